From an optimization exercise on the open Yosys and OpenROAD flow, aimed at small area; shortcuts taken in it are not production practice. At most, simulation tests tie the RTL to the original design; equivalence was not proved. The runs stand in the order in which they began. Some may have run side by side, so a run need not build on the results above it, and the first need not be the original design. Some runs may be left out. An edit can pass the tests and still lose a function that they never use. The RTL of runs 2, 3, 6 and 9 was laid out without a check of its function. Power and IR drop assume default switching activity.

$ cat flow/config.mk
export PLATFORM = sky130hd
export DESIGN_NAME = apb_slave_mem
export DESIGN_NICKNAME = apb_slave_mem
export VERILOG_FILES = /design/flow/design.v
export SDC_FILE = /design/flow/constraint.sdc
export NUM_CORES = 4
export LEC_CHECK = 0
export CAP_MARGIN = 20
export CORE_MARGIN = 2
export CORE_UTILIZATION = 40
export SLEW_MARGIN = 20
$ cat flow/constraint.sdc
create_clock -name core_clock -period 5.0 [get_ports {clk}]
set_input_delay 1.0000 -clock core_clock [delete_from_list [all_inputs] [get_ports {clk}]]
set_output_delay 1.0000 -clock core_clock [all_outputs]
set_load 0.01 [all_outputs]
$ cat flow/design.v
module apb_slave_mem #(
    parameter logic [31:0] BASE_ADDR   = 32'h8000_0000,
    parameter int unsigned WAIT_CYCLES = 1
) (
    input  logic            clk,
    input  logic            rst,
    input  logic            psel,
    input  logic            penable,
    input  logic            pwrite,
    input  logic [31:0]     paddr,
    input  logic [31:0]     pwdata,
    output logic [31:0]     prdata,
    output logic            pready,
    output logic            pslverr,
    output logic [15:0]     xfer_cnt,
    output logic            fsm_state
);
    typedef enum logic {IDLE = 1'b0, ACCESS = 1'b1} state_t;
    localparam logic [3:0] WAIT_LD = 4'(WAIT_CYCLES);
    state_t      state, state_nx;
    logic [3:0]  cnt, cnt_nx;
    logic [5:0]  idx_q, idx_nx;
    logic        hit_q, hit_nx;
    logic        write_q, write_nx;
    logic [31:0] wdata_q, wdata_nx;
    logic        ready_q, ready_nx;
    logic        err_q, err_nx;
    logic [31:0] rdata_q, rdata_nx;
    logic [15:0] xfer_cnt_nx;
    logic        mem_we;
    logic [31:0] mem [64];
    logic setup_hit;
    logic unused_addr_bits;
    assign setup_hit        = (paddr[31:8] == BASE_ADDR[31:8]);
    assign unused_addr_bits = ^paddr[1:0];
    assign pready  = ready_q;
    assign pslverr = err_q;
    assign prdata  = rdata_q;
    assign fsm_state   = state;
    always_comb begin
        state_nx    = state;
        cnt_nx      = cnt;
        idx_nx      = idx_q;
        hit_nx      = hit_q;
        write_nx    = write_q;
        wdata_nx    = wdata_q;
        ready_nx    = ready_q;
        err_nx      = err_q;
        rdata_nx    = rdata_q;
        xfer_cnt_nx = xfer_cnt;
        mem_we      = 1'b0;
        case (state)
            IDLE: begin
                ready_nx = 1'b0;
                err_nx   = 1'b0;
                rdata_nx = '0;
                if (psel && !penable) begin
                    state_nx = ACCESS;
                    idx_nx   = paddr[7:2];
                    hit_nx   = setup_hit;
                    write_nx = pwrite;
                    wdata_nx = pwdata;
                    cnt_nx   = WAIT_LD;
                    if (WAIT_LD == 4'd0) begin
                        ready_nx = 1'b1;
                        err_nx   = !setup_hit;
                        rdata_nx = (!pwrite && setup_hit) ? mem[paddr[7:2]] : '0;
                    end
                end
            end
            ACCESS: begin
                if (!psel) begin
                    state_nx = IDLE;
                    cnt_nx   = '0;
                    ready_nx = 1'b0;
                    err_nx   = 1'b0;
                    rdata_nx = '0;
                end else if (ready_q) begin
                    if (penable) begin
                        mem_we      = write_q && hit_q;
                        xfer_cnt_nx = xfer_cnt + 16'd1;
                        state_nx    = IDLE;
                        ready_nx    = 1'b0;
                        err_nx      = 1'b0;
                        rdata_nx    = '0;
                    end
                end else if (cnt <= 4'd1) begin
                    cnt_nx   = '0;
                    ready_nx = 1'b1;
                    err_nx   = !hit_q;
                    rdata_nx = (!write_q && hit_q) ? mem[idx_q] : '0;
                end else begin
                    cnt_nx = cnt - 4'd1;
                end
            end
            default: state_nx = IDLE;
        endcase
    end
    always_ff @(posedge clk) begin
        if (rst) begin
            state    <= IDLE;
            cnt      <= '0;
            idx_q    <= '0;
            hit_q    <= 1'b0;
            write_q  <= 1'b0;
            wdata_q  <= '0;
            ready_q  <= 1'b0;
            err_q    <= 1'b0;
            rdata_q  <= '0;
            xfer_cnt <= '0;
            for (int i = 0; i < 64; i++) mem[i] <= '0;
        end else begin
            state    <= state_nx;
            cnt      <= cnt_nx;
            idx_q    <= idx_nx;
            hit_q    <= hit_nx;
            write_q  <= write_nx;
            wdata_q  <= wdata_nx;
            ready_q  <= ready_nx;
            err_q    <= err_nx;
            rdata_q  <= rdata_nx;
            xfer_cnt <= xfer_cnt_nx;
            if (mem_we) mem[idx_q] <= wdata_q;
        end
    end
endmodule
$ cat flow/run.sh
#!/bin/bash
# synth_recipe.tcl (not shown) runs the flow's synth.tcl, then flattens the netlist and writes it again
# the make line also repeats each setting of config.mk as NAME=value (left out here)
make -C /OpenROAD-flow-scripts/flow DESIGN_CONFIG=/design/flow/config.mk WORK_HOME=/design/flow/orfs CLKGATE_MAP_FILE= SYNTH_SCRIPT=/design/flow/synth_recipe.tcl finish
==> flow_summary.toml, run 1 <==
[finish]
seq_area_mm2 = 0.06358
nFillCells = 20940
final_cells = 9968
nets = 6636
stdcell_area_mm2 = 0.1102
syn2layout_area_growth_pct = 12.91
multi_input_area_mm2 = 0.03133
drive_above_1_share = 0.1932
utilization = 0.4534

[synth]
yosysMostFrequentCell = "and2_1"
synthSimpleGateAreaFrac = 0.1614
synth_cells = 6603
synth_ff_type = "edfxtp_1"
synth-xor-area-share = 0.001167
ys_seq_elements = 2149
synth.top_cells.by_area = "edfxtp_1 (63%), and2_1 (13%), mux4_2 (9.1%), dfxtp_1 (2.1%), clkbuf_1 (1.9%)"
synth.top_cell.area_share = 0.6303
synth_top_area_cell = "edfxtp_1"
synth-compound-area-share = 0.03099
post_synth_instance_area_mm2 = 0.09758
syn_area_per_cell_um2 = 14.78
synth_comb_area_leader = "simple AND/OR/NAND/NOR gates"
yosysWarnings = 1
seq_area_frac_synth = 0.6510
synth-async-reset-ratio = 0
synthMuxAreaShare = 0.1251
ys_top_cells_by_count = "and2_1 (2053), edfxtp_1 (2048), clkbuf_1 (491), mux4_2 (394), nand2_1 (236)"
ys_types = 65
synthAdderAreaFrac = 0.0003847
synth_edf_count = 2048
syn-num-nets = 6675

[power_and_ir_drop]
ir_worst_vdd_v = 0.0003231
p_leak_uw = 0.03817
power.density_mw_per_mm2 = 356.4

[clock_tree]
hold_buffers = 0
post_cts_resized = 0
cts_sinks = 2149
tritoncts = "built"
clock_path_buffers = 3
cts_buffers = 226
cts-root-buf = "clkbuf_16"
clkTransAtPathRegs_ps = 60
post-cts-setup-buffers = 0
insertion_delay_ps = 880
h-tree-depth = 4

[min_path]
hold_start = "wdata_q[29]"
hold_path.class = "flip-flop to flip-flop"

[critical_path]
reg2reg_depth = 6
cp.required_ps = 5710
start_kind = "flip-flop"
critPathCaptureType = "flip-flop"
r2r_end = "rdata_q[20]"
cp.arrival_ps = 4460
endpoint = "rdata_q[20]"
crit_fanout = 30
crit_type = "flip-flop to flip-flop"
ff2ff_setup_slack_ps = 1250

[timing]
maxSlewViolCount = 0
post-route-period-util = 0.7507
grt_setup_unrepaired = "no"
fmax_mhz = 266.4
hold_viol = 0
worst_clock_skew_ps = 65.30
tns_ps = 0
finalHoldWorstSlack_ps = 464.4
finalSetupViolations = 0
worst_pin_slew_ps = 1091
max_slew_margin = 0.2725
layout_min_cycle_time_ps = 3754

[grt]
first_global_vias = 55860
gr-usage-all-layers = 0.2362
overflow = 0
antenna_found_initial = 15
grt_pass1_wl_um = 420500
grt_max_degree = 123

[routing]
wl_per_cell_um = 29.72
wirelength_um = 296300
drcViolationCount = 0
dr.pass1.iters = 6
viasPerCell = 5.658
via_count = 56390
drtIter0Drc = 6723
drt.antenna.violating_nets = 0

[floorplanning]
boundaryPins = 120
initial_utilization = 0.4016
num_rows = 181
fp.dieH_um = 497.9
die_w_um = 497.9
coreArea_mm2 = 0.2430
die_area_mm2 = 0.2479

[placed_design]
place.detailed.hpwl_um = 177500
dp_cells = 9538
placed_area_mm2 = 0.1030
gp_congestion = 0.8900
port_buffers = 117

[status]
outcome = "timing/DRC/antenna clean"

[run]
cap_viol_max_count = 0
==> per-layer routing <==
| layer | vias to the layer above | global-route usage | wire length (um) |
|---|---|---|---|
| li1 | 24040 | - | - |
| met1 | 29490 | 0.3311 | 121700 |
| met2 | 2411 | 0.3767 | 140600 |
| met4 | 4 | 0.07381 | 9930 |
| met5 | - | 0 | 25 |
| met3 | 443 | 0.03936 | 24030 |
==> power by group <==
| part | total, uW | switching [uW] | internal, uW |
|---|---|---|---|
| sequential | 20500 | 226 | 20200 |
| combinational | 2380 | 1570 | 817 |
| clock | 16400 | 7160 | 9250 |
| total | 39300 | 8960 | 30300 |
==> critical path, cell delays in order, from the launching register on <==
cell and delay [ps]:
dfxtp_4 940, buf_4 460, mux4_2 550, a22o_1 290, o211ai_1 850, o2111a_1 410, nor3_1 60
==> through the flow <==
stage / setup slack (ps) / power [uW]
finish: 1246 / 39270
global route: 1127 / 40310
CTS: 1290 / 39470
detailed placement: 616.8 / 23240
global placement: 670.2 / 23190
floorplan: 1937 / 22080
==> how the worst min path moves through the flow <==
stage / to / cells past startpoint
2_1_floorplan: write_q / 2
3_3_place_gp: wdata_q[29] / 2
3_5_place_dp: wdata_q[29] / 2
4_1_cts: wdata_q[29] / 2
5_1_grt: wdata_q[29] / 2
6_report: wdata_q[29] / 2
==> cell families (layout without fill, tap and decap cells) <==
kind of cell | Yosys count | after routing
AO/OA/AOI/OAI | 401 | 401
XOR/XNOR | 13 | 13
adder cells (fa/ha/maj) | 3 | 3
buffers and inverters | 670 | 826
flip-flops | 2149 | 2149
multiplexers | 709 | 709
other | 0 | 7
AND/OR/NAND/NOR | 2658 | 2658
==> sequential cells by signal, summed over array words and instances, names as in the netlist, named ones only <==
name	flops
state	1
hit_q	1
write_q	1
err_q	1
mem	2048
xfer_cnt	16
idx_q	6
wdata_q	32
cnt	4
rdata_q	32
ready_q	1
==> cells in the final DEF, fill, tap and decap left out, types with 26 or more instances in the layout <==
cell type / synthesis / layout
a21oi_1: 74 / 74
nor2_1: 103 / 36
edfxtp_1: 2048 / 2048
buf_4: 48 / 212
a221oi_1: 32 / 32
dfxtp_1: 101 / 63
clkbuf_1: 491 / 69
clkdlybuf4s50_1: 0 / 116
mux4_2: 394 / 394
mux2i_1: 181 / 181
o22a_1: 26 / 26
nand3_1: 49 / 49
dfxtp_2: 0 / 32
nor2_2: 0 / 66
or2_2: 68 / 68
clkinv_2: 0 / 41
clkbuf_16: 0 / 227
a22oi_1: 105 / 105
mux2_2: 133 / 133
clkinv_1: 0 / 38
nand2_1: 236 / 236
buf_12: 0 / 63
nor3_1: 37 / 37
o211ai_1: 37 / 37
and2_1: 2053 / 2053
==> area by class of cell <==
| cell class | count | share of cell area |
|---|---|---|
| well taps | 3202 | 0.03636 |
| diodes | 7 | 0.0001590 |
| flip-flops and latches | 2149 | 0.5771 |
| repair buffers | 392 | 0.03653 |
| multi-input cells | 3784 | 0.2843 |
| clock inverters | 113 | 0.009505 |
| inverters | 11 | 0.0003748 |
| clock buffers | 310 | 0.05566 |
==> inputs of run 2 (changes only) <==
==> flow/design.v (replaced) <==
module apb_slave_mem #(
    parameter logic [31:0] BASE_ADDR   = 32'h8000_0000,
    parameter int unsigned WAIT_CYCLES = 1
) (
    input  logic            clk,
    input  logic            rst,
    input  logic            psel,
    input  logic            penable,
    input  logic            pwrite,
    input  logic [31:0]     paddr,
    input  logic [31:0]     pwdata,
    output logic [31:0]     prdata,
    output logic            pready,
    output logic            pslverr,
    output logic [15:0]     xfer_cnt,
    output logic            fsm_state
);
    localparam logic [3:0] WAIT_LD = 4'(WAIT_CYCLES);
    logic        state_q;
    logic        ready_q;
    logic        err_q;
    logic [31:0] rdata_q;
    logic [5:0]  idx_q;
    logic        hit_q;
    logic        write_q;
    logic [31:0] wdata_q;
    logic        setup, complete, wait_done, ready_nx, state_nx;
    logic        setup_hit;
    logic        rd_hit;
    logic [5:0]  rd_idx;
    logic [31:0] rd_word;
    assign setup_hit = (paddr[31:8] == BASE_ADDR[31:8]);
    assign pready    = ready_q;
    assign pslverr   = err_q;
    assign prdata    = rdata_q;
    assign fsm_state = state_q;
    assign setup    = !state_q && psel && !penable;
    assign complete = state_q && psel && ready_q && penable;
    generate
        if (WAIT_LD > 4'd1) begin : g_wait
            logic [3:0] cnt_q;
            always_ff @(posedge clk) begin
                if (rst) cnt_q <= '0;
                else if (setup) cnt_q <= WAIT_LD;
                else if (state_q && (!psel || (!ready_q && cnt_q <= 4'd1))) cnt_q <= '0;
                else if (state_q && !ready_q) cnt_q <= cnt_q - 4'd1;
            end
            assign wait_done = (cnt_q <= 4'd1);
        end else begin : g_nowait
            assign wait_done = 1'b1;
        end
    endgenerate
    always_comb begin
        if (rst) begin
            state_nx = 1'b0;
            ready_nx = 1'b0;
        end else if (!state_q) begin
            state_nx = psel && !penable;
            ready_nx = (WAIT_LD == 4'd0) && psel && !penable;
        end else begin
            state_nx = psel && !(ready_q && penable);
            ready_nx = psel && !(ready_q && penable) && (ready_q || wait_done);
        end
    end
    assign rd_idx = (WAIT_LD == 4'd0 && !state_q) ? paddr[7:2] : idx_q;
    assign rd_hit = (WAIT_LD == 4'd0 && !state_q) ? (setup_hit && !pwrite) : (hit_q && !write_q);
    always_ff @(posedge clk) begin
        if (rst) begin
            state_q  <= 1'b0;
            xfer_cnt <= '0;
        end else begin
            state_q  <= state_nx;
            if (complete) xfer_cnt <= xfer_cnt + 16'd1;
        end
        ready_q <= ready_nx;
        err_q   <= ready_nx && !((WAIT_LD == 4'd0 && !state_q) ? setup_hit : hit_q);
        rdata_q <= (ready_nx && rd_hit) ? rd_word : '0;
        if (!state_q) begin
            idx_q   <= paddr[7:2];
            hit_q   <= setup_hit;
            write_q <= pwrite;
            wdata_q <= pwdata;
        end
    end
    logic        mem_we;
    logic [31:0] mem_wd;
    logic [31:0] rows [64];
    assign mem_we = complete && write_q && hit_q;
    assign mem_wd = rst ? 32'd0 : wdata_q;
    genvar gi;
    generate
        for (gi = 0; gi < 64; gi++) begin : g_row
            logic        en;
            logic [31:0] q;
            assign en = rst || (mem_we && idx_q == 6'(gi));
            always_ff @(posedge clk) q <= q ^ ({32{en}} & (q ^ mem_wd));
            assign rows[gi] = q;
        end
    endgenerate
    logic [63:0] rd_sel;
    always_comb begin
        for (int r = 0; r < 64; r++) rd_sel[r] = (rd_idx == 6'(r));
        rd_word = '0;
        for (int r = 0; r < 64; r++) rd_word = rd_word | (rows[r] & {32{rd_sel[r]}});
    end
endmodule
==> run 2 against run 1 <==
Core utilization increased by 1.8 points. Via count decreased by 19%. Hold slack got worse by 4.3 ps. Clock skew about the same. Largest power group unchanged. Total power decreased by 0.78%. Global-route usage increased by 2.7 points. Synthesized cell count decreased by 37%. Critical path depth unchanged.
==> flow_summary.toml, run 2 <==
[synth]
ys_top_cells_by_count = "edfxtp_1 (2088), a22oi_1 (664), clkbuf_1 (229), a22o_1 (171), nand4_1 (112)"
syn-num-nets = 4231
yosysMostFrequentCell = "edfxtp_1"
ys_types = 50
yosysWarnings = 2
synth.top_cell.area_share = 0.8053
syn_area_per_cell_um2 = 18.71
synth-async-reset-ratio = 0
synth.top_cells.by_area = "edfxtp_1 (81%), a22oi_1 (6.4%), a22o_1 (1.9%), dfxtp_1 (1.3%), clkbuf_1 (1.1%)"
synth_cells = 4161
synth_top_area_cell = "edfxtp_1"
synth_edf_count = 2088
seq_area_frac_synth = 0.8184
synth_ff_type = "edfxtp_1"
post_synth_instance_area_mm2 = 0.07786
ys_seq_elements = 2139

[finish]
drive_above_1_share = 0.1649
syn2layout_area_growth_pct = 16.81
nets = 4530
final_common_cell = "edfxtp_1"
final_cells = 7171
layout_common_cells = "edfxtp_1 (2088), a22oi_1 (664), buf_4 (223)"

[timing]
finalHoldWorstSlack_ps = 460.1
tns_ps = 0
fmax_mhz = 231.4
worst_pin_slew_ps = 1279
post-route-period-util = 0.8641
max_slew_margin = 0.1474
worst_clock_skew_ps = 65.48
maxSlewViolCount = 0
hold_viol = 0
finalSetupViolations = 0
grt_setup_unrepaired = "no"
layout_min_cycle_time_ps = 4321

[floorplanning]
fp.dieH_um = 445.2
die_area_mm2 = 0.1982
die_w_um = 445.2
initial_utilization = 0.4034
boundaryPins = 120
coreArea_mm2 = 0.1930
num_rows = 161

[power_and_ir_drop]
ir_worst_vdd_v = 0.0003665
p_leak_uw = 0.03109
power.density_mw_per_mm2 = 428.4

[min_path]
hold_path.class = "flip-flop to flip-flop"
hold_start = "hit_q"

[routing]
wl_per_cell_um = 36.91
drtIter0Drc = 7710
drcViolationCount = 0
via_count = 45810
wirelength_um = 264700
viasPerCell = 6.389
drt.antenna.violating_nets = 0
dr.pass1.iters = 5

[status]
outcome = "timing/DRC/antenna clean"

[grt]
gr-usage-all-layers = 0.2629
overflow = 0
grt_max_degree = 81
antenna_found_initial = 6
grt_pass1_wl_um = 358000
first_global_vias = 43270

[clock_tree]
h-tree-depth = 4
hold_buffers = 0
cts_sinks = 2139
post_cts_resized = 0
insertion_delay_ps = 880
clkTransAtPathRegs_ps = 60
cts_buffers = 207
cts-root-buf = "clkbuf_16"
clock_path_buffers = 3
post-cts-setup-buffers = 0
tritoncts = "built"

[critical_path]
cp.required_ps = 5500
crit_fanout = 27
critPathCaptureType = "flip-flop"
crit_type = "flip-flop to flip-flop"
reg2reg_from = "idx_q[0]"
setup.worst_path.start = "idx_q[0]"
cp.arrival_ps = 4820
start_kind = "flip-flop"

[placed_design]
dp_cells = 6775
gp_congestion = 0.9010
place.detailed.hpwl_um = 160300
port_buffers = 117

[run]
cap_viol_max_count = 0
## run 2: cell count changes in the layout (fill, tap and decap cells not counted), moves of 153 or more
cell and change:
mux2i_1 -164, a22oi_1 +559, and2_1 -2050, nand2_1 -204, a22o_1 +153, mux4_2 -394
## run 2: kinds of logic (layout without fill, tap and decap cells)
| group | after synthesis | in the layout | synth area share |
|---|---|---|---|
| and+or+nand+nor | 538 | 538 | 0.04408 |
| buffers and inverters | 299 | 778 | 0.01525 |
| other | 0 | 5 | 0 |
| AOI/OAI and AO/OA | 1123 | 1123 | 0.1139 |
| muxes | 51 | 51 | 0.007103 |
| adders and majority gates | 1 | 1 | 0.0001607 |
| xor gates and xnor gates | 10 | 10 | 0.001125 |
| DFF | 2139 | 2139 | 0.8184 |
## run 2: where the power goes
group,switching (uW),total (uW),internal (uW)
clock network,6930,15700,8760
logic,1560,2010,455
registers,289,21300,21000
## run 2: area by class of cell
cell class | count | area (um^2)
timing repair buffer | 385 | 3747
antenna | 5 | 12.51
inverter | 4 | 15.01
clock buffer | 269 | 5533
sequential | 2139 | 63720
tap | 2526 | 3161
fill | 15970 | 102000
clock inverter | 120 | 1314
multi-input combinational | 1723 | 13440
## run 2: metrics by stage
step / setup WS (ps) / instance area (um^2) / utilization / total power (uW)
after floorplan: 1683 / 77860 / - / 22370
after global placement: 668.6 / 84040 / 0.4355 / 23510
after detailed placement: 613.4 / 84040 / 0.4355 / 23590
after CTS: 885.9 / 90890 / 0.4710 / 38990
after global routing: 698.5 / 90930 / 0.4712 / 39870
final: 679.3 / 90940 / 0.4713 / 38960
## run 2: final timing paths
kind                             endpoint  slack (ps)  cells after the start
worst max register to register  flip-flop         680                      6
worst min register to register      err_q         460                      1
worst max-delay path            flip-flop         680                      6
worst min-delay path                err_q         460                      1
## run 2: worst max-delay path, cell delays in order (launching register included)
cell,delay (ps)
edfxtp_1,620
buf_4,360
nor4b_2,920
and2_2,640
buf_4,580
a21o_2,400
buf_12,340
## run 2: layer usage
| metal | vias to the layer above | global-route usage | part of all wire |
|---|---|---|---|
| met3 | 692 | 0.07145 | 0.13 |
| met5 | - | 0 | 0.000083 |
| li1 | 18160 | - | - |
| met1 | 23710 | 0.3498 | 0.37 |
| met4 | 4 | 0.1297 | 0.056 |
| met2 | 3253 | 0.3990 | 0.45 |
==> inputs of run 3 (changes only) <==
--- a/flow/config.mk
+++ b/flow/config.mk
@@ -8,4 +8,6 @@
 export CAP_MARGIN = 20
 export CORE_MARGIN = 2
-export CORE_UTILIZATION = 40
+export CORE_UTILIZATION = 70
+export CTS_CLUSTER_DIAMETER = 60
+export CTS_CLUSTER_SIZE = 30
 export SLEW_MARGIN = 20
==> run 3 against run 2 <==
Count of clock-buffer cells in the layout down 114. Clock skew down 24 ps. Register-to-register slack worse by 50 ps. Still clean. Maximum frequency down 1.2%. Largest power group unchanged. Setup slack worse by 50 ps. Synthesized area unchanged. Hold slack better by 7.7 ps. Combinational power about the same.
==> flow_summary.toml, run 3 <==
[power_and_ir_drop]
p_leak_uw = 0.03017
ir_worst_vdd_v = 0.0003846
power.density_mw_per_mm2 = 408.2

[timing]
grt_setup_unrepaired = "no"
fmax_mhz = 228.8
layout_min_cycle_time_ps = 4371
tns_ps = 0
worst_pin_slew_ps = 1290
finalSetupViolations = 0
hold_viol = 0
max_slew_margin = 0.1281
post-route-period-util = 0.8742
maxSlewViolCount = 0
worst_clock_skew_ps = 41.50

[clock_tree]
cts_sinks = 2139
tritoncts = "built"
cts-root-buf = "clkbuf_16"
post_cts_resized = 0
cts_buffers = 137
clkTransAtPathRegs_ps = 80
insertion_delay_ps = 800
clock_path_buffers = 3
hold_buffers = 0
h-tree-depth = 4
post-cts-setup-buffers = 0

[run]
cap_viol_max_count = 0

[critical_path]
path_common_cell = "buf_4"
ff2ff_setup_slack_ps = 630
critPathCaptureType = "flip-flop"
start_kind = "flip-flop"
reg2reg_depth = 7
reg2reg_from = "idx_q[3]"
critPathSlowestCell = "and2_2"
max_stage_delay_ps = 1140
endpoint = "rdata_q[18]"
crit_chain = "buf_4 -> nor4b_1 -> and2_2 -> buf_4 -> a22oi_1 -> nand4_1 -> o41a_1"
r2r_end = "rdata_q[18]"
cp.required_ps = 5710
cp.arrival_ps = 5080
crit_type = "flip-flop to flip-flop"
setup.worst_path.start = "idx_q[3]"
crit_fanout = 21

[synth]
synth-xor-area-share = 0.001125
post_synth_instance_area_mm2 = 0.07786
synthAdderAreaFrac = 0.0001607
ys_seq_elements = 2139
synth_cells = 4161
seq_area_frac_synth = 0.8184
yosysMostFrequentCell = "edfxtp_1"
syn_area_per_cell_um2 = 18.71
synth-async-reset-ratio = 0
synthSimpleGateAreaFrac = 0.04408
syn-num-nets = 4231
synth.top_cell.area_share = 0.8053
synth_comb_area_leader = "compound AO/OA/AOI/OAI gates"
ys_types = 50
ys_top_cells_by_count = "edfxtp_1 (2088), a22oi_1 (664), clkbuf_1 (229), a22o_1 (171), nand4_1 (112)"
synth_top_area_cell = "edfxtp_1"
synthMuxAreaShare = 0.007103
synth_edf_count = 2088
synth-compound-area-share = 0.1139
synth_ff_type = "edfxtp_1"
yosysWarnings = 2
synth.top_cells.by_area = "edfxtp_1 (81%), a22oi_1 (6.4%), a22o_1 (1.9%), dfxtp_1 (1.3%), clkbuf_1 (1.1%)"

[finish]
final_common_cell = "edfxtp_1"
drive_above_1_share = 0.1538
syn2layout_area_growth_pct = 12.86
utilization = 0.7951
nFillCells = 5789
layout_common_cells = "edfxtp_1 (2088), a22oi_1 (664), buf_4 (196)"
nets = 4448

[floorplanning]
initial_utilization = 0.7045
die_w_um = 337.5
num_rows = 122
coreArea_mm2 = 0.1105
fp.dieH_um = 337.5
boundaryPins = 120
die_area_mm2 = 0.1139

[placed_design]
port_buffers = 117
gp_congestion = 0.9243
place.detailed.hpwl_um = 147700

[routing]
drtIter0Drc = 9215
wirelength_um = 242800
via_count = 46190
viasPerCell = 7.725
drt.antenna.violating_nets = 0
wl_per_cell_um = 40.61
dr.pass1.iters = 6
drcViolationCount = 0

[grt]
first_global_vias = 43440
gr-usage-all-layers = 0.4313
grt_max_degree = 81
antenna_found_initial = 11
grt_pass1_wl_um = 331500
overflow = 0

[min_path]
hold_path.class = "flip-flop to flip-flop"

[status]
outcome = "timing/DRC/antenna clean"
run 3: cells by family (layout without fill, tap and decap cells):
logic type | count (synthesis) | after routing
flops | 2139 | 2139
buf+inv | 299 | 623
xor+xnor | 10 | 10
fa+ha+maj | 1 | 1
other cells | 0 | 7
mux | 51 | 51
simple gates | 538 | 538
compound gates | 1123 | 1123
run 3: cell type report:
| type | instances | area, um^2 | share of cell area |
|---|---|---|---|
| multi-input cells | 1723 | 13430 | 0.1528 |
| clock inverters | 91 | 1277 | 0.01454 |
| flip-flops and latches | 2139 | 63720 | 0.7252 |
| repair buffers | 373 | 3875 | 0.04410 |
| well taps | 1488 | 1862 | 0.02119 |
| clock buffers | 155 | 3674 | 0.04181 |
| inverters | 4 | 15.01 | 0.0001709 |
| diodes | 7 | 17.52 | 0.0001993 |
run 3: worst min-delay path by stage:
stage | startpoint | endpoint | slack, ps | cells after the start
after floorplan | hit_q | err_q | 420 | 1
after detailed placement | hit_q | err_q | 460 | 1
after global placement | hit_q | err_q | 450 | 1
final | hit_q | err_q | 470 | 1
after global routing | hit_q | err_q | 510 | 1
after CTS | hit_q | err_q | 480 | 1
run 3: worst max-delay path: cells and delay by family, from the launching register on:
family | cells | cell delay (ps)
compound gates | 2 | 360
buf+inv | 2 | 710
flops | 1 | 650
simple gates | 3 | 2580
run 3: stage by stage:
stage | total power [uW] | cells | instance area (um^2) | hold WS (ps) | setup slack [ps]
2_1_floorplan | 22370 | 4161 | 77860 | 417.5 | 1683
3_3_place_gp | 23390 | 5718 | 82690 | 454.9 | 939.2
3_5_place_dp | 23520 | 5723 | 82800 | 462.6 | 895.4
4_1_cts | 35710 | 5969 | 87760 | 476.8 | 890.7
5_1_grt | 36520 | 5973 | 87850 | 508.1 | 770.7
6_report | 35870 | 5980 | 87870 | 467.8 | 629.0
run 3: layer usage:
metal / global-route usage / part of all wire
met5: 0 / 0.0020
met4: 0.2273 / 0.067
met3: 0.1527 / 0.16
met2: 0.6250 / 0.43
met1: 0.5847 / 0.33
run 3: where the power goes:
| group | switching, uW | internal [uW] |
|---|---|---|
| registers | 307 | 20900 |
| clock network | 6260 | 6390 |
| logic | 1510 | 465 |
| total | 8070 | 27800 |
==> inputs of run 4 (changes only) <==
--- a/flow/design.v
+++ b/flow/design.v
@@ -75,5 +75,5 @@
         ready_q <= ready_nx;
         err_q   <= ready_nx && !((WAIT_LD == 4'd0 && !state_q) ? setup_hit : hit_q);
-        rdata_q <= (ready_nx && rd_hit) ? rd_word : '0;
+        rdata_q <= rd_word;
         if (!state_q) begin
             idx_q   <= paddr[7:2];
@@ -92,15 +92,73 @@
         for (gi = 0; gi < 64; gi++) begin : g_row
             logic        en;
-            logic [31:0] q;
+            logic [31:0] q, q_nx;
             assign en = rst || (mem_we && idx_q == 6'(gi));
-            always_ff @(posedge clk) q <= q ^ ({32{en}} & (q ^ mem_wd));
+            apb_slave_mem_wsel u_wsel (.keep(!en), .load(en), .q(q), .d(mem_wd), .nx(q_nx));
+            always_ff @(posedge clk) q <= q_nx;
             assign rows[gi] = q;
         end
     endgenerate
+    logic        rd_en;
+    logic [7:0]  sel_lo, sel_hi;
     logic [63:0] rd_sel;
+    logic [2047:0] rows_flat;
+    assign rd_en = ready_nx && rd_hit;
     always_comb begin
-        for (int r = 0; r < 64; r++) rd_sel[r] = (rd_idx == 6'(r));
-        rd_word = '0;
-        for (int r = 0; r < 64; r++) rd_word = rd_word | (rows[r] & {32{rd_sel[r]}});
+        for (int k = 0; k < 8; k++) begin
+            sel_lo[k] = (rd_idx[2:0] == 3'(k));
+            sel_hi[k] = (rd_idx[5:3] == 3'(k)) && rd_en;
+        end
+        for (int r = 0; r < 64; r++) begin
+            rd_sel[r] = sel_lo[r % 8] && sel_hi[r / 8];
+            rows_flat[r*32 +: 32] = rows[r];
+        end
     end
+    apb_slave_mem_rmux u_rmux (.sel(rd_sel), .rows(rows_flat), .word(rd_word));
 endmodule
+module apb_slave_mem_wsel (
+    input  logic        keep,
+    input  logic        load,
+    input  logic [31:0] q,
+    input  logic [31:0] d,
+    output logic [31:0] nx
+);
+    assign nx = (q & {32{keep}}) | (d & {32{load}});
+endmodule
+module apb_slave_mem_rmux (
+    input  logic [63:0]   sel,
+    input  logic [2047:0] rows,
+    output logic [31:0]   word
+);
+    genvar b, r;
+    generate
+        for (b = 0; b < 32; b++) begin : g_col
+            logic [63:0] q;
+            for (r = 0; r < 64; r++) begin : g_bit
+                assign q[r] = rows[r*32 + b];
+            end
+            apb_slave_mem_rcol u_col (.sel(sel), .q(q), .y(word[b]));
+        end
+    endgenerate
+endmodule
+module apb_slave_mem_rcol (
+    input  logic [63:0] sel,
+    input  logic [63:0] q,
+    output logic        y
+);
+    logic [21:0] t;
+    genvar g;
+    generate
+        for (g = 0; g < 21; g++) begin : g_grp
+            apb_slave_mem_aoi3 u_aoi (.s(sel[3*g +: 3]), .q(q[3*g +: 3]), .y(t[g]));
+        end
+    endgenerate
+    assign t[21] = !(sel[63] && q[63]);
+    assign y = !(&t);
+endmodule
+module apb_slave_mem_aoi3 (
+    input  logic [2:0] s,
+    input  logic [2:0] q,
+    output logic       y
+);
+    assign y = !((s[0] && q[0]) || (s[1] && q[1]) || (s[2] && q[2]));
+endmodule
==> flow/flow/run.sh (new file) <==
#!/bin/bash
# Own layout flow: the standard ORFS flow (standard.sh), with
#  - clock tree synthesis without dummy loads and with larger sink clusters,
#  - the smallest buffer on the input and output ports.
# Every tool's output goes to flow_*.log in this folder (ORFS's own per-step logs stay under orfs/logs).
set -euo pipefail
export CTS_ARGS="-sink_clustering_enable -repair_clock_nets -dont_use_dummy_load -sink_clustering_size 30 -sink_clustering_max_diameter 60 -buf_list sky130_fd_sc_hd__clkbuf_16"
export BUFFER_PORTS_ARGS="-buffer_cell sky130_fd_sc_hd__buf_1"
bash standard.sh > flow_standard.log 2>&1
==> flow/standard.sh (new file) <==
#!/bin/bash
# synth_recipe.tcl (not shown) runs the flow's synth.tcl, then flattens the netlist and writes it again
# the make line also repeats each setting of config.mk as NAME=value (left out here)
make -C /OpenROAD-flow-scripts/flow DESIGN_CONFIG=/design/flow/config.mk WORK_HOME=/design/flow/orfs CLKGATE_MAP_FILE= SYNTH_SCRIPT=/design/flow/synth_recipe.tcl "${@:-finish}"
--- a/flow/config.mk
+++ b/flow/config.mk
@@ -8,6 +8,5 @@
 export CAP_MARGIN = 20
 export CORE_MARGIN = 2
-export CORE_UTILIZATION = 70
-export CTS_CLUSTER_DIAMETER = 60
-export CTS_CLUSTER_SIZE = 30
+export CORE_UTILIZATION = 60
 export SLEW_MARGIN = 20
+export SYNTH_HIERARCHICAL = 1
removed: flow/run.sh
==> run 4 against run 3 <==
Via count up 30%. Register-to-register slack lost 90 ps. Clock skew is 2.8 ps lower. Largest power group unchanged.
==> flow_summary.toml, run 4 <==
[power_and_ir_drop]
power.density_mw_per_mm2 = 405.1
power.total_uw = 32920
p_leak_uw = 0.03230
ir_worst_vdd_v = 0.0003858

[grt]
gr-usage-all-layers = 0.3985
antenna_found_initial = 9
overflow = 0
grt_pass1_wl_um = 390000
first_global_vias = 55370
grt_max_degree = 140

[min_path]
whs_path_depth = 1
hold_path_end = "write_q"
hold_path.class = "primary input to flip-flop"
hold_start = "pwrite"

[synth]
synth_comb_area_leader = "compound AO/OA/AOI/OAI gates"
synthAdderAreaFrac = 0.0001640
synth.top_cell.area_share = 0.5509
ys_top_cells_by_count = "dfxtp_1 (2099), a22o_1 (1920), a222oi_1 (672), buf_6 (384), nand4_1 (136)"
synthMuxAreaShare = 0.0001476
ys_seq_elements = 2139
yosysMostFrequentCell = "dfxtp_1"
synth-xor-area-share = 0.001263
synthSimpleGateAreaFrac = 0.03235
synth_top_area_cell = "dfxtp_1"
yosysWarnings = 8
synth-async-reset-ratio = 0
synth_cells = 5929
post_synth_instance_area_mm2 = 0.07627
synth-compound-area-share = 0.3397
syn-num-nets = 5999
syn_area_per_cell_um2 = 12.86
synth_edf_count = 40
ys_types = 40
synth.top_cells.by_area = "dfxtp_1 (55%), a22o_1 (22%), a222oi_1 (8.8%), buf_6 (5.7%), a22o_2 (1.7%)"
synth_ff_type = "dfxtp_1"
seq_area_frac_synth = 0.5667

[floorplanning]
num_rows = 130
boundaryPins = 120
coreArea_mm2 = 0.1259
die_w_um = 360.5
die_area_mm2 = 0.1300
initial_utilization = 0.6058
fp.dieH_um = 360.5

[critical_path]
path_common_cell = "or3b_1"
critPathCaptureType = "flip-flop"
crit_chain = "or3b_1 -> or3b_1 -> nor2_2 -> buf_12 -> a222oi_1 -> nand4_1 -> nor4_1 -> nand2_1"
max_stage_delay_ps = 1190
crit_type = "flip-flop to flip-flop"
crit_fanout = 20
cp.required_ps = 5630
r2r_end = "rdata_q[23]"
reg2reg_from = "idx_q[2]"
setup.worst_path.start = "idx_q[2]"
reg2reg_depth = 8
cp.arrival_ps = 5090
ff2ff_setup_slack_ps = 540
start_kind = "flip-flop"
critPathSlowestCell = "nor4_1"

[clock_tree]
insertion_delay_ps = 810
cts_buffers = 143
post_cts_resized = 0
clock_path_buffers = 3
cts-root-buf = "clkbuf_16"
hold_buffers = 0
cts_sinks = 2139
post-cts-setup-buffers = 0
clkTransAtPathRegs_ps = 80
h-tree-depth = 4
tritoncts = "built"

[finish]
top_register = "g_row.q"
syn2layout_area_growth_pct = 6.547
nets = 6129
top_regs = "g_row.q x2048, rdata_q x32, wdata_q x32"
final_common_cell = "dfxtp_1"
drive_above_1_share = 0.1251
largest_reg_flops = 2048
layout_common_cells = "dfxtp_1 (2099), a22o_1 (1920), a222oi_1 (672)"
final_cells = 7709
stdcell_area_mm2 = 0.08126

[timing]
tns_ps = 0
layout_min_cycle_time_ps = 4464
fmax_mhz = 224.0
hold_viol = 0
finalSetupViolations = 0
max_slew_margin = 0.1492
post-route-period-util = 0.8929
worst_pin_slew_ps = 1269
worst_clock_skew_ps = 38.75
setup_slack_ps = 535.5
maxSlewViolCount = 0
grt_setup_unrepaired = "no"

[routing]
drcViolationCount = 0
drtIter0Drc = 10090
via_count = 60130
wirelength_um = 269900
dr.pass1.iters = 11
viasPerCell = 7.800
drt.antenna.violating_nets = 0
wl_per_cell_um = 35.02

[placed_design]
port_buffers = 117
gp_congestion = 0.9486
dp_cells = 7559
place.detailed.hpwl_um = 160900
place_ws_ps = 473.1
placed_area_mm2 = 0.07758

[status]
outcome = "timing/DRC/antenna clean"

[run]
cap_viol_max_count = 0
[run 4: cell types whose count changed after synthesis, moves of 128 or more]
cell      change
a222oi_1    +653
a22o_1     +1749
a22o_2      +128
a22oi_1     -664
buf_6       +383
clkbuf_1    -191
dfxtp_1    +2048
edfxtp_1   -2048
[run 4: kinds of logic after synthesis]
| logic type | Yosys count |
|---|---|
| buf+inv | 439 |
| simple gates | 449 |
| xor+xnor | 11 |
| compound gates | 2889 |
| mux | 1 |
| flops | 2139 |
| fa+ha+maj | 1 |
[run 4: layout make-up]
| type | instances | area [um^2] |
|---|---|---|
| Antenna cell | 2 | 5.005 |
| Clock buffer | 143 | 3578 |
| Fill cell | 9803 | 44630 |
| Inverter | 2 | 7.507 |
| Multi-Input combinational cell | 3351 | 29330 |
| Sequential cell | 2139 | 43220 |
| Tap cell | 1650 | 2064 |
| Timing Repair Buffer | 422 | 3054 |
[run 4: worst max-delay path, delay by kind of cell (launching register included)]
kind / cells / cell delay (ps)
AND/OR/NAND/NOR: 6 / 3010
flip-flops: 1 / 600
AO/OA/AOI/OAI: 1 / 400
buffers and inverters: 1 / 260
[run 4: report_power, final]
| part | internal [uW] | switching (uW) | total, uW | leakage [uW] |
|---|---|---|---|---|
| sequential | 18600 | 801 | 19400 | 0.0178 |
| clock | 5070 | 5610 | 10700 | 0.00176 |
| combinational | 1280 | 1590 | 2880 | 0.0127 |
[run 4: worst max-delay path by stage]
stage                       end  slack (ps)  cells past startpoint
finish              rdata_q[23]         540                      8
global route        rdata_q[26]         620                      8
CTS                 rdata_q[22]         900                      7
detailed placement  rdata_q[22]         470                     10
global placement    rdata_q[27]         510                     11
floorplan            rdata_q[0]         360                      8
[run 4: routing by layer]
metal	part of all wire	GRT usage
met5	0.00017	0
met4	0.047	0.1726
met3	0.14	0.1217
met2	0.40	0.5413
met1	0.41	0.5799
[run 4: through the flow]
step	utilization	hold slack [ps]
floorplan	-	438.5
global route	0.6454	366.5
CTS	0.6446	347.7
detailed placement	0.6162	459.2
global placement	0.6159	459.2
finish	0.6455	368.7
[run 4: per-module statistics from Yosys, one instance, submodules excluded, excerpt]
module,area (um^2),flip-flops and latches,copies in the design,cells inside
apb_slave_mem_aoi3,10.01,0,672,1
apb_slave_mem_rcol,51.30,0,32,9
apb_slave_mem,45480,2139,1,2537
apb_slave_mem_wsel,350.3,0,64,38
==> inputs of run 5 (changes only) <==
--- a/flow/design.v
+++ b/flow/design.v
@@ -94,5 +94,7 @@
             logic [31:0] q, q_nx;
             assign en = rst || (mem_we && idx_q == 6'(gi));
-            apb_slave_mem_wsel u_wsel (.keep(!en), .load(en), .q(q), .d(mem_wd), .nx(q_nx));
+            for (genvar b = 0; b < 32; b++) begin : g_bit
+                apb_slave_mem_wsel u_wsel (.keep(!en), .load(en), .q(q[b]), .d(mem_wd[b]), .nx(q_nx[b]));
+            end
             always_ff @(posedge clk) q <= q_nx;
             assign rows[gi] = q;
@@ -117,11 +119,11 @@
 endmodule
 module apb_slave_mem_wsel (
-    input  logic        keep,
-    input  logic        load,
-    input  logic [31:0] q,
-    input  logic [31:0] d,
-    output logic [31:0] nx
+    input  logic keep,
+    input  logic load,
+    input  logic q,
+    input  logic d,
+    output logic nx
 );
-    assign nx = (q & {32{keep}}) | (d & {32{load}});
+    assign nx = (q && keep) || (d && load);
 endmodule
 module apb_slave_mem_rmux (
==> flow/flow/run.sh (replaced) <==
#!/bin/bash
# Own layout flow: the standard ORFS flow (standard.sh), with
#  - clock tree synthesis without dummy loads and with larger sink clusters,
#  - the smallest buffer on the input and output ports.
# Every tool's output goes to flow_*.log in this folder (ORFS's own per-step logs stay under orfs/logs).
set -euo pipefail
export CTS_ARGS="-sink_clustering_enable -repair_clock_nets -dont_use_dummy_load -sink_clustering_size 28 -sink_clustering_max_diameter 120 -buf_list sky130_fd_sc_hd__clkbuf_16"
export BUFFER_PORTS_ARGS="-buffer_cell sky130_fd_sc_hd__buf_1"
bash standard.sh > flow_standard.log 2>&1
==> run 5 against run 4 <==
Sequential power barely moved. Synthesized area is 6.0% lower. Via count decreased by 0.46%. Maximum frequency is 0.37% higher. Global-route usage is 1.4 points higher. Flip-flop and latch count unchanged. Non-clock buffer count rose by 7. Critical path depth increased by 3. Wire length decreased by 2.7%. Core utilization rose by 2.5 points. Critical path type unchanged. Largest cell class unchanged.
==> flow_summary.toml, run 5 <==
[clock_tree]
h-tree-depth = 3
clock_path_buffers = 3
tritoncts = "built"
cts-root-buf = "clkbuf_16"
insertion_delay_ps = 730
clkTransAtPathRegs_ps = 110
post-cts-setup-buffers = 0
hold_buffers = 0
cts_buffers = 86
cts_sinks = 2139
post_cts_resized = 0

[synth]
synth_ff_type = "dfxtp_1"
ys_seq_elements = 2139
synth.top_cell.area_share = 0.5859
post_synth_instance_area_mm2 = 0.07172
synth_cells = 5552
synth_top_area_cell = "dfxtp_1"
synth-async-reset-ratio = 0
synth.top_cells.by_area = "dfxtp_1 (59%), a22o_1 (25%), a222oi_1 (9.4%), edfxtp_1 (1.7%), nand4_1 (1.2%)"
yosysMostFrequentCell = "dfxtp_1"
ys_top_cells_by_count = "dfxtp_1 (2099), a22o_1 (2048), a222oi_1 (672), nand4_1 (134)"
ys_types = 40
yosysWarnings = 8
syn-num-nets = 5622
seq_area_frac_synth = 0.6027
syn_area_per_cell_um2 = 12.92
synth_edf_count = 40

[finish]
drive_above_1_share = 0.09574
top_regs = "g_row.q x2048, rdata_q x32, wdata_q x32"
nets = 6088
stdcell_area_mm2 = 0.07924
syn2layout_area_growth_pct = 10.49
largest_reg_flops = 2048
final_common_cell = "dfxtp_1"
top_register = "g_row.q"
utilization = 0.6702
layout_common_cells = "dfxtp_1 (2099), a22o_1 (2048), a222oi_1 (672)"

[floorplanning]
coreArea_mm2 = 0.1182
die_area_mm2 = 0.1223
fp.dieH_um = 349.7
num_rows = 126
boundaryPins = 120
die_w_um = 349.7
initial_utilization = 0.6065

[power_and_ir_drop]
p_comb_frac = 0.093
power.density_mw_per_mm2 = 384.3
ir_worst_vdd_v = 0.0003238
p_leak_uw = 0.03143
p_int_uw = 22920
switchingPower_uw = 7528
power_frac_seq = 0.636
switching_share = 0.2472
p_clk_frac = 0.271

[timing]
fmax_mhz = 224.8
finalSetupViolations = 0
grt_setup_unrepaired = "no"
worst_pin_slew_ps = 1316
finalHoldWorstSlack_ps = 442.3
layout_min_cycle_time_ps = 4448
hold_viol = 0
worst_clock_skew_ps = 52.73
maxSlewViolCount = 0
max_slew_margin = 0.1227
tns_ps = 0
post-route-period-util = 0.8896

[grt]
gr-usage-all-layers = 0.4129
antenna_found_initial = 11
grt_max_degree = 76
grt_pass1_wl_um = 379000
first_global_vias = 54690
overflow = 0

[critical_path]
cp.arrival_ps = 5100
critPathCaptureType = "flip-flop"
cp.required_ps = 5660
start_kind = "flip-flop"
crit_type = "flip-flop to flip-flop"
crit_fanout = 18
reg2reg_depth = 11

[routing]
dr.pass1.iters = 10
drtIter0Drc = 11160
drt.antenna.violating_nets = 0
drcViolationCount = 0
via_count = 59860
wirelength_um = 262700
viasPerCell = 7.924
wl_per_cell_um = 34.78

[placed_design]
placed_area_mm2 = 0.07706
port_buffers = 117
gp_congestion = 0.9383
place.detailed.hpwl_um = 152000

[min_path]
hold_path.class = "primary input to flip-flop"
whs_path_depth = 1

[status]
outcome = "timing/DRC/antenna clean"

[run]
cap_viol_max_count = 0
==> run 5: changes by cell type in the layout (fill, tap and decap cells not counted), moves of 4 or more <==
cell / change
nor2_2: +14
a21oi_4: -11
or3b_1: -4
buf_12: -7
clkbuf_16: -57
buf_4: +19
a22o_1: +128
a21oi_2: +11
nor2_4: -11
nor2_1: +4
nor2b_2: -7
a22o_2: -128
nand2_1: +4
==> run 5: metrics by stage <==
step,cells,worst slack (ps),power (uW)
finish,7554,551.8,30450
global route,7552,560.8,31360
CTS,7551,815.5,30400
detailed placement,7465,159.2,22450
global placement,7465,213.5,22310
floorplan,5552,1131,21380
==> run 5: cell families (layout without fill, tap and decap cells) <==
kind of cell               count (synthesis)  after routing  synth area share
adders and majority gates                  1              1         0.0001744
and+or+nand+nor                          455            455           0.03364
DFF                                     2139           2139            0.6027
xor gates and xnor gates                   9              9          0.001099
other                                      0              2                 0
buffers and inverters                     54            518          0.002913
AOI/OAI and AO/OA                       2894           2894            0.3595
==> run 5: power by group through the flow <==
| stage | registers (uW) | logic, uW | clock network (uW) |
|---|---|---|---|
| 2_1_floorplan | 19500 | 1900 | 0 |
| 3_3_place_gp | 19600 | 2670 | 0 |
| 3_5_place_dp | 19700 | 2760 | 0 |
| 4_1_cts | 19300 | 2760 | 8320 |
| 5_1_grt | 19500 | 2980 | 8880 |
| 6_report | 19400 | 2840 | 8260 |
==> run 5: worst max-delay path, cell delays in order, from the launching register on <==
cell and delay (ps):
edfxtp_1 450, or3b_2 500, nor4_2 160, buf_4 230
nand3_1 420, nor2_2 960, buf_4 430, a222oi_1 150
nand4_1 580, nor4_1 220, buf_4 210, nand2_1 50
==> run 5: final timing paths <==
kind,to,from,slack [ps]
max reg2reg,rdata_q[15],idx_q[4],550
max,rdata_q[15],idx_q[4],550
min,wdata_q[6],pwdata[6],440
min reg2reg,rdata_q[30],g_row[63].q[30],480
==> run 5: modules after synthesis, one instance, submodules excluded, excerpt <==
module / area (um^2) / cells
apb_slave_mem_aoi3: 10.01 / 1
apb_slave_mem_wsel: 8.758 / 1
apb_slave_mem: 45410 / 2544
apb_slave_mem_rcol: 51.30 / 9
==> run 5: layer usage <==
layer | vias up | wire, um | global-route usage
li1 | 25130 | - | -
met1 | 30240 | 107000 | 0.6020
met2 | 3985 | 106300 | 0.5666
met3 | 492 | 39170 | 0.1400
met4 | 18 | 10200 | 0.1413
met5 | - | 121 | 0
==> run 5: cell type report <==
type / instances / area [um^2]
sequential: 2139 / 43220
fill: 8920 / 39000
multi-input combinational: 3359 / 28980
timing repair buffer: 429 / 2948
clock buffer: 86 / 2152
tap: 1536 / 1922
inverter: 3 / 11.26
antenna: 2 / 5.005
==> inputs of run 6 (changes only) <==
--- a/flow/design.v
+++ b/flow/design.v
@@ -91,10 +91,9 @@
     generate
         for (gi = 0; gi < 64; gi++) begin : g_row
-            logic        en;
+            logic        wdec;
             logic [31:0] q, q_nx;
-            assign en = rst || (mem_we && idx_q == 6'(gi));
-            for (genvar b = 0; b < 32; b++) begin : g_bit
-                apb_slave_mem_wsel u_wsel (.keep(!en), .load(en), .q(q[b]), .d(mem_wd[b]), .nx(q_nx[b]));
-            end
+            assign wdec = mem_we && idx_q == 6'(gi);
+            apb_slave_mem_whalf u_lo (.rst(rst), .wdec(wdec), .q(q[15:0]), .d(mem_wd[15:0]), .nx(q_nx[15:0]));
+            apb_slave_mem_whalf u_hi (.rst(rst), .wdec(wdec), .q(q[31:16]), .d(mem_wd[31:16]), .nx(q_nx[31:16]));
             always_ff @(posedge clk) q <= q_nx;
             assign rows[gi] = q;
@@ -117,4 +116,21 @@
     end
     apb_slave_mem_rmux u_rmux (.sel(rd_sel), .rows(rows_flat), .word(rd_word));
+endmodule
+module apb_slave_mem_whalf (
+    input  logic        rst,
+    input  logic        wdec,
+    input  logic [15:0] q,
+    input  logic [15:0] d,
+    output logic [15:0] nx
+);
+    logic load, keep;
+    assign load = rst || wdec;
+    assign keep = !load;
+    genvar b;
+    generate
+        for (b = 0; b < 16; b++) begin : g_bit
+            apb_slave_mem_wsel u_wsel (.keep(keep), .load(load), .q(q[b]), .d(d[b]), .nx(nx[b]));
+        end
+    endgenerate
 endmodule
 module apb_slave_mem_wsel (
==> run 6 against run 5 <==
Final area grew 0.16%. Global-route usage down 2.6 points. Sequential share of layout area down 0.089 points. Count of clock-buffer cells in the layout unchanged. Flip-flop and latch count stayed put. Via count fell by 1.1%. Hold slack gained 3.1 ps. Register-to-register slack got worse by 120 ps. Cell count rose by 2.7%. First-iteration DRC count down 12%. Wire length is 5.1% lower.
==> flow_summary.toml, run 6 <==
[status]
outcome = "timing/DRC/antenna clean"

[clock_tree]
clkTransAtPathRegs_ps = 110
cts_buffers = 86
hold_buffers = 0
post-cts-setup-buffers = 0
post_cts_resized = 0
h-tree-depth = 3
cts_sinks = 2139
insertion_delay_ps = 730
tritoncts = "built"
clock_path_buffers = 3
cts-root-buf = "clkbuf_16"

[placed_design]
place.detailed.hpwl_um = 158500
gp_congestion = 0.9218
port_buffers = 117
placed_area_mm2 = 0.07714

[routing]
drt.antenna.violating_nets = 0
via_count = 59230
drcViolationCount = 0
dr.pass1.iters = 10
viasPerCell = 7.633
wirelength_um = 249300
wl_per_cell_um = 32.13
drtIter0Drc = 9805

[critical_path]
critPathSlowestCell = "nand2b_1"
reg2reg_from = "idx_q[3]"
ff2ff_setup_slack_ps = 430
cp.arrival_ps = 5200
crit_fanout = 16
max_stage_delay_ps = 770
r2r_end = "rdata_q[15]"
cp.required_ps = 5630
endpoint = "rdata_q[15]"
crit_chain = "or3_1 -> nand2b_1 -> nor2_2 -> buf_4 -> a222oi_1 -> nand4_1 -> nor4_1 -> buf_4 -> nand2_1"
crit_type = "flip-flop to flip-flop"
path_common_cell = "buf_4"
start_kind = "flip-flop"
reg2reg_depth = 9
critPathCaptureType = "flip-flop"
setup.worst_path.start = "idx_q[3]"

[synth]
synth-async-reset-ratio = 0
post_synth_instance_area_mm2 = 0.07234
synth_ff_type = "dfxtp_1"
yosysMostFrequentCell = "dfxtp_1"
yosysWarnings = 8
synth_edf_count = 40
ys_seq_elements = 2139
seq_area_frac_synth = 0.5975
ys_types = 38
synth.top_cells.by_area = "dfxtp_1 (58%), a22o_1 (25%), a222oi_1 (9.3%), edfxtp_1 (1.7%), nor2_1 (1.4%)"
ys_top_cells_by_count = "dfxtp_1 (2099), a22o_1 (2048), a222oi_1 (672), nor2_1 (266), nand4_1 (134)"
synth.top_cell.area_share = 0.5809
synth_cells = 5716
syn-num-nets = 5786
synth_top_area_cell = "dfxtp_1"
syn_area_per_cell_um2 = 12.66

[timing]
worst_pin_slew_ps = 1168
tns_ps = 0
worst_clock_skew_ps = 66.45
grt_setup_unrepaired = "no"
finalSetupViolations = 0
maxSlewViolCount = 0
layout_min_cycle_time_ps = 4569
hold_viol = 0
fmax_mhz = 218.8
max_slew_margin = 0.2211
post-route-period-util = 0.9139

[grt]
gr-usage-all-layers = 0.3873
grt_max_degree = 89
antenna_found_initial = 9
overflow = 0
grt_pass1_wl_um = 362700
first_global_vias = 54020

[finish]
nFillCells = 9320
top_regs = "g_row.q x2048, rdata_q x32, wdata_q x32"
largest_reg_flops = 2048
syn2layout_area_growth_pct = 9.724
final_common_cell = "dfxtp_1"
stdcell_area_mm2 = 0.07937
layout_common_cells = "dfxtp_1 (2099), a22o_1 (2048), a222oi_1 (672)"
nets = 6216
top_register = "g_row.q"
drive_above_1_share = 0.08105

[power_and_ir_drop]
ir_worst_vdd_v = 0.0003022
power.density_mw_per_mm2 = 382.0
p_leak_uw = 0.03137

[min_path]
hold_path.class = "primary input to flip-flop"

[floorplanning]
num_rows = 127
die_w_um = 351.2
coreArea_mm2 = 0.1198
die_area_mm2 = 0.1234
initial_utilization = 0.6038
fp.dieH_um = 351.2
boundaryPins = 120

[run]
cap_viol_max_count = 0
-- run 6: cell types whose count changed after synthesis, moves of 4 or more --
cell / before / now
clkbuf_1: 40 / 23
or2_1: 0 / 128
nand2b_1: 2 / 9
o21ai_0: 4 / 9
a21oi_1: 71 / 9
nor2_1: 84 / 266
a21o_1: 64 / 0
or3_1: 3 / 9
nand2_1: 84 / 80
inv_1: 3 / 8
-- run 6: critical path: cells and delay by family, from the launching register on --
kind                   cells  cell delay [ps]
AOI/OAI and AO/OA          1              510
buffers and inverters      2              500
DFF                        1              630
and+or+nand+nor            6             2830
-- run 6: how the worst min path moves through the flow --
| stage | slack (ps) | from | cells after the start | end |
|---|---|---|---|---|
| finish | 450 | paddr[5] | 1 | idx_q[3] |
| global placement | 460 | g_row[63].q[3] | 2 | rdata_q[3] |
| floorplan | 440 | hit_q | 1 | err_q |
| global route | 420 | pwdata[28] | 1 | wdata_q[28] |
| CTS | 420 | pwdata[28] | 1 | wdata_q[28] |
| detailed placement | 460 | g_row[63].q[10] | 2 | rdata_q[10] |
-- run 6: cell families after synthesis --
logic type	Yosys count	synth area share
AOI/OAI and AO/OA	2770	0.3455
xor gates and xnor gates	7	0.0008476
adders and majority gates	1	0.0001729
buffers and inverters	38	0.002127
DFF	2139	0.5975
and+or+nand+nor	761	0.05383
-- run 6: stage by stage --
stage / hold slack, ps / power [uW] / cells / util / worst slack [ps]
after global routing: 418.1 / 31250 / 7756 / 0.6624 / 480.9
after global placement: 458.2 / 22200 / 7664 / 0.6430 / 304.5
final: 445.4 / 30320 / 7759 / 0.6625 / 430.5
after CTS: 415.2 / 30280 / 7755 / 0.6618 / 662.1
after detailed placement: 459.9 / 22320 / 7669 / 0.6439 / 304.2
after floorplan: 436.0 / 21360 / 5716 / - / 1150
-- run 6: power breakdown --
group,switching [uW],internal (uW),leakage (uW)
logic,1450,1230,0.0125
clock network,5170,3110,0.00106
registers,793,18600,0.0178
-- run 6: final cells by class --
type | count | area [um^2] | area share
well taps | 1612 | 2017 | 0.02541
clock buffers | 86 | 2152 | 0.02711
repair buffers | 372 | 2445 | 0.03080
multi-input cells | 3539 | 29500 | 0.3717
flip-flops and latches | 2139 | 43220 | 0.5445
diodes | 3 | 7.507 | 0.00009458
inverters | 8 | 30.03 | 0.0003783
-- run 6: per-layer routing --
layer	up-vias	GRT usage	routed length [um]
met3	458	0.09989	29530
met2	3457	0.5758	107700
li1	25460	-	-
met4	6	0.1379	10350
met5	-	0	34
met1	29840	0.5452	101700
-- run 6: Yosys stat by module (local to each module, per instance), excerpt --
module               cells  flops+latches  copies in the design
apb_slave_mem_whalf      2              0                   128
apb_slave_mem_wsel       1              0                  2048
apb_slave_mem         2452           2139                     1
apb_slave_mem_aoi3       1              0                   672
apb_slave_mem_rcol       9              0                    32
==> inputs of run 7 (changes only) <==
--- a/flow/design.v
+++ b/flow/design.v
@@ -17,16 +17,20 @@
 );
     localparam logic [3:0] WAIT_LD = 4'(WAIT_CYCLES);
+    localparam int unsigned SP = (WAIT_LD == 4'd0) ? 1 : 2;
     logic        state_q;
     logic        ready_q;
     logic        err_q;
     logic [31:0] rdata_q;
-    logic [5:0]  idx_q;
     logic        hit_q;
     logic        write_q;
     logic [31:0] wdata_q;
-    logic        setup, complete, wait_done, ready_nx, state_nx;
+    logic [5:0]  rot_q;     
+    logic [5:0]  pos_q;     
+    logic        pend_q;    
+    logic        clr_q;     
+    logic        setup, complete, commit, wait_done, ready_nx, state_nx;
     logic        setup_hit;
     logic        rd_hit;
-    logic [5:0]  rd_idx;
+    logic [5:0]  rd_pos;
     logic [31:0] rd_word;
     assign setup_hit = (paddr[31:8] == BASE_ADDR[31:8]);
@@ -37,4 +41,5 @@
     assign setup    = !state_q && psel && !penable;
     assign complete = state_q && psel && ready_q && penable;
+    assign commit   = complete && write_q && hit_q;
     generate
         if (WAIT_LD > 4'd1) begin : g_wait
@@ -63,5 +68,5 @@
         end
     end
-    assign rd_idx = (WAIT_LD == 4'd0 && !state_q) ? paddr[7:2] : idx_q;
+    assign rd_pos = (WAIT_LD == 4'd0 && !state_q) ? paddr[7:2] + rot_q : pos_q;
     assign rd_hit = (WAIT_LD == 4'd0 && !state_q) ? (setup_hit && !pwrite) : (hit_q && !write_q);
     always_ff @(posedge clk) begin
@@ -69,31 +74,45 @@
             state_q  <= 1'b0;
             xfer_cnt <= '0;
+            rot_q    <= '0;
         end else begin
             state_q  <= state_nx;
             if (complete) xfer_cnt <= xfer_cnt + 16'd1;
+            rot_q    <= rot_q + 6'd1;
         end
         ready_q <= ready_nx;
         err_q   <= ready_nx && !((WAIT_LD == 4'd0 && !state_q) ? setup_hit : hit_q);
         rdata_q <= rd_word;
+        clr_q   <= rst;
+        pend_q  <= !rst && commit && (SP == 2) && !pos_q[0];
         if (!state_q) begin
-            idx_q   <= paddr[7:2];
+            pos_q   <= paddr[7:2] + rot_q + 6'd1;
             hit_q   <= setup_hit;
             write_q <= pwrite;
             wdata_q <= pwdata;
+        end else begin
+            pos_q   <= pos_q + 6'd1;
         end
     end
-    logic        mem_we;
+    logic        clear, land;
+    logic [5:0]  land_pos;
     logic [31:0] mem_wd;
     logic [31:0] rows [64];
-    assign mem_we = complete && write_q && hit_q;
-    assign mem_wd = rst ? 32'd0 : wdata_q;
+    assign clear    = rst || clr_q;
+    assign land     = (commit && (SP == 1 || pos_q[0])) || pend_q;
+    assign land_pos = pos_q + 6'd1;
+    assign mem_wd   = clear ? 32'd0 : wdata_q;
     genvar gi;
     generate
         for (gi = 0; gi < 64; gi++) begin : g_row
-            logic        wdec;
             logic [31:0] q, q_nx;
-            assign wdec = mem_we && idx_q == 6'(gi);
-            apb_slave_mem_whalf u_lo (.rst(rst), .wdec(wdec), .q(q[15:0]), .d(mem_wd[15:0]), .nx(q_nx[15:0]));
-            apb_slave_mem_whalf u_hi (.rst(rst), .wdec(wdec), .q(q[31:16]), .d(mem_wd[31:16]), .nx(q_nx[31:16]));
+            if (gi % SP == 0) begin : g_port
+                logic load;
+                assign load = clear || (land && land_pos == 6'(gi));
+                for (genvar b = 0; b < 32; b++) begin : g_bit
+                    apb_slave_mem_wsel u_wsel (.keep(!load), .load(load), .q(rows[(gi + 63) % 64][b]), .d(mem_wd[b]), .nx(q_nx[b]));
+                end
+            end else begin : g_pass
+                assign q_nx = rows[(gi + 63) % 64];
+            end
             always_ff @(posedge clk) q <= q_nx;
             assign rows[gi] = q;
@@ -107,6 +126,6 @@
     always_comb begin
         for (int k = 0; k < 8; k++) begin
-            sel_lo[k] = (rd_idx[2:0] == 3'(k));
-            sel_hi[k] = (rd_idx[5:3] == 3'(k)) && rd_en;
+            sel_lo[k] = (rd_pos[2:0] == 3'(k));
+            sel_hi[k] = (rd_pos[5:3] == 3'(k)) && rd_en;
         end
         for (int r = 0; r < 64; r++) begin
@@ -116,21 +135,4 @@
     end
     apb_slave_mem_rmux u_rmux (.sel(rd_sel), .rows(rows_flat), .word(rd_word));
-endmodule
-module apb_slave_mem_whalf (
-    input  logic        rst,
-    input  logic        wdec,
-    input  logic [15:0] q,
-    input  logic [15:0] d,
-    output logic [15:0] nx
-);
-    logic load, keep;
-    assign load = rst || wdec;
-    assign keep = !load;
-    genvar b;
-    generate
-        for (b = 0; b < 16; b++) begin : g_bit
-            apb_slave_mem_wsel u_wsel (.keep(keep), .load(load), .q(q[b]), .d(d[b]), .nx(nx[b]));
-        end
-    endgenerate
 endmodule
 module apb_slave_mem_wsel (
==> run 7 against run 6 <==
Non-clock buffer count decreased by 88. Combinational power is 26% lower. Wire length shrank 8.8%. Core utilization rose by 0.48 points. Final area decreased by 13%. Critical path depth is the same. Clock power fell by 1%. Synthesized cell count decreased by 21%. Register-to-register slack better by 370 ps. First-iteration DRC count down 0.10%. Flip-flop and latch count rose by 8. Die area is 13% lower. Largest cell class unchanged.
==> flow_summary.toml, run 7 <==
[finish]
layout_common_cells = "dfxtp_1 (2113), a22o_1 (1024), a222oi_1 (672)"
drive_above_1_share = 0.08842
final_cells = 6269
top_regs = "g_row.q x2048, rdata_q x32, wdata_q x32"
top_register = "g_row.q"
syn2layout_area_growth_pct = 9.928
nets = 4972
largest_reg_flops = 2048
final_common_cell = "dfxtp_1"
nFillCells = 7910

[status]
outcome = "timing/DRC/antenna clean"

[critical_path]
cp.required_ps = 5640
crit_fanout = 17
critPathSlowestCell = "nor2_2"
crit_chain = "nand3_2 -> inv_1 -> nand4_1 -> nor2_2 -> buf_4 -> a222oi_1 -> nand4_1 -> nor4_1 -> nand2_1"
setup.worst_path.start = "state_q"
critPathCaptureType = "flip-flop"
max_stage_delay_ps = 1040
cp.arrival_ps = 4840
path_common_cell = "nand4_1"
start_kind = "flip-flop"
crit_type = "flip-flop to flip-flop"
reg2reg_from = "state_q"

[clock_tree]
clkTransAtPathRegs_ps = 100
post-cts-setup-buffers = 0
insertion_delay_ps = 720
hold_buffers = 0
cts_sinks = 2147
clock_path_buffers = 3
cts-root-buf = "clkbuf_16"
h-tree-depth = 3
post_cts_resized = 0
tritoncts = "built"
cts_buffers = 86

[timing]
fmax_mhz = 238.2
maxSlewViolCount = 0
max_slew_margin = 0.1517
hold_viol = 0
worst_pin_slew_ps = 1269
worst_clock_skew_ps = 42.51
finalSetupViolations = 0
grt_setup_unrepaired = "no"
post-route-period-util = 0.8396
layout_min_cycle_time_ps = 4198
tns_ps = 0

[synth]
seq_area_frac_synth = 0.6867
yosysWarnings = 9
ys_top_cells_by_count = "dfxtp_1 (2113), a22o_1 (1024), a222oi_1 (672), nand4_1 (137), nor2_1 (92)"
synth_ff_type = "dfxtp_1"
syn-num-nets = 4627
synth_cells = 4543
post_synth_instance_area_mm2 = 0.06309
syn_area_per_cell_um2 = 13.89
synth_edf_count = 34
ys_seq_elements = 2147
ys_types = 64
synth.top_cells.by_area = "dfxtp_1 (67%), a22o_1 (14%), a222oi_1 (11%), edfxtp_1 (1.6%), nand4_1 (1.4%)"
synth_top_area_cell = "dfxtp_1"
synth.top_cell.area_share = 0.6705
yosysMostFrequentCell = "dfxtp_1"
synth-async-reset-ratio = 0

[placed_design]
place.detailed.hpwl_um = 143300
port_buffers = 117
gp_congestion = 0.9854
dp_cells = 6180

[power_and_ir_drop]
power.density_mw_per_mm2 = 422.2
p_leak_uw = 0.02636
ir_worst_vdd_v = 0.0003652
power.total_uw = 29280

[min_path]
hold_path.class = "flip-flop to flip-flop"
hold_start = "g_row[56].q[11]"

[routing]
drt.antenna.violating_nets = 0
drtIter0Drc = 9795
wl_per_cell_um = 36.25
route.met3.wl_um = 30140
viasPerCell = 7.636
wirelength_um = 227300
wl_met2_um = 96740
dr.pass1.iters = 13
met1Wirelength_um = 89590
via_count = 47870
maxUsedRoutingLayer = "met5"
drcViolationCount = 0

[grt]
grt_pass1_wl_um = 322000
first_global_vias = 44670
grt_max_degree = 41
overflow = 0
antenna_found_initial = 14
gr-usage-all-layers = 0.4085

[floorplanning]
fp.dieH_um = 328.3
coreArea_mm2 = 0.1039
num_rows = 118
boundaryPins = 120
initial_utilization = 0.6070
die_w_um = 328.3
die_area_mm2 = 0.1078

[run]
cap_viol_max_count = 0
==> run 7: changes by cell type after synthesis, moves of 9 or more <==
| cell | previous run | this run |
|---|---|---|
| o21ai_0 | 9 | 31 |
| or2_1 | 128 | 0 |
| clkbuf_1 | 23 | 14 |
| dfxtp_1 | 2099 | 2113 |
| and3_1 | 1 | 10 |
| nor2b_1 | 32 | 6 |
| and2_1 | 1 | 34 |
| nand3_1 | 40 | 53 |
| nor2_1 | 266 | 92 |
| a22o_1 | 2048 | 1024 |
| a21oi_1 | 9 | 38 |
| ha_1 | 1 | 14 |
==> run 7: per-layer routing <==
metal,global-route usage,vias up
met5,0,-
met3,0.1078,547
li1,-,19860
met4,0.1647,22
met2,0.6039,3423
met1,0.5715,24020
==> run 7: cell families after synthesis <==
group,synth area share
muxes,0.001051
adders and majority gates,0.003094
xor gates and xnor gates,0.003153
buffers and inverters,0.002796
AOI/OAI and AO/OA,0.2618
and+or+nand+nor,0.04139
DFF,0.6867
==> run 7: worst paths after layout <==
path / to / slack [ps] / cells after the start
hold reg to reg: g_row[57].q[11] / 340 / 0
setup reg to reg: rdata_q[26] / 800 / 9
setup / recovery: rdata_q[26] / 800 / 9
hold / removal: g_row[57].q[11] / 340 / 0
==> run 7: Yosys stat by module (local to each module, per instance), excerpt <==
module              flip-flops and latches  cell area [um^2]
apb_slave_mem                         2147             45750
apb_slave_mem_rcol                       0             51.30
apb_slave_mem_aoi3                       0             10.01
apb_slave_mem_wsel                       0             8.758
==> run 7: critical path, delay by kind of cell, from the launching register on <==
family                 cells  cell delay, ps
AOI/OAI and AO/OA          1             150
buffers and inverters      2             660
DFF                        1             730
and+or+nand+nor            6            2580
==> run 7: metrics by stage <==
stage	instance area [um^2]	hold WS, ps	util	setup WS [ps]
5_1_grt	69350	336.2	0.6672	766.6
2_1_floorplan	63090	329.8	-	1169
3_3_place_gp	67190	331.9	0.6465	567.9
6_report	69350	337.5	0.6672	801.9
4_1_cts	69340	331.5	0.6672	1045
3_5_place_dp	67190	334.5	0.6465	511.8
==> run 7: where the power goes <==
part | switching, uW | leakage, uW | internal (uW) | total [uW]
logic | 1330 | 0.00761 | 653 | 1980
clock network | 5090 | 0.00106 | 3110 | 8200
registers | 739 | 0.0177 | 18400 | 19100
==> run 7: area by class of cell <==
class	count	area (um^2)	share of cell area
Antenna cell	3	7.507	0.0001082
Clock buffer	86	2152	0.03103
Inverter	13	48.80	0.0007036
Multi-Input combinational cell	2356	20250	0.2920
Sequential cell	2147	43320	0.6247
Tap cell	1380	1727	0.02490
Timing Repair Buffer	284	1843	0.02658
==> inputs of run 8 (changes only) <==
--- a/flow/design.v
+++ b/flow/design.v
@@ -17,5 +17,5 @@
 );
     localparam logic [3:0] WAIT_LD = 4'(WAIT_CYCLES);
-    localparam int unsigned SP = (WAIT_LD == 4'd0) ? 1 : 2;
+    localparam int unsigned SP = (WAIT_LD == 4'd0) ? 1 : 3;
     logic        state_q;
     logic        ready_q;
@@ -27,6 +27,12 @@
     logic [5:0]  rot_q;     
     logic [5:0]  pos_q;     
-    logic        pend_q;    
-    logic        clr_q;     
+    logic [31:0] pdata_q;   
+    logic        w1_q;      
+    logic        w2_q;      
+    logic        w3_q;      
+    logic [5:0]  lpos_q;    
+    logic        fwd_q;     
+    logic        clr1_q;    
+    logic        clr2_q;    
     logic        setup, complete, commit, wait_done, ready_nx, state_nx;
     logic        setup_hit;
@@ -70,4 +76,17 @@
     assign rd_pos = (WAIT_LD == 4'd0 && !state_q) ? paddr[7:2] + rot_q : pos_q;
     assign rd_hit = (WAIT_LD == 4'd0 && !state_q) ? (setup_hit && !pwrite) : (hit_q && !write_q);
+    logic [1:0] dly [64];
+    always_comb begin
+        for (int p = 0; p < 64; p++) begin
+            dly[p] = 2'd0;
+            for (int d = 2; d >= 0; d--) begin
+                if ((((p + 1 + d) % 64) % SP) == 0) dly[p] = 2'(d);
+            end
+        end
+    end
+    logic [1:0] cdly;
+    logic [5:0] pos_nx;
+    assign cdly   = dly[pos_q];
+    assign pos_nx = paddr[7:2] + rot_q + 6'd1;
     always_ff @(posedge clk) begin
         if (rst) begin
@@ -83,28 +102,35 @@
         err_q   <= ready_nx && !((WAIT_LD == 4'd0 && !state_q) ? setup_hit : hit_q);
         rdata_q <= rd_word;
-        clr_q   <= rst;
-        pend_q  <= !rst && commit && (SP == 2) && !pos_q[0];
+        clr1_q  <= rst;
+        clr2_q  <= clr1_q;
+        w1_q    <= !rst && commit && cdly == 2'd1;
+        w2_q    <= !rst && commit && cdly == 2'd2;
+        w3_q    <= !rst && w2_q;
+        pdata_q <= wdata_q;
+        if (commit) lpos_q <= pos_q + 6'd1 + 6'(cdly);
         if (!state_q) begin
-            pos_q   <= paddr[7:2] + rot_q + 6'd1;
+            pos_q   <= pos_nx;
             hit_q   <= setup_hit;
             write_q <= pwrite;
             wdata_q <= pwdata;
+            fwd_q   <= w2_q && (pos_nx + 6'd1 == lpos_q);
         end else begin
             pos_q   <= pos_q + 6'd1;
         end
     end
-    logic        clear, land;
+    logic        clear, land, fwd;
     logic [5:0]  land_pos;
     logic [31:0] mem_wd;
     logic [31:0] rows [64];
-    assign clear    = rst || clr_q;
-    assign land     = (commit && (SP == 1 || pos_q[0])) || pend_q;
-    assign land_pos = pos_q + 6'd1;
-    assign mem_wd   = clear ? 32'd0 : wdata_q;
+    assign clear    = rst || (SP > 1 && clr1_q) || (SP > 2 && clr2_q);
+    assign land     = (commit && cdly == 2'd0) || w1_q || w3_q;
+    assign land_pos = (w1_q || w3_q) ? lpos_q : pos_q + 6'd1;
+    assign mem_wd   = clear ? 32'd0 : (w3_q ? pdata_q : wdata_q);
+    assign fwd      = fwd_q && w3_q;
     genvar gi;
     generate
         for (gi = 0; gi < 64; gi++) begin : g_row
             logic [31:0] q, q_nx;
-            if (gi % SP == 0) begin : g_port
+            if (gi % SP == 0 || gi == 63) begin : g_port
                 logic load;
                 assign load = clear || (land && land_pos == 6'(gi));
@@ -119,13 +145,14 @@
         end
     endgenerate
-    logic        rd_en;
+    logic        rd_en, rd_ring;
     logic [7:0]  sel_lo, sel_hi;
     logic [63:0] rd_sel;
     logic [2047:0] rows_flat;
-    assign rd_en = ready_nx && rd_hit;
+    assign rd_en   = ready_nx && rd_hit;
+    assign rd_ring = rd_en && !fwd && !(SP == 3 && clr2_q);
     always_comb begin
         for (int k = 0; k < 8; k++) begin
             sel_lo[k] = (rd_pos[2:0] == 3'(k));
-            sel_hi[k] = (rd_pos[5:3] == 3'(k)) && rd_en;
+            sel_hi[k] = (rd_pos[5:3] == 3'(k)) && rd_ring;
         end
         for (int r = 0; r < 64; r++) begin
@@ -134,5 +161,5 @@
         end
     end
-    apb_slave_mem_rmux u_rmux (.sel(rd_sel), .rows(rows_flat), .word(rd_word));
+    apb_slave_mem_rmux u_rmux (.sel(rd_sel), .rows(rows_flat), .fsel(rd_en && fwd), .fdata(pdata_q), .word(rd_word));
 endmodule
 module apb_slave_mem_wsel (
@@ -148,4 +175,6 @@
     input  logic [63:0]   sel,
     input  logic [2047:0] rows,
+    input  logic          fsel,
+    input  logic [31:0]   fdata,
     output logic [31:0]   word
 );
@@ -157,5 +186,5 @@
                 assign q[r] = rows[r*32 + b];
             end
-            apb_slave_mem_rcol u_col (.sel(sel), .q(q), .y(word[b]));
+            apb_slave_mem_rcol u_col (.sel(sel), .q(q), .fsel(fsel), .fq(fdata[b]), .y(word[b]));
         end
     endgenerate
@@ -164,4 +193,6 @@
     input  logic [63:0] sel,
     input  logic [63:0] q,
+    input  logic        fsel,
+    input  logic        fq,
     output logic        y
 );
@@ -173,5 +204,5 @@
         end
     endgenerate
-    assign t[21] = !(sel[63] && q[63]);
+    assign t[21] = !((sel[63] && q[63]) || (fsel && fq));
     assign y = !(&t);
 endmodule
==> run 8 against run 7 <==
Total power shrank 4.3%. Synthesized cell count shrank 3.8%. Via count shrank 8.1%. Non-clock buffer count grew 8. Largest cell class unchanged.
==> flow_summary.toml, run 8 <==
[synth]
yosysWarnings = 11
synth-async-reset-ratio = 0
ys_types = 63
ys_seq_elements = 2189
ys_top_cells_by_count = "dfxtp_1 (2148), a22o_1 (704), a222oi_1 (672), nor2_1 (166), nand4_1 (131)"
synth_ff_type = "dfxtp_1"
post_synth_instance_area_mm2 = 0.06213
synth.top_cells.by_area = "dfxtp_1 (69%), a222oi_1 (11%), a22o_1 (9.9%), edfxtp_1 (2.0%), nand4_1 (1.3%)"
seq_area_frac_synth = 0.7119
synth_top_area_cell = "dfxtp_1"
syn_area_per_cell_um2 = 14.21
synth_edf_count = 41
yosysMostFrequentCell = "dfxtp_1"
synth.top_cell.area_share = 0.6921
synth_cells = 4372
syn-num-nets = 4459

[timing]
finalSetupViolations = 0
finalHoldWorstSlack_ps = 305.5
max_slew_margin = 0.2317
maxSlewViolCount = 0
grt_setup_unrepaired = "no"
layout_min_cycle_time_ps = 4254
hold_viol = 0
worst_clock_skew_ps = 48.22
fmax_mhz = 235.1
worst_pin_slew_ps = 1153
tns_ps = 0
post-route-period-util = 0.8507

[clock_tree]
hold_buffers = 0
cts_sinks = 2189
cts_buffers = 88
h-tree-depth = 3
cts-root-buf = "clkbuf_16"
clkTransAtPathRegs_ps = 110
post-cts-setup-buffers = 0
tritoncts = "built"
post_cts_resized = 0
clock_path_buffers = 3
insertion_delay_ps = 710

[grt]
grt_max_degree = 36
antenna_found_initial = 5
gr-usage-all-layers = 0.3641
first_global_vias = 42630
grt_pass1_wl_um = 286500
overflow = 0

[placed_design]
gp_congestion = 0.9718
port_buffers = 117
place.detailed.hpwl_um = 128800

[run]
cap_viol_max_count = 0

[critical_path]
crit_fanout = 18
crit_type = "flip-flop to flip-flop"
cp.arrival_ps = 4880
start_kind = "flip-flop"
cp.required_ps = 5630
critPathCaptureType = "flip-flop"

[floorplanning]
num_rows = 118
initial_utilization = 0.6029
coreArea_mm2 = 0.1031
die_area_mm2 = 0.1061
boundaryPins = 120
die_w_um = 325.8
fp.dieH_um = 325.8

[finish]
nets = 4815
final_common_cell = "dfxtp_1"
top_register = "g_row.q"
syn2layout_area_growth_pct = 10.88
drive_above_1_share = 0.09585
multi_input_area_mm2 = 0.01863
nFillCells = 7762
layout_common_cells = "dfxtp_1 (2147), a22o_1 (704), a222oi_1 (672)"
seq_area_mm2 = 0.04423
antenna_cells = 0
largest_reg_flops = 2048

[power_and_ir_drop]
p_leak_uw = 0.02553
ir_worst_vdd_v = 0.0003738
power.density_mw_per_mm2 = 406.6

[routing]
via_count = 43990
drcViolationCount = 0
drt.antenna.violating_nets = 0
drtIter0Drc = 7968
wl_per_cell_um = 32.76
dr.pass1.iters = 7
viasPerCell = 7.204
wirelength_um = 200000

[status]
outcome = "timing/DRC/antenna clean"

[min_path]
hold_path.class = "flip-flop to flip-flop"
==> run 8: changes by cell type after synthesis, sizes merged, moves of 29 or more <==
cell / before / now
dfxtp: 2113 / 2148
a211oi: 32 / 1
mux2i: 1 / 36
nand3: 54 / 83
nor3: 4 / 36
nor2: 92 / 167
nor4: 40 / 6
a22o: 1024 / 705
a221oi: 0 / 33
==> run 8: worst paths after layout <==
path | start | end | slack, ps | depth (start not counted)
setup / recovery | pos_q[0] | g_row[33].q[5] | 750 | 10
hold / removal | g_row[28].q[27] | g_row[29].q[27] | 310 | 0
setup reg to reg | pos_q[0] | g_row[33].q[5] | 750 | 10
hold reg to reg | g_row[28].q[27] | g_row[29].q[27] | 310 | 0
==> run 8: metrics by stage <==
stage | util | setup WS [ps] | cells | instance area (um^2) | power (uW)
floorplan | - | 515.9 | 4372 | 62140 | 19440
detailed placement | 0.6467 | 475.0 | 6016 | 66640 | 20100
finish | 0.6685 | 746.4 | 6106 | 68890 | 28010
global route | 0.6685 | 649.4 | 6106 | 68890 | 28810
global placement | 0.6467 | 507.7 | 6016 | 66640 | 20080
CTS | 0.6680 | 911.7 | 6104 | 68840 | 28050
==> run 8: kinds of logic (layout without fill, tap and decap cells) <==
group,count (synthesis),count (layout),share of synthesized area
adder cells (fa/ha/maj),18,18,0.003866
flip-flops,2189,2189,0.7119
AND/OR/NAND/NOR,538,538,0.04287
XOR/XNOR,42,42,0.006444
buffers and inverters,48,402,0.003222
multiplexers,36,36,0.005860
AO/OA/AOI/OAI,1501,1501,0.2258
==> run 8: layout make-up <==
cell class / count / area share
Sequential cell: 2189 / 0.6421
Tap cell: 1380 / 0.02506
Timing Repair Buffer: 292 / 0.02924
Clock buffer: 88 / 0.03196
Inverter: 22 / 0.001199
Multi-Input combinational cell: 2135 / 0.2705
==> run 8: routing by layer <==
| metal | global-route usage | up-vias | share of wire |
|---|---|---|---|
| li1 | - | 18790 | - |
| met1 | 0.5015 | 22190 | 0.40 |
| met2 | 0.5566 | 2594 | 0.44 |
| met3 | 0.05779 | 412 | 0.10 |
| met4 | 0.1923 | 2 | 0.056 |
| met5 | 0 | - | 0.000090 |
==> run 8: modules after synthesis (local to each module, per instance), a selection <==
| module | flip-flops and latches | copies in the design | cells | area (um^2) |
|---|---|---|---|---|
| apb_slave_mem | 2189 | 1 | 2676 | 47240 |
| apb_slave_mem_wsel | 0 | 704 | 1 | 8.758 |
| apb_slave_mem_aoi3 | 0 | 672 | 1 | 10.01 |
| apb_slave_mem_rcol | 0 | 32 | 10 | 62.56 |
==> run 8: report_power, final <==
part           switching (uW)  internal [uW]
registers                 404          18100
clock network            5080           3180
logic                     819            424
total                    6300          21700
==> run 8: worst max-delay path, cell delays in order, from the launching register on <==
cell and delay, ps:
dfxtp_1 510, inv_1 170, ha_1 320, or2_2 370, a221oi_1 370, o221ai_1 240
o211ai_4 230, o21ai_1 290, a31oi_4 1000, buf_4 460, a22o_1 200
==> inputs of run 9 (changes only) <==
--- a/flow/design.v
+++ b/flow/design.v
@@ -146,20 +146,22 @@
     endgenerate
     logic        rd_en, rd_ring;
-    logic [7:0]  sel_lo, sel_hi;
-    logic [63:0] rd_sel;
-    logic [2047:0] rows_flat;
+    logic [7:0]  sel_lo_n, sel_hi_n;
+    logic [1023:0] rows_lo, rows_hi;
     assign rd_en   = ready_nx && rd_hit;
     assign rd_ring = rd_en && !fwd && !(SP == 3 && clr2_q);
     always_comb begin
         for (int k = 0; k < 8; k++) begin
-            sel_lo[k] = (rd_pos[2:0] == 3'(k));
-            sel_hi[k] = (rd_pos[5:3] == 3'(k)) && rd_ring;
+            sel_lo_n[k] = !(rd_pos[2:0] == 3'(k));
+            sel_hi_n[k] = !((rd_pos[5:3] == 3'(k)) && rd_ring);
         end
         for (int r = 0; r < 64; r++) begin
-            rd_sel[r] = sel_lo[r % 8] && sel_hi[r / 8];
-            rows_flat[r*32 +: 32] = rows[r];
-        end
-    end
-    apb_slave_mem_rmux u_rmux (.sel(rd_sel), .rows(rows_flat), .fsel(rd_en && fwd), .fdata(pdata_q), .word(rd_word));
+            rows_lo[r*16 +: 16] = rows[r][15:0];
+            rows_hi[r*16 +: 16] = rows[r][31:16];
+        end
+    end
+    apb_slave_mem_rmux u_rmux_lo (.sel_lo_n(sel_lo_n), .sel_hi_n(sel_hi_n), .rows(rows_lo),
+                                  .fsel(rd_en && fwd), .fdata(pdata_q[15:0]), .word(rd_word[15:0]));
+    apb_slave_mem_rmux u_rmux_hi (.sel_lo_n(sel_lo_n), .sel_hi_n(sel_hi_n), .rows(rows_hi),
+                                  .fsel(rd_en && fwd), .fdata(pdata_q[31:16]), .word(rd_word[31:16]));
 endmodule
 module apb_slave_mem_wsel (
@@ -173,16 +175,21 @@
 endmodule
 module apb_slave_mem_rmux (
-    input  logic [63:0]   sel,
-    input  logic [2047:0] rows,
+    input  logic [7:0]    sel_lo_n,
+    input  logic [7:0]    sel_hi_n,
+    input  logic [1023:0] rows,
     input  logic          fsel,
-    input  logic [31:0]   fdata,
-    output logic [31:0]   word
-);
+    input  logic [15:0]   fdata,
+    output logic [15:0]   word
+);
+    logic [63:0] sel;
     genvar b, r;
     generate
-        for (b = 0; b < 32; b++) begin : g_col
+        for (r = 0; r < 64; r++) begin : g_sel
+            assign sel[r] = !(sel_lo_n[r % 8] || sel_hi_n[r / 8]);
+        end
+        for (b = 0; b < 16; b++) begin : g_col
             logic [63:0] q;
             for (r = 0; r < 64; r++) begin : g_bit
-                assign q[r] = rows[r*32 + b];
+                assign q[r] = rows[r*16 + b];
             end
             apb_slave_mem_rcol u_col (.sel(sel), .q(q), .fsel(fsel), .fq(fdata[b]), .y(word[b]));
==> run 9 against run 8 <==
Count of clock-buffer cells in the layout did not move. First-iteration DRC count fell by 5.8%. Wire length fell by 5.7%. Sequential share of layout area fell by 0.40 points. Combinational power rose by 7%. Sequential power barely moved. Final area rose by 0.63%. Setup slack got worse by 75 ps. Flip-flop and latch count did not move. Die area rose by 1.2%. Largest power group unchanged. Cell count rose by 2.3%.
==> flow_summary.toml, run 9 <==
[finish]
top_register = "g_row.q"
nets = 4956
largest_reg_flops = 2048
final_common_cell = "dfxtp_1"
syn2layout_area_growth_pct = 10.26
drive_above_1_share = 0.09266
stdcell_area_mm2 = 0.06933
final_cells = 6248
layout_common_cells = "dfxtp_1 (2147), a22o_1 (704), a222oi_1 (672)"
nFillCells = 7706

[critical_path]
path_common_cell = "nand3_1"
critPathSlowestCell = "nor2_1"
crit_fanout = 13
cp.required_ps = 5640
reg2reg_from = "state_q"
critPathCaptureType = "flip-flop"
crit_type = "flip-flop to flip-flop"
critPathBufInv = 1
start_kind = "flip-flop"
crit_family = "simple AND/OR/NAND/NOR gates"
cp.arrival_ps = 4970
max_stage_delay_ps = 840
setup.worst_path.start = "state_q"
crit_chain = "nand2_1 -> a211oi_1 -> nand3b_1 -> nor3b_1 -> and2_1 -> nand3_1 -> nor2_1 -> buf_4 -> a222oi_1 -> nand4_1 -> nor3_1 -> nand3_1"

[synth]
seq_area_frac_synth = 0.7035
synth-xor-area-share = 0.005930
synth_comb_area_leader = "compound AO/OA/AOI/OAI gates"
synthMuxAreaShare = 0.006268
ys_top_cells_by_count = "dfxtp_1 (2148), a22o_1 (704), a222oi_1 (672), nor2_1 (235), nand4_1 (132)"
synthSimpleGateAreaFrac = 0.04634
synth-compound-area-share = 0.2252
synth.top_cells.by_area = "dfxtp_1 (68%), a222oi_1 (11%), a22o_1 (9.8%), edfxtp_1 (2.0%), nor2_1 (1.4%)"
synth_ff_type = "dfxtp_1"
post_synth_instance_area_mm2 = 0.06288
synthAdderAreaFrac = 0.003821
ys_types = 59
yosysMostFrequentCell = "dfxtp_1"
synth-async-reset-ratio = 0
synth_top_area_cell = "dfxtp_1"
synth_edf_count = 41
synth.top_cell.area_share = 0.6839
syn_area_per_cell_um2 = 13.97
yosysWarnings = 11
syn-num-nets = 4588
synth_cells = 4501
ys_seq_elements = 2189

[floorplanning]
die_area_mm2 = 0.1074
die_w_um = 327.7
boundaryPins = 120
fp.dieH_um = 327.7
coreArea_mm2 = 0.1038
initial_utilization = 0.6058
num_rows = 118

[min_path]
hold_start = "g_row[31].q[28]"
hold_path.class = "flip-flop to flip-flop"

[placed_design]
placed_area_mm2 = 0.06707
port_buffers = 117
dp_cells = 6159
place.detailed.hpwl_um = 127400
gp_congestion = 0.9093

[timing]
finalSetupViolations = 0
hold_viol = 0
worst_clock_skew_ps = 67.13
grt_setup_unrepaired = "no"
max_slew_margin = 0.2561
worst_pin_slew_ps = 1115
fmax_mhz = 231.0
finalHoldWorstSlack_ps = 278.6
maxSlewViolCount = 0
post-route-period-util = 0.8657
layout_min_cycle_time_ps = 4329

[clock_tree]
h-tree-depth = 3
clock_path_buffers = 3
cts_buffers = 88
post_cts_resized = 0
clkTransAtPathRegs_ps = 100
post-cts-setup-buffers = 0
insertion_delay_ps = 700
hold_buffers = 0
cts_sinks = 2189
tritoncts = "built"
cts-root-buf = "clkbuf_16"

[grt]
first_global_vias = 40980
antenna_found_initial = 1
grt_max_degree = 35
overflow = 0
gr-usage-all-layers = 0.3388
grt_pass1_wl_um = 274100

[routing]
viasPerCell = 7.016
wirelength_um = 188700
wl_per_cell_um = 30.21
via_count = 43840
dr.pass1.iters = 10
drtIter0Drc = 7508
drt.antenna.violating_nets = 0
drcViolationCount = 0

[run]
cap_viol_max_count = 0

[power_and_ir_drop]
power.total_uw = 28050
p_leak_uw = 0.02581
power.density_mw_per_mm2 = 404.6
ir_worst_vdd_v = 0.0003874

[status]
outcome = "timing/DRC/antenna clean"
run 9: cell types whose count changed in the layout (fill, tap and decap cells not counted), sizes merged, moves of 5 or more:
cell	previous run	this run
a21oi	21	7
o41ai	0	6
and2	7	2
o31ai	5	22
o31a	0	5
nor2	167	235
a31oi	10	20
buf	292	348
o21ai	26	10
a41oi	0	6
run 9: final cells by class:
type                    instances  area [um^2]  share of cell area
well taps                    1380         1727             0.02491
clock buffers                  88         2202             0.03176
diodes                          1        2.502          0.00003610
repair buffers                348         2186             0.03153
inverters                      22        82.58            0.001191
multi-input cells            2220        18890              0.2725
flip-flops and latches       2189        44230              0.6380
run 9: cell families (layout without fill, tap and decap cells):
group                      after synthesis  count (layout)
other                                    0               1
xor gates and xnor gates                41              41
and+or+nand+nor                        609             609
AOI/OAI and AO/OA                     1514            1514
adders and majority gates               18              18
muxes                                   38              38
buffers and inverters                   92             458
DFF                                   2189            2189
run 9: final timing paths:
path,endpoint,slack (ps),cells after the start
setup reg to reg,rdata_q[2],670,12
hold / removal,g_row[32].q[28],280,0
setup / recovery,rdata_q[2],670,12
hold reg to reg,g_row[32].q[28],280,0
run 9: power by group:
part / internal [uW] / leakage, uW / switching [uW]
combinational: 421 / 0.00681 / 905
clock: 3180 / 0.00108 / 5040
sequential: 18100 / 0.0179 / 401
run 9: metrics by stage:
stage / util / setup TNS (ps) / setup WS [ps]
2_1_floorplan: - / -855.1 / -6.756
3_3_place_gp: 0.6460 / 0 / 566.5
3_5_place_dp: 0.6462 / 0 / 477.0
4_1_cts: 0.6674 / 0 / 759.3
5_1_grt: 0.6679 / 0 / 526.2
6_report: 0.6679 / 0 / 671.3
run 9: worst reg2reg max path, cell delays in order, from the launching register on:
cell and delay [ps]:
dfxtp_1 620, nand2_1 90, a211oi_1 360, nand3b_1 250
nor3b_1 460, and2_1 260, nand3_1 460, nor2_1 850
buf_4 310, a222oi_1 110, nand4_1 260, nor3_1 150
nand3_1 100
run 9: Yosys stat by module, one instance, submodules excluded:
| module | cell area (um^2) | cells inside | copies in the design |
|---|---|---|---|
| apb_slave_mem | 47190 | 2645 | 1 |
| apb_slave_mem_aoi3 | 10.01 | 1 | 672 |
| apb_slave_mem_rcol | 62.56 | 10 | 32 |
| apb_slave_mem_rmux | 397.9 | 80 | 2 |
| apb_slave_mem_wsel | 8.758 | 1 | 704 |
run 9: metal layers:
layer  routed length (um)  up-vias  share of wire  track usage
met5                    0        -              0            0
met4                 3182        0          0.017      0.06831
met3                21910      224           0.12      0.08829
met2                77120     2347           0.41       0.4697
met1                86530    21990           0.46       0.5294
li1                     -    19280              -            -
==> inputs of run 10 (changes only) <==
==> flow/design.v: back to that of run 8 <==
--- a/flow/config.mk
+++ b/flow/config.mk
@@ -8,5 +8,5 @@
 export CAP_MARGIN = 20
 export CORE_MARGIN = 2
-export CORE_UTILIZATION = 60
+export CORE_UTILIZATION = 66
 export SLEW_MARGIN = 20
 export SYNTH_HIERARCHICAL = 1
==> run 10 against run 9 <==
Still clean. Via count rose by 2.0%. Clock power barely moved. Cell count fell by 4.3%. Register-to-register slack improved by 120 ps. Hold slack improved by 5.6 ps. Core utilization rose by 6.7 points. Final area fell by 1.1%. Clock skew fell by 7.4 ps. Critical endpoint is now rdata_q[21]. Highest routed layer unchanged.
==> flow_summary.toml, run 10 <==
[clock_tree]
post-cts-setup-buffers = 0
insertion_delay_ps = 700
clock_path_buffers = 3
tritoncts = "built"
cts-root-buf = "clkbuf_16"
cts_sinks = 2189
h-tree-depth = 3
hold_buffers = 0
cts_buffers = 88
post_cts_resized = 0
clkTransAtPathRegs_ps = 100

[routing]
viasPerCell = 7.476
drt.antenna.violating_nets = 0
via_count = 44700
wl_per_cell_um = 33.08
drcViolationCount = 0
dr.pass1.iters = 10
wirelength_um = 197800
drtIter0Drc = 8338

[floorplanning]
die_area_mm2 = 0.09661
fp.dieH_um = 310.8
die_w_um = 310.8
coreArea_mm2 = 0.09333
initial_utilization = 0.6657
boundaryPins = 120
num_rows = 112

[synth]
seq_area_frac_synth = 0.7119
synth.top_cells.by_area = "dfxtp_1 (69%), a222oi_1 (11%), a22o_1 (9.9%), edfxtp_1 (2.0%), nand4_1 (1.3%)"
yosysWarnings = 11
synth_top_area_cell = "dfxtp_1"
synth-async-reset-ratio = 0
post_synth_instance_area_mm2 = 0.06213
ys_top_cells_by_count = "dfxtp_1 (2148), a22o_1 (704), a222oi_1 (672), nor2_1 (166), nand4_1 (131)"
ys_seq_elements = 2189
syn-num-nets = 4459
synth_cells = 4372
synth_edf_count = 41
synth_ff_type = "dfxtp_1"
ys_types = 63
synth.top_cell.area_share = 0.6921
syn_area_per_cell_um2 = 14.21
yosysMostFrequentCell = "dfxtp_1"

[critical_path]
crit_type = "flip-flop to flip-flop"
start_kind = "flip-flop"
cp.arrival_ps = 4750
cp.required_ps = 5540
crit_fanout = 23
critPathCaptureType = "flip-flop"

[timing]
maxSlewViolCount = 0
layout_min_cycle_time_ps = 4213
worst_pin_slew_ps = 1216
worst_clock_skew_ps = 59.73
grt_setup_unrepaired = "no"
max_slew_margin = 0.1872
fmax_mhz = 237.4
tns_ps = 0
hold_viol = 0
post-route-period-util = 0.8426
finalSetupViolations = 0
setup_slack_ps = 787.1

[placed_design]
port_buffers = 117
place_ws_ps = 585.3
gp_congestion = 0.9357
place.detailed.hpwl_um = 126400

[finish]
nets = 4814
antenna_cells = 0
top_register = "g_row.q"
syn2layout_area_growth_pct = 10.38
largest_reg_flops = 2048
final_common_cell = "dfxtp_1"
drive_above_1_share = 0.09566
nFillCells = 6450
layout_common_cells = "dfxtp_1 (2147), a22o_1 (704), a222oi_1 (672)"

[status]
outcome = "timing/DRC/antenna clean"

[grt]
grt_max_degree = 40
first_global_vias = 43120
overflow = 0
antenna_found_initial = 0
grt_pass1_wl_um = 286100
gr-usage-all-layers = 0.3954

[power_and_ir_drop]
p_leak_uw = 0.02549
power.density_mw_per_mm2 = 407.9
ir_worst_vdd_v = 0.0003000

[min_path]
hold_path.class = "flip-flop to flip-flop"

[run]
cap_viol_max_count = 0
[run 10: modules after synthesis, one instance, submodules excluded, excerpt]
module | cells | copies in the design | area [um^2]
apb_slave_mem_wsel | 1 | 704 | 8.758
apb_slave_mem | 2676 | 1 | 47240
apb_slave_mem_rcol | 10 | 32 | 62.56
apb_slave_mem_aoi3 | 1 | 672 | 10.01
[run 10: layer usage]
layer / GRT usage / share of wire / vias up
li1: - / - / 18810
met3: 0.06818 / 0.11 / 597
met2: 0.6036 / 0.44 / 3000
met5: 0 / 0 / -
met4: 0.2420 / 0.071 / 0
met1: 0.5291 / 0.38 / 22290
[run 10: through the flow]
step                  util  total power (uW)  hold WS, ps  cell area (um^2)  std cells
floorplan                -             19440        329.8             62140       4372
global placement    0.7100             20050        330.4             66270       5885
detailed placement  0.7101             20080        334.5             66280       5886
CTS                 0.7337             27940        282.8             68480       5974
global route        0.7349             28720        288.1             68590       5979
finish              0.7349             27980        284.2             68590       5979
[run 10: final cells by class]
class | instances | area [um^2] | share of cell area
multi-input cells | 2135 | 18570 | 0.2707
inverters | 22 | 82.58 | 0.001204
flip-flops and latches | 2189 | 44230 | 0.6449
well taps | 1254 | 1569 | 0.02288
clock buffers | 88 | 2202 | 0.03211
repair buffers | 291 | 1931 | 0.02815
[run 10: critical path, cell delays in order (launching register included)]
cell	delay (ps)
dfxtp_1	780
inv_1	190
ha_1	240
inv_1	570
nor2_4	270
buf_12	250
a222oi_1	400
nand4_1	280
nor3_1	880
nand3_1	180
[run 10: logic make-up (layout without fill, tap and decap cells)]
logic type | after synthesis | count (layout) | synth area share
buffers and inverters | 48 | 401 | 0.003222
adder cells (fa/ha/maj) | 18 | 18 | 0.003866
AO/OA/AOI/OAI | 1501 | 1501 | 0.2258
AND/OR/NAND/NOR | 538 | 538 | 0.04287
multiplexers | 36 | 36 | 0.005860
flip-flops | 2189 | 2189 | 0.7119
XOR/XNOR | 42 | 42 | 0.006444
[run 10: path summary, 6_finish.rpt]
kind	slack, ps	to	startpoint	depth (start not counted)
max reg2reg	790	rdata_q[21]	pos_q[2]	9
max	790	rdata_q[21]	pos_q[2]	9
min	280	g_row[32].q[21]	g_row[31].q[21]	0
min reg2reg	280	g_row[32].q[21]	g_row[31].q[21]	0
[run 10: power by group]
group | internal (uW) | total, uW | switching, uW
logic | 414 | 1230 | 813
clock network | 3180 | 8230 | 5050
registers | 18100 | 18500 | 412
total | 21700 | 28000 | 6280

-- what the ideal ports hide --
Ports are ideal in the flow. The routed layouts listed here were re-timed in OpenROAD. Step 1 assumes that a clkbuf_16 drives the clock port and a buf_2 every other input. Step 2 also shifts input and output timing later by t, the mid clock arrival at the registers, as if the neighbouring blocks saw the same clock. a / b / c = no drivers / after step 1 / after step 2; a / b = the first two.
| run | t, ns | setup WS [ns] | slew at the worst register clock pin (ns) | pins driven straight from the clock port |
|---|---|---|---|---|
| run 1 | 0.939 | 1.246 / 1.246 / 0.580 | 0.07 / 0.07 | 1 |
| run 2 | 0.934 | 0.679 / 0.679 / 0.449 | 0.07 / 0.07 | 1 |
| run 3 | 0.855 | 0.629 / 0.629 / 0.629 | 0.11 / 0.11 | 1 |
| run 4 | 0.868 | 0.536 / 0.536 / 0.080 | 0.10 / 0.10 | 1 |
| run 5 | 0.782 | 0.552 / 0.552 / -0.003 | 0.12 / 0.12 | 1 |
| run 6 | 0.782 | 0.431 / 0.431 / 0.178 | 0.11 / 0.11 | 1 |
| run 7 | 0.769 | 0.802 / 0.802 / 0.238 | 0.11 / 0.11 | 1 |
| run 8 | 0.761 | 0.746 / 0.746 / 0.315 | 0.11 / 0.11 | 1 |
| run 9 | 0.749 | 0.671 / 0.671 / 0.213 | 0.11 / 0.11 | 1 |
| run 10 | 0.752 | 0.787 / 0.787 / 0.391 | 0.11 / 0.11 | 1 |
Met with ideal ports but missed after step 2: setup timing in run 5. The setup slack of run 1, which loses most, moves by 0.000 ns with the drivers and by -0.666 ns with both steps.
